What follows belongs to an exercise in optimizing a design on an open flow for small area; a production flow would make more cautious choices.
In this exercise RTL edits were held to simulation tests only and were not proved equivalent to the original.
Order is by start time. A run may have started before the one above it ended, and the first run may already hold edits.
Not every run is shown, and edits may drop behaviour that the tests do not exercise.
Power and IR drop assume default switching activity. The clock port is modelled as an ideal driver; clocking choices that lean on that would not hold on a real chip.

## flow/config.mk

```make
export PLATFORM = sky130hd
export DESIGN_NAME = gdt_top
export DESIGN_NICKNAME = gdt_top
export VERILOG_FILES = /design/flow/design.v
export SDC_FILE = /design/flow/constraint.sdc
export NUM_CORES = 8
export LEC_CHECK = 0
export CAP_MARGIN = 20
export CORE_MARGIN = 2
export CORE_UTILIZATION = 35
export SLEW_MARGIN = 20
export SYNTH_HIERARCHICAL = 1
```

## flow/run.sh

```bash
#!/bin/bash
# synth_recipe.tcl (not shown) runs the flow's synth.tcl, then flattens the netlist and writes it again
# the make line also repeats each setting of config.mk as NAME=value (left out here)
make -C /OpenROAD-flow-scripts/flow DESIGN_CONFIG=/design/flow/config.mk WORK_HOME=/design/flow/orfs CLKGATE_MAP_FILE= SYNTH_SCRIPT=/design/flow/synth_recipe.tcl finish
```

## flow/constraint.sdc

```tcl
create_clock -name core_clock -period 8.0 [get_ports {clock}]
set_input_delay 1.6000 -clock core_clock [delete_from_list [all_inputs] [get_ports {clock}]]
set_output_delay 1.6000 -clock core_clock [all_outputs]
set_load 0.01 [all_outputs]
```

## flow/design.v

```verilog
module gdt_table_param #(
  parameter  int DATA_W  = 32,
  parameter  int GUESTS  = 8,
  parameter  int ENTRIES = 8,
  localparam int GW      = (GUESTS  > 1) ? $clog2(GUESTS)  : 1,
  localparam int EW      = (ENTRIES > 1) ? $clog2(ENTRIES) : 1
) (
  input  logic              clock,
  input  logic              reset,
  input  logic              enable,
  input  logic              RD0_WR1,
  input  logic [GW-1:0]     guest_line,
  input  logic [EW-1:0]     GDT_column,
  input  logic [DATA_W-1:0] i_data,
  output logic [DATA_W-1:0] o_data,
  output logic              o_valid,
  output logic              o_err,
  input  logic              clear_req,
  input  logic [GW-1:0]     clear_guest,
  output logic              busy,
  output logic              clear_done
  ,
  input  logic              lock_wr
);
  localparam int N = GUESTS * ENTRIES;
  logic              busy_q, done_q;
  logic [EW-1:0]     cnt_q;
  logic              pol_q;
  logic [DATA_W-1:0] data_q;
  logic              valid_q, err_q;
  logic [N-1:0]      vld_q;
  logic [N-1:0][DATA_W-1:0] mem_q;
  logic idle;
  assign idle = !busy_q;
  logic [GUESTS-1:0]  g_hit, c_g_hit;
  logic [ENTRIES-1:0] col_hit;
  always_comb begin
    for (int g = 0; g < GUESTS; g++) begin
      g_hit[g]   = (guest_line  == GW'(g));
      c_g_hit[g] = (clear_guest == GW'(g));
    end
    for (int c = 0; c < ENTRIES; c++) col_hit[c] = (GDT_column == EW'(c));
  end
  logic acc_in_range, clr_in_range;
  assign acc_in_range = |g_hit;
  assign clr_in_range = |c_g_hit;
  logic [GUESTS-1:0] lock_q;
  logic access, acc_locked, clr_locked;
  assign access     = idle && enable && !lock_wr;
  assign acc_locked = |(g_hit & lock_q);
  assign clr_locked = |(c_g_hit & lock_q);
  always_ff @(posedge clock or posedge reset) begin
    if (reset) lock_q <= '0;
    else begin
      for (int g = 0; g < GUESTS; g++)
        if (idle && lock_wr && g_hit[g]) lock_q[g] <= i_data[0];
    end
  end
  logic rd, wr, clr_go, clr_bad;
  assign rd      = access && !RD0_WR1;
  assign wr      = access && RD0_WR1;
  assign clr_go  = idle && clear_req && clr_in_range && !clr_locked;
  assign clr_bad = idle && clear_req && !(clr_in_range && !clr_locked);
  logic [GUESTS-1:0] g_wr, g_clr;
  logic [N-1:0]      we, hold, sel;
  always_comb begin
    for (int g = 0; g < GUESTS; g++) begin
      g_wr[g]  = wr && g_hit[g] && !lock_q[g];
      g_clr[g] = clr_go && c_g_hit[g];
    end
    for (int g = 0; g < GUESTS; g++)
      for (int c = 0; c < ENTRIES; c++) begin
        we[g*ENTRIES+c]   = g_wr[g] && col_hit[c];
        hold[g*ENTRIES+c] = !(g_wr[g] && col_hit[c]);
        sel[g*ENTRIES+c]  = rd && g_hit[g] && col_hit[c] && vld_q[g*ENTRIES+c];
      end
  end
  always_ff @(posedge clock or posedge reset) begin
    if (reset) vld_q <= '0;
    else begin
      for (int g = 0; g < GUESTS; g++)
        for (int c = 0; c < ENTRIES; c++)
          vld_q[g*ENTRIES+c] <= !g_clr[g] && (vld_q[g*ENTRIES+c] || we[g*ENTRIES+c]);
    end
  end
  logic [DATA_W-1:0] wdata;
  assign wdata = i_data ^ {DATA_W{pol_q}};
  for (genvar e = 0; e < N; e++) begin : g_word
    gdt_word #(.W(DATA_W)) u_word (
      .clock(clock), .hold(hold[e]), .we(we[e]), .wd(wdata), .q(mem_q[e])
    );
  end
  localparam int NG = (N + 2) / 3;
  logic [3*NG-1:0]              sel_p;
  logic [3*NG-1:0][DATA_W-1:0]  mem_p;
  logic [NG-1:0][DATA_W-1:0]    grp_n;
  always_comb begin
    sel_p = '0;
    mem_p = '0;
    for (int e = 0; e < N; e++) begin
      sel_p[e] = sel[e];
      mem_p[e] = mem_q[e];
    end
  end
  for (genvar k = 0; k < NG; k++) begin : g_rd
    gdt_rd3 #(.W(DATA_W)) u_rd (
      .s0(sel_p[3*k]), .s1(sel_p[3*k+1]), .s2(sel_p[3*k+2]),
      .d0(mem_p[3*k]), .d1(mem_p[3*k+1]), .d2(mem_p[3*k+2]), .yn(grp_n[k])
    );
  end
  logic [DATA_W-1:0] rraw;
  logic              hit;
  always_comb begin
    rraw = data_q & {DATA_W{!rd}};
    for (int j = 0; j < NG; j++) rraw |= ~grp_n[j];
    hit = |sel;
  end
  always_ff @(posedge clock or posedge reset) begin
    if (reset) begin
      busy_q  <= 1'b0;
      done_q  <= 1'b0;
      cnt_q   <= '0;
      pol_q   <= 1'b0;
      data_q  <= '0;
      valid_q <= 1'b0;
      err_q   <= 1'b0;
    end else begin
      pol_q   <= !pol_q;
      data_q  <= rraw ^ {DATA_W{hit && pol_q}};
      valid_q <= rd;
      err_q   <= (access && (!acc_in_range || (RD0_WR1 && acc_locked))) || clr_bad;
      if (idle) begin
        if (clear_req) begin
          busy_q <= 1'b1;
          done_q <= clr_bad;
        end
      end else if (!done_q) begin
        cnt_q <= cnt_q + 1'b1;
        if (cnt_q == EW'(ENTRIES - 1)) done_q <= 1'b1;
      end else begin
        busy_q <= 1'b0;
        done_q <= 1'b0;
      end
    end
  end
  assign o_data     = data_q;
  assign o_valid    = valid_q;
  assign o_err      = err_q;
  assign busy       = busy_q;
  assign clear_done = done_q;
endmodule
module gdt_word #(
  parameter int W = 32
) (
  input  logic         clock,
  input  logic         hold,
  input  logic         we,
  input  logic [W-1:0] wd,
  output logic [W-1:0] q
);
  always_ff @(posedge clock) q <= ~((q & {W{hold}}) | ({W{we}} & wd));
endmodule
module gdt_rd3 #(
  parameter int W = 32
) (
  input  logic         s0, s1, s2,
  input  logic [W-1:0] d0, d1, d2,
  output logic [W-1:0] yn
);
  assign yn = ~(({W{s0}} & d0) | ({W{s1}} & d1) | ({W{s2}} & d2));
endmodule
module gdt_top (
  input  logic        clock,
  input  logic        reset,
  input  logic        enable,
  input  logic        RD0_WR1,
  input  logic [2:0]  guest_line,
  input  logic [2:0]  GDT_column,
  input  logic [31:0] i_data,
  output logic [31:0] o_data,
  output logic        o_valid,
  output logic        o_err,
  input  logic        clear_req,
  input  logic [2:0]  clear_guest,
  output logic        busy,
  output logic        clear_done,
  input  logic        lock_wr
);
  gdt_table_param #(
    .DATA_W (32),
    .GUESTS (6),
    .ENTRIES(8)
  ) u_table (
    .clock      (clock),
    .reset      (reset),
    .enable     (enable),
    .RD0_WR1    (RD0_WR1),
    .guest_line (guest_line),
    .GDT_column (GDT_column),
    .i_data     (i_data),
    .o_data     (o_data),
    .o_valid    (o_valid),
    .o_err      (o_err),
    .clear_req  (clear_req),
    .clear_guest(clear_guest),
    .busy       (busy),
    .clear_done (clear_done),
    .lock_wr    (lock_wr)
  );
endmodule
```

==> results of run 1 <==
==> kinds of logic (layout without fill, tap and decap cells) <==
group | after synthesis | in the layout | synth area share, %
compound gates | 2167 | 2167 | 30.5
xor+xnor | 65 | 65 | 0.994
fa+ha+maj | 2 | 2 | 0.0437
buf+inv | 517 | 627 | 7.02
flops | 1630 | 1630 | 57.8
mux | 14 | 14 | 0.323
other cells | 0 | 13 | 0
simple gates | 336 | 336 | 3.35
==> state kept, by name, indices dropped and copies added, names as in the netlist <==
name / flops
u_table.g_word.u_word.q: 1536
u_table.vld_q: 48
u_table.data_q: 32
u_table.lock_q: 6
u_table.cnt_q: 3
u_table.busy_q: 1
u_table.done_q: 1
u_table.err_q: 1
u_table.pol_q: 1
u_table.valid_q: 1
==> worst max-delay path, stage by stage <==
cell	delay, ns
clkdlybuf4s50_1	0.50
or4b_4	0.63
nor2_1	0.36
and3_2	0.61
a222oi_1	1.05
nand4_1	0.59
or4_1	0.58
a21oi_1	0.17
xor2_1	0.16
==> cell type report <==
class | count | area, µm² | area share, %
Clock inverter | 57 | 847 | 1.31
Tap cell | 2175 | 2720 | 4.20
Sequential cell | 1630 | 33100 | 51.0
Inverter | 56 | 213 | 0.328
Clock buffer | 246 | 4890 | 7.55
Multi-Input combinational cell | 2584 | 20800 | 32.1
Antenna cell | 13 | 32.5 | 0.0502
Timing Repair Buffer | 268 | 2240 | 3.45
==> synthesized netlist by cell type (6+ instances only) <==
library cell,count,area [µm²]
a222oi_1,512,5120
buf_6,244,2750
nand2_1,68,255
and3_1,41,257
o21ai_0,7,35.0
a22oi_1,1547,11600
nand4_1,128,801
nor2_1,27,101
dfrtp_1,94,2350
clkbuf_1,16,60.1
o21a_1,48,360
inv_1,56,210
dfxtp_1,1536,30700
xor2_1,65,569
mux2_2,6,67.6
nor3_1,11,55.1
or4_1,32,240
buf_2,198,991
a21oi_1,36,180
==> power groups by stage <==
| stage | registers, mW | logic, mW | clock network (mW) |
|---|---|---|---|
| after detailed placement | 9.01 | 0.768 | 0 |
| after CTS | 8.84 | 0.768 | 8.15 |
| after global routing | 8.89 | 0.836 | 8.49 |
| after global placement | 9.00 | 0.741 | 0 |
| final | 8.85 | 0.775 | 8.11 |
| after floorplan | 8.92 | 0.474 | 0 |
==> routing by layer <==
layer  wire, µm  track usage (%)  share of wire, %  vias to the layer above
li1           -                -                 -                    19600
met1      90000             35.2                40                    24400
met2      94700             36.9                42                     3262
met3      29100             7.64                13                      438
met4       8960             10.7               4.0                       20
met5        135                0             0.061                        -
==> final timing paths <==
kind	to	from	slack [ns]	cells after the start
max	u_table.data_q[12]$_DFF_PP0_	lock_wr	2.40	9
min	u_table.g_word[34].u_word.q[29]$_DFF_P_	u_table.g_word[34].u_word.q[29]$_DFF_P_	0.45	1
max reg2reg	u_table.data_q[12]$_DFF_PP0_	u_table.busy_q$_DFF_PP0_	3.20	8
min reg2reg	u_table.g_word[34].u_word.q[29]$_DFF_P_	u_table.g_word[34].u_word.q[29]$_DFF_P_	0.45	1
max in group asynchronous	u_table.pol_q$_DFF_PP0_	reset	5.10	3
min in group asynchronous	u_table.cnt_q[2]$_DFFE_PP0P_	reset	1.25	2
==> through the flow <==
stage          cells  util, %  setup slack (ns)  cell area [µm²]  hold slack (ns)
2_1_floorplan   4731        -              3.95            57300            0.431
3_3_place_gp    6712     36.3              1.72            59100            0.440
3_5_place_dp    6713     36.3              1.77            59100            0.447
4_1_cts         7016     39.9              2.61            64800            0.457
5_1_grt         7019     39.9              2.42            64800            0.465
6_report        7029     39.9              2.40            64900            0.454
==> impl_metrics.json, run 1 <==
{
  "num_vias": 47700,
  "outcome": "finished clean",
  "total_leakage_power_nw": 22.7,
  "grt_pass1_wl_mm": 320,
  "ys_types": 47,
  "n_fill_cell": 15600,
  "routed_wl_mm": 223,
  "path_clk_slew_ns": 0.06,
  "slew_headroom_pct": 17.8,
  "worst_slew_pin_slew_ns": 1.23,
  "nNetsFinal": 4753,
  "grt_max_degree": 61,
  "layout_common_cells": "a22oi_1 (1547), dfxtp_1 (1536), a222oi_1 (512)",
  "cts_sinks": 1630,
  "cts_root_buf": "clkbuf_16",
  "ys_warn_count": 8,
  "syn_area_mm2": 0.0573,
  "mostFrequentLayoutCell": "a22oi_1",
  "cts-buffers-inserted": 164,
  "ys_seq_area_share_pct": 57.8,
  "synthToLayoutAreaGrowth_pct": 13.2,
  "grt_antenna_before_repair": 25,
  "io_buffers": 82,
  "cts_setup_buffers": 0,
  "pwr-share-seq_pct": 49.9,
  "max-cap-violations": 0,
  "wl_per_cell_um": 31.7,
  "fin_crit_ns": 5.60,
  "p_total_mw": 17.7,
  "fmax_mhz": 179,
  "setup_viol": 0,
  "combPwrFrac_pct": 4.4,
  "grt_pass1_vias": 44400,
  "synth_ff_type": "dfxtp_1",
  "crit_arrival_ns": 6.32,
  "tns_ns": 0,
  "route.detailed.drc": 0,
  "crit_required_ns": 8.72,
  "min_path_type": "register to register",
  "p_int_mw": 13.7,
  "worstSetupStartpointType": "input pin",
  "rsz0062_at_grt": "no",
  "cts_resized": 0,
  "p_sw_mw": 4.07,
  "crit_type": "input pin to register",
  "firstDrtPassIters": 15,
  "gp_congestion": 0.928,
  "initial_utilization_pct": 35.2,
  "clockBufferDepth": 3,
  "ys_ff_latch": 1630,
  "hold_viol": 0,
  "grt_overflow": 0,
  "fin_skew_ns": 0.0374,
  "via_per_inst": 6.78,
  "drive_gt1_share_pct": 10.7,
  "cts_hold_buf": 0,
  "synth_area_per_cell_um2": 12.1,
  "p_sw_share_pct": 23.0,
  "share_clk_of_total_power_pct": 45.7,
  "fp.dieArea_mm2": 0.167,
  "cts_tree": "built",
  "ant_nets": 0,
  "die_h_um": 409,
  "cp_max_fo": 41,
  "synthCells": 4731,
  "drt_iter0_drc": 9745,
  "irDropWorstVdd_uv": 243,
  "synth-edff-count": 0,
  "power_density_mw_per_mm2": 273,
  "ioPinCount": 83,
  "rows": 148,
  "end_kind": "register",
  "track_usage_pct": 25.5,
  "ctsHtreeMaxLevel": 4,
  "slew_violations": 0,
  "core_area_mm2": 0.163,
  "min_period_over_period_pct": 70.0,
  "syn-num-nets": 4780,
  "dpl.hpwl_mm": 131,
  "synthArstFlopShare_pct": 5.77,
  "die_x_um": 409,
  "clkLatencyLatePin_ns": 0.81
}
==> inputs of run 2 (changes only) <==
--- a/flow/config.mk
+++ b/flow/config.mk
@@ -9,3 +9,5 @@
 export CORE_MARGIN = 2
-export CORE_UTILIZATION = 35
+export CORE_UTILIZATION = 70
+export CTS_CLUSTER_DIAMETER = 100
+export CTS_CLUSTER_SIZE = 30
 export SLEW_MARGIN = 20
==> impl_metrics.json, run 2 <==
{
  "outcome": "finished clean",
  "worstSetupStartpointType": "input pin",
  "slew_headroom_pct": 18.2,
  "ys_seq_area_share_pct": 57.8,
  "cp_max_fo": 32,
  "reg_top3": "u_table.g_word.u_word.q x1536, u_table.vld_q x48, u_table.data_q x32",
  "tns_ns": 0,
  "clockBufferDepth": 3,
  "cts_setup_buffers": 0,
  "io_buffers": 82,
  "layout_common_cells": "a22oi_1 (1547), dfxtp_1 (1536), a222oi_1 (512)",
  "dpl.hpwl_mm": 121,
  "via_per_inst": 8.33,
  "yosys-top-cells-area": "dfxtp_1 (54%), a22oi_1 (20%), a222oi_1 (8.9%)",
  "setup_viol": 0,
  "cts_tree": "built",
  "rsz0062_at_grt": "no",
  "grt_overflow": 0,
  "crit_required_ns": 8.64,
  "clkLatencyLatePin_ns": 0.72,
  "synth_ff_type": "dfxtp_1",
  "top_register": "u_table.g_word.u_word.q",
  "end_kind": "register",
  "gp_congestion": 0.981,
  "synthCells": 4731,
  "fin_crit_ns": 5.55,
  "core_area_mm2": 0.0808,
  "crit_type": "input pin to register",
  "cts_resized": 0,
  "nNetsFinal": 4629,
  "die_h_um": 290,
  "wl_per_cell_um": 35.8,
  "die_x_um": 290,
  "fin_util_pct": 73.3,
  "worst_slew_pin_slew_ns": 1.23,
  "ant_nets": 0,
  "largest_reg_flops": 1536,
  "firstDrtPassIters": 14,
  "routed_wl_mm": 203,
  "min_period_over_period_pct": 69.4,
  "synth-edff-count": 0,
  "initial_utilization_pct": 70.9,
  "ctsHtreeMaxLevel": 2,
  "synth_area_leader_cell": "dfxtp_1",
  "path_clk_slew_ns": 0.11,
  "grt_pass1_wl_mm": 293,
  "syn-num-nets": 4780,
  "rows": 104,
  "grt_antenna_before_repair": 21,
  "total_leakage_power_nw": 20.5,
  "cts_root_buf": "clkbuf_16",
  "min_path_cells": 1,
  "synth_common_cells": "a22oi_1 (1547), dfxtp_1 (1536), a222oi_1 (512)",
  "max-cap-violations": 0,
  "mostFrequentLayoutCell": "a22oi_1",
  "grt_pass1_vias": 43400,
  "grt_max_degree": 70,
  "crit_arrival_ns": 6.20,
  "track_usage_pct": 46.2,
  "route.detailed.drc": 0,
  "ys_warn_count": 8,
  "cts-buffers-inserted": 60,
  "fin_ws_ns": 2.45,
  "hold_viol": 0,
  "p_total_mw": 13.5,
  "drive_gt1_share_pct": 6.86,
  "num_vias": 47200,
  "ioPinCount": 83,
  "power_density_mw_per_mm2": 228,
  "ys_types": 47,
  "synthArstFlopShare_pct": 5.77,
  "reg2regPathDepth": 9,
  "irDropWorstVdd_uv": 254,
  "synth_area_per_cell_um2": 12.1,
  "synthToLayoutAreaGrowth_pct": 3.41,
  "syn_area_mm2": 0.0573,
  "drt_iter0_drc": 10800,
  "pre_cts_slack_ns": 1.99,
  "yosysMostFrequentCell": "a22oi_1",
  "cts_hold_buf": 0,
  "fp.dieArea_mm2": 0.0841,
  "fmax_mhz": 180,
  "slew_violations": 0,
  "ys_ff_latch": 1630,
  "min_path_type": "register to register",
  "yosysTopAreaCellShare_pct": 53.7,
  "fin_skew_ns": 0.0301,
  "cts_sinks": 1630
}
[run 2: cell count changes in the layout (fill, tap and decap cells not counted), sizes merged]
cell,before,now
inv,61,53
clkinvlp,7,0
buf,186,166
bufinv,15,0
diode,13,10
clkbuf,246,83
clkinv,30,6
[run 2: final timing paths]
kind / from / endpoint / slack [ns]
max: GDT_column[2] / u_table.data_q[29]$_DFF_PP0_ / 2.45
min: u_table.g_word[23].u_word.q[29]$_DFF_P_ / u_table.g_word[23].u_word.q[29]$_DFF_P_ / 0.46
max reg2reg: u_table.busy_q$_DFF_PP0_ / u_table.data_q[29]$_DFF_PP0_ / 3.28
min reg2reg: u_table.g_word[23].u_word.q[29]$_DFF_P_ / u_table.g_word[23].u_word.q[29]$_DFF_P_ / 0.46
max in group asynchronous: reset / u_table.data_q[3]$_DFF_PP0_ / 5.47
min in group asynchronous: reset / u_table.done_q$_DFFE_PP0P_ / 1.30
[run 2: through the flow]
stage	instances	hold WS [ns]	instance area [µm²]
floorplan	4731	0.431	57300
global placement	5575	0.440	57500
detailed placement	5577	0.447	57500
CTS	5663	0.461	59200
global route	5664	0.474	59200
finish	5674	0.457	59200
[run 2: kinds of logic after synthesis]
logic type / count (synthesis) / share of synthesized area (%)
multiplexers: 14 / 0.323
AO/OA/AOI/OAI: 2167 / 30.5
XOR/XNOR: 65 / 0.994
buffers and inverters: 517 / 7.02
adder cells (fa/ha/maj): 2 / 0.0437
flip-flops: 1630 / 57.8
AND/OR/NAND/NOR: 336 / 3.35
[run 2: routing by layer]
metal | vias up | global-route usage [%] | part of all wire, %
met5 | - | 0 | 0.048
met4 | 16 | 27.3 | 7.1
met3 | 731 | 15.1 | 15
met2 | 3953 | 67.1 | 42
met1 | 23400 | 60.2 | 35
li1 | 19200 | - | -
[run 2: final cells by class]
type | count | area [µm²]
Sequential cell | 1630 | 33100
Fill cell | 5854 | 21600
Multi-Input combinational cell | 2584 | 20800
Timing Repair Buffer | 248 | 2080
Clock buffer | 83 | 1610
Tap cell | 1060 | 1330
Inverter | 56 | 213
Clock inverter | 3 | 37.5
Antenna cell | 10 | 25.0
[run 2: critical path, stage by stage]
cell and delay, ns:
clkdlybuf4s50_1 0.99, and3b_1 0.47, and3_1 0.28, buf_4 0.27
a222oi_1 0.96, nand4_1 0.62, or4_1 0.66, a21oi_1 0.16
xor2_1 0.16
[run 2: report_power, final]
part	internal, mW	total, mW	leakage [nW]	switching [mW]
clock network	1.43	3.90	0.797	2.47
logic	0.358	0.767	4.44	0.409
registers	8.55	8.84	15.3	0.282
total	10.3	13.5	20.5	3.16
==> inputs of run 3 (changes only) <==
==> flow/flow/run.sh (new file) <==
#!/bin/bash
# Layout flow: the standard ORFS flow (standard.sh) with two changes:
#  * port buffers use the smallest buffer cell (buf_1) instead of the
#    resizer's default pick;
#  * clock tree synthesis does not insert dummy loads.
# Synthesis is the standard one (standard.sh synth), unchanged.
set -euo pipefail
export BUFFER_PORTS_ARGS="-buffer_cell sky130_fd_sc_hd__buf_1"
export CTS_ARGS="-sink_clustering_enable -repair_clock_nets -sink_clustering_size 30 -sink_clustering_max_diameter 100 -dont_use_dummy_load"
bash standard.sh synth > make_synth.log 2>&1
bash standard.sh floorplan > make_floorplan.log 2>&1
bash standard.sh place > make_place.log 2>&1
bash standard.sh cts > make_cts.log 2>&1
bash standard.sh route > make_route.log 2>&1
bash standard.sh finish > make_finish.log 2>&1
==> flow/standard.sh (new file) <==
#!/bin/bash
# synth_recipe.tcl (not shown) runs the flow's synth.tcl, then flattens the netlist and writes it again
# the make line also repeats each setting of config.mk as NAME=value (left out here)
make -C /OpenROAD-flow-scripts/flow DESIGN_CONFIG=/design/flow/config.mk WORK_HOME=/design/flow/orfs CLKGATE_MAP_FILE= SYNTH_SCRIPT=/design/flow/synth_recipe.tcl "${@:-finish}"
removed: flow/run.sh
==> impl_metrics.json, run 3 <==
{
  "rows": 104,
  "wl_per_cell_um": 35.0,
  "grt_antenna_before_repair": 13,
  "yosysTopAreaCellShare_pct": 53.7,
  "power_density_mw_per_mm2": 227,
  "outcome": "finished clean",
  "clockBufferDepth": 3,
  "top_signal_layer_used": "met5",
  "setup_viol": 0,
  "irDropWorstVdd_uv": 213,
  "mostFrequentLayoutCell": "a22oi_1",
  "min-delay-start": "u_table.g_word[23].u_word.q[22]$_DFF_P_",
  "pre_cts_slack_ns": 2.34,
  "die_h_um": 290,
  "ant_nets": 0,
  "firstDrtPassIters": 12,
  "crit_path_start": "GDT_column[2]",
  "crit_required_ns": 8.62,
  "drt_iter0_drc": 11700,
  "cts_tree": "built",
  "nNetsFinal": 4634,
  "slew_violations": 0,
  "p_total_mw": 13.3,
  "syn-num-nets": 4780,
  "fin_skew_ns": 0.0721,
  "yosysMostFrequentCell": "a22oi_1",
  "crit_arrival_ns": 6.05,
  "path_clk_slew_ns": 0.11,
  "synth_common_cells": "a22oi_1 (1547), dfxtp_1 (1536), a222oi_1 (512)",
  "worstReg2RegStart": "u_table.busy_q$_DFF_PP0_",
  "synth-edff-count": 0,
  "met2_length_mm": 81.5,
  "largest_reg_flops": 1536,
  "route.detailed.drc": 0,
  "cp_max_fo": 32,
  "layout_common_cells": "a22oi_1 (1547), dfxtp_1 (1536), a222oi_1 (512)",
  "synthToLayoutAreaGrowth_pct": 2.29,
  "cpLargestDelayFamily": "simple AND/OR/NAND/NOR gates",
  "reg_top3": "u_table.g_word.u_word.q x1536, u_table.vld_q x48, u_table.data_q x32",
  "slowest_stage": "a222oi_1",
  "max_stage_delay_ns": 1.10,
  "crit_path_cell_trace": "buf_1, and3_1, and3_2, a222oi_1, nand4_1, or4_1, a21oi_1, xor2_1",
  "die_x_um": 290,
  "grt_overflow": 0,
  "ctsHtreeMaxLevel": 2,
  "synth_area_per_cell_um2": 12.1,
  "num_vias": 47000,
  "synthArstFlopShare_pct": 5.77,
  "io_buffers": 82,
  "crit_type": "input pin to register",
  "min_path_type": "register to register",
  "total_leakage_power_nw": 20.3,
  "core_area_mm2": 0.0808,
  "clkLatencyLatePin_ns": 0.73,
  "drt-met1-wl_mm": 72.2,
  "min_period_over_period_pct": 67.8,
  "ys_seq_area_share_pct": 57.8,
  "crit_buf_inv": 1,
  "synthCells": 4731,
  "syn_area_mm2": 0.0573,
  "gp_congestion": 0.987,
  "cts-buffers-inserted": 60,
  "fp.dieArea_mm2": 0.0841,
  "cts_hold_buf": 0,
  "fmax_mhz": 184,
  "grt_pass1_wl_mm": 287,
  "grt_pass1_vias": 42600,
  "ys_types": 47,
  "track_usage_pct": 44.9,
  "yosys-top-cells-area": "dfxtp_1 (54%), a22oi_1 (20%), a222oi_1 (8.9%)",
  "cts_resized": 0,
  "rsz0062_at_grt": "no",
  "slew_headroom_pct": 20.1,
  "fin_crit_ns": 5.43,
  "synth_area_leader_cell": "dfxtp_1",
  "ys_ff_latch": 1630,
  "max-cap-violations": 0,
  "worstSetupStartpointType": "input pin",
  "tns_ns": 0,
  "cts_sinks": 1630,
  "ioPinCount": 83,
  "dpl.hpwl_mm": 122,
  "ys_warn_count": 8,
  "worst_slew_pin_slew_ns": 1.20,
  "grt_max_degree": 74,
  "end_kind": "register",
  "cts_root_buf": "clkbuf_16",
  "via_per_inst": 8.32,
  "routed_wl_mm": 198,
  "synth_ff_type": "dfxtp_1",
  "cts_setup_buffers": 0,
  "top_register": "u_table.g_word.u_word.q",
  "initial_utilization_pct": 70.9,
  "fin_hold_ws_ns": 0.459,
  "wl_met3_mm": 31.4,
  "fin_ws_ns": 2.57,
  "drive_gt1_share_pct": 6.85,
  "hold_viol": 0
}
## run 3: layout make-up
cell class                      instances  area, µm²
Sequential cell                      1630      33100
Fill cell                            5853      22200
Multi-Input combinational cell       2584      20800
Timing Repair Buffer                  253       1600
Clock buffer                           60       1500
Tap cell                             1060       1330
Inverter                               56        213
Antenna cell                            6       15.0
## run 3: through the flow
| step | util [%] | instances | instance area [µm²] |
|---|---|---|---|
| after floorplan | - | 4731 | 57300 |
| after global placement | 70.6 | 5583 | 57100 |
| after detailed placement | 70.6 | 5583 | 57100 |
| after CTS | 72.5 | 5643 | 58600 |
| after global routing | 72.5 | 5643 | 58600 |
| final | 72.5 | 5649 | 58600 |
## run 3: power by group
group | switching, mW | internal (mW)
Sequential | 0.284 | 8.55
Clock | 2.40 | 1.35
Combinational | 0.399 | 0.316
Total | 3.08 | 10.2
## run 3: cell families (layout without fill, tap and decap cells)
logic type	Yosys count	after routing	synth area share [%]
other	0	6	0
muxes	14	14	0.323
DFF	1630	1630	57.8
AOI/OAI and AO/OA	2167	2167	30.5
adders and majority gates	2	2	0.0437
xor gates and xnor gates	65	65	0.994
buffers and inverters	517	369	7.02
and+or+nand+nor	336	336	3.35
## run 3: path summary, 6_finish.rpt
path	slack, ns	end	cells after the start
max	2.57	u_table.data_q[3]$_DFF_PP0_	8
max reg2reg	3.24	u_table.data_q[3]$_DFF_PP0_	8
min	0.46	u_table.g_word[23].u_word.q[22]$_DFF_P_	1
min reg2reg	0.46	u_table.g_word[23].u_word.q[22]$_DFF_P_	1
min in group asynchronous	0.89	u_table.cnt_q[2]$_DFFE_PP0P_	2
max in group asynchronous	5.89	u_table.pol_q$_DFF_PP0_	3
## run 3: metal layers
metal | track usage (%) | up-vias
li1 | - | 19200
met1 | 62.3 | 23200
met2 | 63.3 | 3953
met3 | 13.8 | 638
met4 | 23.0 | 18
met5 | 0 | -
==> inputs of run 4 (changes only) <==
--- a/flow/flow/run.sh
+++ b/flow/flow/run.sh
@@ -4,3 +4,4 @@
 #    resizer's default pick;
-#  * clock tree synthesis does not insert dummy loads.
+#  * clock tree synthesis does not insert dummy loads;
+#  * after global routing, non-critical gates are downsized (RECOVER_POWER).
 # Synthesis is the standard one (standard.sh synth), unchanged.
@@ -9,2 +10,3 @@
 export CTS_ARGS="-sink_clustering_enable -repair_clock_nets -sink_clustering_size 30 -sink_clustering_max_diameter 100 -dont_use_dummy_load"
+export RECOVER_POWER=100
 bash standard.sh synth > make_synth.log 2>&1
==> impl_metrics.json, run 4 <==
{
  "outcome": "complete, but fails checks",
  "so_faults": "max-capacitance violations, max-slew violations",
  "clockNetworkPower_mw": 3.74,
  "drt_iter0_drc": 11300,
  "dpl_cell_area_mm2": 0.0571,
  "cts_hold_buf": 0,
  "pre_cts_slack_ns": 2.34,
  "cp_max_fo": 33,
  "grt_overflow": 0,
  "ioPinCount": 83,
  "top_register": "u_table.g_word.u_word.q",
  "n_fill_cell": 5969,
  "grt_pass1_vias": 42600,
  "fin_skew_ns": 0.0701,
  "grt_max_degree": 74,
  "slew_violations": 3080,
  "via_per_inst": 8.32,
  "nNetsFinal": 4634,
  "slowest_stage": "nor3_1",
  "cts_sinks": 1630,
  "path_clk_slew_ns": 0.11,
  "synthCells": 4731,
  "critPathCapture": "u_table.g_word[18].u_word.q[26]$_DFF_P_",
  "max-cap-violations": 84,
  "p_int_mw": 10.2,
  "grt_pass1_wl_mm": 287,
  "core_area_mm2": 0.0808,
  "ys_warn_count": 8,
  "ant_nets": 0,
  "min_period_over_period_pct": 84.3,
  "yosysTopAreaCellShare_pct": 53.7,
  "syn-num-nets": 4780,
  "crit_buf_inv": 4,
  "clockBufferDepth": 3,
  "cts_root_buf": "clkbuf_16",
  "die_x_um": 290,
  "dpl.hpwl_mm": 122,
  "synthArstFlopShare_pct": 5.77,
  "wl_per_cell_um": 35.0,
  "fin_hold_ws_ns": 0.459,
  "crit_required_ns": 8.44,
  "fin_crit_ns": 6.74,
  "end_kind": "register",
  "crit_type": "input pin to register",
  "fp.dieArea_mm2": 0.0841,
  "synthToLayoutAreaGrowth_pct": 1.45,
  "min_to": "u_table.g_word[23].u_word.q[22]$_DFF_P_",
  "route.detailed.drc": 0,
  "layout_common_cells": "a22oi_1 (1547), dfxtp_1 (1536), a222oi_1 (512)",
  "gp_congestion": 0.987,
  "synth_area_leader_cell": "dfxtp_1",
  "mostFrequentLayoutCell": "a22oi_1",
  "power.group.top": "registers",
  "ys_ff_latch": 1630,
  "crit_path_cell_trace": "clkbuf_1, or3b_1, nor3_1, nand2_1, clkbuf_1, clkinv_1, clkbuf_1, a22oi_1",
  "initial_utilization_pct": 70.9,
  "total_leakage_power_nw": 19.9,
  "yosys-top-cells-area": "dfxtp_1 (54%), a22oi_1 (20%), a222oi_1 (8.9%)",
  "worst_slew_pin_slew_ns": 3.59,
  "min-delay-start": "u_table.g_word[23].u_word.q[22]$_DFF_P_",
  "grt_antenna_before_repair": 13,
  "cts_resized": 0,
  "min_path_cells": 1,
  "tns_ns": 0,
  "share_clk_of_total_power_pct": 28.2,
  "power_density_mw_per_mm2": 229,
  "crit_arrival_ns": 7.18,
  "worstSetupStartpointType": "input pin",
  "worstReg2RegStart": "u_table.pol_q$_DFF_PP0_",
  "yosysMostFrequentCell": "a22oi_1",
  "stdcell_area_mm2": 0.0581,
  "ys_seq_area_share_pct": 57.8,
  "p_seq_mw": 8.84,
  "irDropWorstVdd_uv": 213,
  "ys_types": 47,
  "seq_area_mm2": 0.0331,
  "syn_area_mm2": 0.0573,
  "p_sw_mw": 3.07,
  "max_stage_delay_ns": 1.32,
  "largest_reg_flops": 1536,
  "p_sw_share_pct": 23.1,
  "path_common_cell": "clkbuf_1",
  "track_usage_pct": 44.9,
  "die_h_um": 290,
  "comb-power_mw": 0.709,
  "drive_gt1_share_pct": 4.34,
  "synth_area_per_cell_um2": 12.1,
  "crit_path_start": "guest_line[1]",
  "hold_viol": 0,
  "combPwrFrac_pct": 5.3,
  "io_buffers": 82,
  "rows": 104,
  "reg2regPathDepth": 4,
  "synth_common_cells": "a22oi_1 (1547), dfxtp_1 (1536), a222oi_1 (512)",
  "reg_top3": "u_table.g_word.u_word.q x1536, u_table.vld_q x48, u_table.data_q x32",
  "clkLatencyLatePin_ns": 0.73,
  "routed_wl_mm": 198,
  "multi_input_area_mm2": 0.0208,
  "setup_viol": 0,
  "fin_ws_ns": 1.26,
  "p_total_mw": 13.3,
  "cp.depth": 8,
  "synth_ff_type": "dfxtp_1",
  "firstDrtPassIters": 12,
  "cpLargestDelayFamily": "buffers and inverters",
  "cts-buffers-inserted": 60,
  "num_vias": 47000,
  "r2r_slack_ns": 1.53,
  "synth-edff-count": 0,
  "fmax_mhz": 148,
  "rsz0062_at_grt": "no",
  "pwr-share-seq_pct": 66.5,
  "min_path_type": "register to register",
  "slew_headroom_pct": -140,
  "cts_tree": "built",
  "cts_setup_buffers": 0,
  "rr_endpoint": "u_table.g_word[16].u_word.q[20]$_DFF_P_",
  "ctsHtreeMaxLevel": 2
}
[run 4: cell counts after synthesis]
No cell type changed its count.
[run 4: metal layers]
metal | vias to the layer above | global-route usage (%) | wire, µm
met5 | - | 0 | 136
met4 | 20 | 23.0 | 12800
met3 | 652 | 13.8 | 31000
met2 | 3868 | 63.3 | 81500
met1 | 23200 | 62.3 | 72500
li1 | 19200 | - | -
[run 4: power by group through the flow]
stage / logic (mW) / registers [mW] / clock network (mW)
after floorplan: 0.474 / 8.92 / 0
after CTS: 0.702 / 8.82 / 3.75
after global routing: 0.762 / 8.88 / 4.00
after detailed placement: 0.704 / 9.00 / 0
after global placement: 0.673 / 8.99 / 0
[run 4: final cells by class]
cell class,instances,share of cell area [%]
sequential,1630,57.0
clock buffer,60,2.58
timing repair buffer,253,2.07
inverter,56,0.364
tap,1060,2.28
multi-input combinational,2584,35.7
antenna,3,0.0129
[run 4: cell families after synthesis]
kind of cell	share of synthesized area [%]
AOI/OAI and AO/OA	30.5
DFF	57.8
and+or+nand+nor	3.35
buffers and inverters	7.02
muxes	0.323
xor gates and xnor gates	0.994
adders and majority gates	0.0437
[run 4: worst min-delay path by stage]
stage	cells past startpoint	slack, ns	startpoint	endpoint
5_1_grt	1	0.47	u_table.g_word[22].u_word.q[30]$_DFF_P_	u_table.g_word[22].u_word.q[30]$_DFF_P_
3_3_place_gp	1	0.44	u_table.g_word[1].u_word.q[29]$_DFF_P_	u_table.g_word[1].u_word.q[29]$_DFF_P_
2_1_floorplan	1	0.43	u_table.g_word[10].u_word.q[29]$_DFF_P_	u_table.g_word[10].u_word.q[29]$_DFF_P_
3_5_place_dp	1	0.45	u_table.g_word[42].u_word.q[29]$_DFF_P_	u_table.g_word[42].u_word.q[29]$_DFF_P_
4_1_cts	1	0.46	u_table.g_word[23].u_word.q[22]$_DFF_P_	u_table.g_word[23].u_word.q[22]$_DFF_P_
[run 4: metrics by stage]
step           util [%]  std cells
6_report           71.9       5646
4_1_cts            72.5       5643
2_1_floorplan         -       4731
3_3_place_gp       70.6       5583
5_1_grt            71.9       5643
3_5_place_dp       70.6       5583
==> inputs of run 5 (changes only) <==
==> flow/flow/run.sh (replaced) <==
#!/bin/bash
# Layout flow: the standard ORFS flow (standard.sh) with these changes:
#  * port buffers use the smallest buffer cell (buf_1) instead of the
#    resizer's default pick;
#  * after the placement resize step, flow/post_resize.tcl removes buffers
#    that a stronger driver of the same area or less can replace, and
#    shrinks gates that only drive a buffer;
#  * clock tree synthesis does not insert dummy loads;
# Synthesis is the standard one (standard.sh synth), unchanged.
set -euo pipefail
export BUFFER_PORTS_ARGS="-buffer_cell sky130_fd_sc_hd__buf_1"
export POST_RESIZE_TCL="$PWD/flow/post_resize.tcl"
export CTS_ARGS="-sink_clustering_enable -repair_clock_nets -sink_clustering_size 30 -sink_clustering_max_diameter 100 -dont_use_dummy_load"
bash standard.sh synth > make_synth.log 2>&1
bash standard.sh floorplan > make_floorplan.log 2>&1
bash standard.sh place > make_place.log 2>&1
bash standard.sh cts > make_cts.log 2>&1
bash standard.sh route > make_route.log 2>&1
bash standard.sh finish > make_finish.log 2>&1
==> flow/flow/post_resize.tcl (new file) <==
# Area clean-up after placement repair. Two patterns left by the resizer:
#  1. a gate that drives a buffer (and maybe other loads): the buffer is
#     removed, its loads move to the gate's net and the gate takes a
#     stronger cell of the same function, when that is smaller in area;
#  2. a gate whose only load is a buffer takes the smallest cell of its
#     function.
set ub_up {
  sky130_fd_sc_hd__inv_1    sky130_fd_sc_hd__inv_2
  sky130_fd_sc_hd__inv_2    sky130_fd_sc_hd__inv_2
  sky130_fd_sc_hd__clkinv_1 sky130_fd_sc_hd__inv_2
  sky130_fd_sc_hd__nand2_1  sky130_fd_sc_hd__nand2_2
  sky130_fd_sc_hd__and3_1   sky130_fd_sc_hd__and3_2
  sky130_fd_sc_hd__and2_1   sky130_fd_sc_hd__and2_2
  sky130_fd_sc_hd__nor2_1   sky130_fd_sc_hd__nor2_4
  sky130_fd_sc_hd__nor2_2   sky130_fd_sc_hd__nor2_4
}
set ub_down {
  sky130_fd_sc_hd__xor2_2   sky130_fd_sc_hd__xor2_1
  sky130_fd_sc_hd__xor2_4   sky130_fd_sc_hd__xor2_1
}
set ub_n 0; set ub_d 0
set ub_area0 [rsz::design_area]
set block [ord::get_db_block]
foreach inst [$block getInsts] {
  set m [[$inst getMaster] getName]
  if {![regexp {^sky130_fd_sc_hd__buf_[0-9]+$} $m]} continue
  set in ""; set out ""
  foreach it [$inst getITerms] {
    if {[$it isInputSignal]} { set in [$it getNet] }
    if {[$it isOutputSignal]} { set out [$it getNet] }
  }
  if {$in eq "" || $out eq "" || $in eq "NULL" || $out eq "NULL"} continue
  if {[llength [$in getBTerms]] > 0 || [llength [$out getBTerms]] > 0} continue
  set drv ""; set nload 0
  foreach it [$in getITerms] {
    if {[$it isOutputSignal]} { set drv [$it getInst] } elseif {[$it isInputSignal]} { incr nload }
  }
  if {$drv eq ""} continue
  set dm [[$drv getMaster] getName]
  if {$nload == 1 && [dict exists $ub_down $dm]} {
    $drv swapMaster [[ord::get_db] findMaster [dict get $ub_down $dm]]
    incr ub_d
    continue
  }
  if {![dict exists $ub_up $dm]} continue
  set loads {}
  foreach it [$out getITerms] { if {[$it isInputSignal]} { lappend loads $it } }
  foreach it $loads { $it disconnect; $it connect $in }
  foreach it [$inst getITerms] { $it disconnect }
  odb::dbInst_destroy $inst
  odb::dbNet_destroy $out
  $drv swapMaster [[ord::get_db] findMaster [dict get $ub_up $dm]]
  incr ub_n
}
puts "UNBUF removed $ub_n buffers, downsized $ub_d drivers, area [expr {([rsz::design_area]-$ub_area0)*1e12}] um2"
# Fix anything the clean-up left over the limits, as the resize step does.
estimate_parasitics -placement
repair_design_helper
==> impl_metrics.json, run 5 <==
{
  "clockBufferDepth": 3,
  "synth_ff_type": "dfxtp_1",
  "tns_ns": 0,
  "power_density_mw_per_mm2": 232,
  "cp.depth": 8,
  "route.detailed.drc": 0,
  "worstSetupStartpointType": "input pin",
  "synthToLayoutAreaGrowth_pct": 0.0502,
  "fin_skew_ns": 0.0612,
  "slowest_stage": "a222oi_1",
  "ctsHtreeMaxLevel": 2,
  "num_vias": 46500,
  "p_sw_mw": 3.09,
  "firstDrtPassIters": 14,
  "top_register": "u_table.g_word.u_word.q",
  "fin_ws_ns": 2.56,
  "synthCells": 4731,
  "ioPinCount": 83,
  "reg_top3": "u_table.g_word.u_word.q x1536, u_table.vld_q x48, u_table.data_q x32",
  "irDropWorstVdd_uv": 207,
  "hold_viol": 0,
  "cpLargestDelayFamily": "simple AND/OR/NAND/NOR gates",
  "drive_gt1_share_pct": 6.17,
  "grt_antenna_before_repair": 10,
  "core_area_mm2": 0.0808,
  "synth-edff-count": 0,
  "slew_violations": 0,
  "synthArstFlopShare_pct": 5.77,
  "grt_pass1_vias": 42300,
  "path_clk_slew_ns": 0.11,
  "synth_common_cells": "a22oi_1 (1547), dfxtp_1 (1536), a222oi_1 (512)",
  "pwr-share-seq_pct": 66.4,
  "ys_ff_latch": 1630,
  "cts_root_buf": "clkbuf_16",
  "cp_max_fo": 32,
  "cts_hold_buf": 0,
  "ant_nets": 0,
  "track_usage_pct": 44.6,
  "synth_area_per_cell_um2": 12.1,
  "nNetsFinal": 4509,
  "crit_buf_inv": 1,
  "crit_arrival_ns": 6.08,
  "synth_area_leader_cell": "dfxtp_1",
  "cts_resized": 0,
  "layout_common_cells": "a22oi_1 (1547), dfxtp_1 (1536), a222oi_1 (512)",
  "crit_path_cell_trace": "buf_1, and3_1, and3_2, a222oi_1, nand4_1, or4_1, a21oi_1, xor2_1",
  "total_leakage_power_nw": 19.6,
  "min_period_over_period_pct": 68.0,
  "cts_tree": "built",
  "cts_setup_buffers": 0,
  "grt_overflow": 0,
  "fin_crit_ns": 5.44,
  "grt_max_degree": 74,
  "min_path_type": "register to register",
  "dpl.hpwl_mm": 118,
  "min_path_cells": 1,
  "io_buffers": 82,
  "clkLatencyLatePin_ns": 0.72,
  "share_clk_of_total_power_pct": 28.3,
  "die_h_um": 290,
  "fp.dieArea_mm2": 0.0841,
  "wl_per_cell_um": 35.6,
  "crit_type": "input pin to register",
  "syn-num-nets": 4780,
  "syn_area_mm2": 0.0573,
  "yosysTopAreaCellShare_pct": 53.7,
  "pre_cts_slack_ns": 2.23,
  "initial_utilization_pct": 70.9,
  "grt_pass1_wl_mm": 286,
  "rsz0062_at_grt": "no",
  "cts_sinks": 1630,
  "worst_slew_pin_slew_ns": 1.19,
  "yosysMostFrequentCell": "a22oi_1",
  "ys_warn_count": 8,
  "routed_wl_mm": 197,
  "slew_headroom_pct": 20.3,
  "reg2regPathDepth": 8,
  "p_sw_share_pct": 23.2,
  "end_kind": "register",
  "combPwrFrac_pct": 5.3,
  "max-cap-violations": 0,
  "die_x_um": 290,
  "max_stage_delay_ns": 1.08,
  "outcome": "finished clean",
  "via_per_inst": 8.43,
  "p_int_mw": 10.2,
  "drt_iter0_drc": 11500,
  "ys_types": 47,
  "crit_required_ns": 8.64,
  "mostFrequentLayoutCell": "a22oi_1",
  "yosys-top-cells-area": "dfxtp_1 (54%), a22oi_1 (20%), a222oi_1 (8.9%)",
  "setup_viol": 0,
  "largest_reg_flops": 1536,
  "cts-buffers-inserted": 60,
  "rows": 104,
  "fmax_mhz": 184,
  "ys_seq_area_share_pct": 57.8,
  "gp_congestion": 0.987
}
## run 5: cell type report
class / instances / area (µm²)
antenna: 4 / 10.0
multi-input combinational: 2584 / 20500
inverter: 56 / 213
fill: 5945 / 23500
tap: 1060 / 1330
timing repair buffer: 128 / 677
sequential: 1630 / 33100
clock buffer: 60 / 1500
## run 5: metal layers
layer,track usage (%),vias up,wire length (µm)
li1,-,18900,-
met1,62.0,23100,72600
met2,62.7,3946,80700
met3,13.7,578,30500
met4,23.2,12,12900
met5,0.340,-,77
## run 5: logic make-up after synthesis
logic type | synth area share, %
AOI/OAI and AO/OA | 30.5
DFF | 57.8
xor gates and xnor gates | 0.994
muxes | 0.323
and+or+nand+nor | 3.35
buffers and inverters | 7.02
adders and majority gates | 0.0437
## run 5: per-stage QoR
step | power [mW] | instances | hold WS, ns | util, % | cell area (µm²)
6_report | 13.3 | 5522 | 0.458 | 70.9 | 57300
2_1_floorplan | 9.39 | 4731 | 0.431 | - | 57300
3_3_place_gp | 9.66 | 5583 | 0.440 | 70.6 | 57100
3_5_place_dp | 9.69 | 5457 | 0.447 | 69.0 | 55800
5_1_grt | 13.6 | 5518 | 0.472 | 70.9 | 57300
4_1_cts | 13.2 | 5517 | 0.460 | 70.9 | 57300
## run 5: worst paths after layout
check	end	slack (ns)	start
max	u_table.data_q[3]$_DFF_PP0_	2.56	GDT_column[2]
min	u_table.g_word[22].u_word.q[28]$_DFF_P_	0.46	u_table.g_word[22].u_word.q[28]$_DFF_P_
max reg2reg	u_table.data_q[3]$_DFF_PP0_	3.25	u_table.busy_q$_DFF_PP0_
min reg2reg	u_table.g_word[22].u_word.q[28]$_DFF_P_	0.46	u_table.g_word[22].u_word.q[28]$_DFF_P_
max in group asynchronous	u_table.pol_q$_DFF_PP0_	5.90	reset
min in group asynchronous	u_table.cnt_q[2]$_DFFE_PP0P_	0.90	reset
## run 5: worst register-to-register path, delay by kind of cell (launching register included)
kind / cells / cell delay [ns]
simple gates: 5 / 2.81
xor+xnor: 1 / 0.15
flops: 1 / 0.51
compound gates: 2 / 1.25
## run 5: power by group through the flow
stage               logic (mW)  registers (mW)  clock network, mW
floorplan                0.474            8.92                  0
global placement         0.673            8.99                  0
detailed placement       0.692            9.00                  0
CTS                      0.690            8.82               3.74
global route             0.757            8.88               4.00
finish                   0.702            8.84               3.76
==> inputs of run 6 (changes only) <==
--- a/flow/design.v
+++ b/flow/design.v
@@ -30,3 +30,4 @@
   logic              valid_q, err_q;
-  logic [N-1:0]      vld_q;
+  logic              run_q;     
+  logic [GW-1:0]     guest_q;   
   logic [N-1:0][DATA_W-1:0] mem_q;
@@ -58,4 +59,5 @@
   end
-  logic rd, wr, clr_go, clr_bad;
+  logic rd, rd_ok, wr, clr_go, clr_bad, clearing;
   assign rd      = access && !RD0_WR1;
+  assign rd_ok   = rd && run_q;
   assign wr      = access && RD0_WR1;
@@ -63,3 +65,4 @@
   assign clr_bad = idle && clear_req && !(clr_in_range && !clr_locked);
-  logic [GUESTS-1:0] g_wr, g_clr;
+  assign clearing = busy_q && !done_q;
+  logic [GUESTS-1:0] g_wr, g_zap;
   logic [N-1:0]      we, hold, sel;
@@ -68,3 +71,3 @@
       g_wr[g]  = wr && g_hit[g] && !lock_q[g];
-      g_clr[g] = clr_go && c_g_hit[g];
+      g_zap[g] = !run_q || (clearing && (guest_q == GW'(g)) && !pol_q);
     end
@@ -73,13 +76,5 @@
         we[g*ENTRIES+c]   = g_wr[g] && col_hit[c];
-        hold[g*ENTRIES+c] = !(g_wr[g] && col_hit[c]);
-        sel[g*ENTRIES+c]  = rd && g_hit[g] && col_hit[c] && vld_q[g*ENTRIES+c];
+        hold[g*ENTRIES+c] = !(g_wr[g] && col_hit[c]) && !g_zap[g];
+        sel[g*ENTRIES+c]  = rd_ok && g_hit[g] && col_hit[c];
       end
-  end
-  always_ff @(posedge clock or posedge reset) begin
-    if (reset) vld_q <= '0;
-    else begin
-      for (int g = 0; g < GUESTS; g++)
-        for (int c = 0; c < ENTRIES; c++)
-          vld_q[g*ENTRIES+c] <= !g_clr[g] && (vld_q[g*ENTRIES+c] || we[g*ENTRIES+c]);
-    end
   end
@@ -115,3 +110,3 @@
     for (int j = 0; j < NG; j++) rraw |= ~grp_n[j];
-    hit = |sel;
+    hit = rd_ok && acc_in_range;
   end
@@ -121,2 +116,4 @@
       done_q  <= 1'b0;
+      run_q   <= 1'b0;
+      guest_q <= '0;
       cnt_q   <= '0;
@@ -127,2 +124,3 @@
     end else begin
+      run_q   <= 1'b1;
       pol_q   <= !pol_q;
@@ -132,2 +130,3 @@
       if (idle) begin
+        guest_q <= clear_guest;
         if (clear_req) begin
--- a/flow/flow/run.sh
+++ b/flow/flow/run.sh
@@ -7,3 +7,3 @@
 #    shrinks gates that only drive a buffer;
-#  * clock tree synthesis does not insert dummy loads;
+#  * clock tree synthesis does not insert dummy loads.
 # Synthesis is the standard one (standard.sh synth), unchanged.
==> impl_metrics.json, run 6 <==
{
  "min_path_type": "register to register",
  "reg_top3": "u_table.g_word.u_word.q x1536, u_table.data_q x32, u_table.lock_q x6",
  "ys_ff_latch": 1586,
  "min-delay-start": "u_table.g_word[26].u_word.q[29]$_DFF_P_",
  "largest_reg_flops": 1536,
  "ys_types": 46,
  "cts_root_buf": "clkbuf_16",
  "end_kind": "register",
  "max-cap-violations": 0,
  "rows": 103,
  "via_per_inst": 8.36,
  "worstReg2RegStart": "u_table.busy_q$_DFF_PP0_",
  "grt_pass1_wl_mm": 278,
  "min_path_cells": 1,
  "slew_headroom_pct": 17.8,
  "outcome": "finished clean",
  "worst_slew_pin_slew_ns": 1.23,
  "path_clk_slew_ns": 0.11,
  "syn_area_mm2": 0.0557,
  "synthToLayoutAreaGrowth_pct": 2.43,
  "layout_common_cells": "a22oi_1 (1538), dfxtp_1 (1536), a222oi_1 (512)",
  "ys_seq_area_share_pct": 57.5,
  "hold_viol": 0,
  "top_register": "u_table.g_word.u_word.q",
  "die_x_um": 286,
  "mostFrequentLayoutCell": "a22oi_1",
  "syn-num-nets": 4673,
  "cts_resized": 0,
  "dpl.hpwl_mm": 112,
  "min_period_over_period_pct": 70.4,
  "grt_pass1_vias": 41700,
  "clkLatencyLatePin_ns": 0.70,
  "synth_comb_area_leader": "compound AO/OA/AOI/OAI gates",
  "cts_setup_buffers": 0,
  "crit_arrival_ns": 6.23,
  "fin_crit_ns": 5.63,
  "synthCells": 4624,
  "power_density_mw_per_mm2": 285,
  "gp_congestion": 1.02,
  "yosysMostFrequentCell": "a22oi_1",
  "synth_xor_area_share_pct": 1.02,
  "ioPinCount": 83,
  "reg2regPathDepth": 10,
  "fp.dieArea_mm2": 0.0818,
  "irDropWorstVdd_uv": 224,
  "dp_cells": 5378,
  "initial_utilization_pct": 70.6,
  "ant_nets": 0,
  "clockBufferDepth": 3,
  "crit_type": "input pin to register",
  "route.detailed.drc": 0,
  "min_to": "u_table.g_word[26].u_word.q[29]$_DFF_P_",
  "synthMuxAreaShare_pct": 0.254,
  "synthArstFlopShare_pct": 3.15,
  "setup_viol": 0,
  "cts_sinks": 1586,
  "drive_gt1_share_pct": 7.52,
  "synth-adder-area-share_pct": 0.0450,
  "crit_required_ns": 8.60,
  "firstDrtPassIters": 13,
  "die_h_um": 286,
  "synth-simple-area-share_pct": 3.47,
  "io_buffers": 82,
  "tns_ns": 0,
  "wl_per_cell_um": 35.2,
  "track_usage_pct": 44.8,
  "worstSetupStartpointType": "input pin",
  "synth_area_per_cell_um2": 12.0,
  "cts_tree": "built",
  "yosys-top-cells-area": "dfxtp_1 (55%), a22oi_1 (21%), a222oi_1 (9.2%)",
  "fin_skew_ns": 0.0348,
  "synth_ff_type": "dfxtp_1",
  "rr_endpoint": "u_table.data_q[2]$_DFF_PP0_",
  "total_leakage_power_nw": 20.3,
  "cp_max_fo": 34,
  "grt_antenna_before_repair": 21,
  "core_area_mm2": 0.0789,
  "cts_hold_buf": 0,
  "grt_max_degree": 51,
  "nNetsFinal": 4441,
  "r2r_slack_ns": 2.80,
  "num_vias": 45500,
  "yosysTopAreaCellShare_pct": 55.2,
  "routed_wl_mm": 192,
  "rsz0062_at_grt": "no",
  "synth-compound-area-share_pct": 30.8,
  "ys_warn_count": 8,
  "cts-buffers-inserted": 58,
  "grt_overflow": 0,
  "synth-edff-count": 0,
  "fin_util_pct": 72.3,
  "instances_no_fill": 5448,
  "ctsHtreeMaxLevel": 2,
  "drt_iter0_drc": 10000,
  "synth_area_leader_cell": "dfxtp_1",
  "synth_common_cells": "a22oi_1 (1538), dfxtp_1 (1536), a222oi_1 (512)",
  "slew_violations": 0,
  "fmax_mhz": 178
}
run 6: changes by cell type after synthesis, sizes merged, moves of 9 or more:
cell and change:
a21oi +45, o21a -48, clkbuf +9, and3 -40, nand2 -48, a22oi -9, inv -51, dfrtp -44
nor2 +77
run 6: per-stage QoR:
stage / power, mW / hold slack, ns / setup WS, ns / instance area [µm²]
floorplan: 12.0 / 0.431 / 4.14 / 55700
global placement: 12.6 / 0.440 / 2.06 / 56000
detailed placement: 12.7 / 0.447 / 1.86 / 55400
CTS: 16.1 / 0.463 / 2.56 / 56900
global route: 16.8 / 0.473 / 2.35 / 57000
finish: 16.2 / 0.459 / 2.37 / 57000
run 6: worst max-delay path by stage:
stage	from	endpoint	slack, ns	cells past startpoint
finish	lock_wr	u_table.data_q[2]$_DFF_PP0_	2.37	11
floorplan	GDT_column[0]	u_table.data_q[6]$_DFF_PP0_	4.14	10
global placement	lock_wr	u_table.data_q[6]$_DFF_PP0_	2.06	12
global route	lock_wr	u_table.data_q[2]$_DFF_PP0_	2.35	11
CTS	lock_wr	u_table.data_q[6]$_DFF_PP0_	2.56	11
detailed placement	lock_wr	u_table.data_q[6]$_DFF_PP0_	1.86	11
run 6: critical path: stages:
cell,delay [ns]
buf_1,0.19
or4b_1,0.18
buf_4,0.45
nor3b_4,0.10
nand2_1,0.64
nor2_4,0.34
a222oi_1,0.91
nand4_1,0.71
or4_1,0.73
a21oi_1,0.17
xor2_1,0.17
run 6: cells by family (layout without fill, tap and decap cells):
family,Yosys count,in the layout
and+or+nand+nor,341,341
buffers and inverters,475,241
xor gates and xnor gates,65,65
AOI/OAI and AO/OA,2141,2141
adders and majority gates,2,2
muxes,13,13
other,1,9
DFF,1586,1586
run 6: cell type report:
class	count	area (µm²)
repair buffers	178	1230
well taps	1050	1310
clock buffers	58	1450
inverters	5	21.3
multi-input cells	2563	21000
flip-flops and latches	1586	32000
fillers	5814	21900
diodes	8	20.0
run 6: power breakdown:
part | internal [mW] | total (mW) | leakage (nW) | switching (mW)
registers | 9.77 | 10.9 | 13.5 | 1.15
clock network | 1.31 | 3.63 | 0.715 | 2.32
logic | 0.846 | 1.69 | 6.08 | 0.844
total | 11.9 | 16.2 | 20.3 | 4.32
run 6: layer usage:
layer | up-vias | part of all wire [%] | wire length (µm) | GRT usage [%]
met2 | 3611 | 43 | 81800 | 65.5
met3 | 607 | 15 | 28100 | 13.5
met5 | - | 0.055 | 106 | 0
met4 | 14 | 6.8 | 13100 | 27.2
li1 | 18700 | - | - | -
met1 | 22600 | 36 | 68400 | 58.6
==> inputs of run 7 (changes only) <==
--- a/flow/design.v
+++ b/flow/design.v
@@ -117,4 +117,2 @@
       run_q   <= 1'b0;
-      guest_q <= '0;
-      cnt_q   <= '0;
       pol_q   <= 1'b0;
@@ -130,3 +128,2 @@
       if (idle) begin
-        guest_q <= clear_guest;
         if (clear_req) begin
@@ -136,3 +133,2 @@
       end else if (!done_q) begin
-        cnt_q <= cnt_q + 1'b1;
         if (cnt_q == EW'(ENTRIES - 1)) done_q <= 1'b1;
@@ -142,2 +138,10 @@
       end
+    end
+  end
+  always_ff @(posedge clock) begin
+    if (idle) begin
+      guest_q <= clear_guest;
+      cnt_q   <= '0;
+    end else if (!done_q) begin
+      cnt_q   <= cnt_q + 1'b1;
     end
--- a/flow/flow/run.sh
+++ b/flow/flow/run.sh
@@ -5,4 +5,5 @@
 #  * after the placement resize step, flow/post_resize.tcl removes buffers
-#    that a stronger driver of the same area or less can replace, and
-#    shrinks gates that only drive a buffer;
+#    where a stronger cell of the driving gate is smaller than gate plus
+#    buffer, and shrinks gates that only drive a buffer (flow/cells.tcl holds
+#    the cells' areas and max capacitances, taken from the platform liberty);
 #  * clock tree synthesis does not insert dummy loads.
==> flow/flow/cells.tcl (new file) <==
# area (um2) and max capacitance (pF) of single-output logic cells, from the sky130hd liberty
set ub_cells {
  a2111o_1 {11.2608 0.175791}
  a2111o_2 {12.5120 0.324107}
  a2111o_4 {21.2704 0.535593}
  a2111oi_0 {8.7584 0.021067}
  a2111oi_1 {10.0096 0.031138}
  a2111oi_2 {15.0144 0.056773}
  a2111oi_4 {27.5264 0.105296}
  a211o_1 {8.7584 0.176707}
  a211o_2 {10.0096 0.325022}
  a211o_4 {17.5168 0.559397}
  a211oi_1 {7.5072 0.047617}
  a211oi_2 {12.5120 0.088816}
  a211oi_4 {20.0192 0.141917}
  a21bo_1 {10.0096 0.183115}
  a21bo_2 {10.0096 0.288401}
  a21bo_4 {16.2656 0.475169}
  a21boi_0 {7.5072 0.048533}
  a21boi_1 {7.5072 0.075999}
  a21boi_2 {11.2608 0.129099}
  a21boi_4 {18.7680 0.215159}
  a21o_1 {7.5072 0.177622}
  a21o_2 {8.7584 0.309458}
  a21o_4 {15.0144 0.568552}
  a21oi_1 {5.0048 0.074168}
  a21oi_2 {8.7584 0.128184}
  a21oi_4 {16.2656 0.221568}
  a221o_1 {10.0096 0.158396}
  a221o_2 {11.2608 0.299387}
  a221o_4 {21.2704 0.537424}
  a221oi_1 {8.7584 0.054942}
  a221oi_2 {15.0144 0.096140}
  a221oi_4 {26.2752 0.166636}
  a222oi_1 {10.0096 0.065928}
  a22o_1 {8.7584 0.159312}
  a22o_2 {10.0096 0.301218}
  a22o_4 {17.5168 0.556650}
  a22oi_1 {7.5072 0.088816}
  a22oi_2 {12.5120 0.170298}
  a22oi_4 {21.2704 0.293894}
  a2bb2o_1 {10.0096 0.158396}
  a2bb2o_2 {11.2608 0.300303}
  a2bb2o_4 {20.0192 0.502634}
  a2bb2oi_1 {8.7584 0.069590}
  a2bb2oi_2 {15.0144 0.130015}
  a2bb2oi_4 {26.2752 0.226145}
  a311o_1 {10.0096 0.142832}
  a311o_2 {11.2608 0.298472}
  a311o_4 {20.0192 0.453196}
  a311oi_1 {8.7584 0.043955}
  a311oi_2 {15.0144 0.084238}
  a311oi_4 {26.2752 0.133677}
  a31o_1 {8.7584 0.160227}
  a31o_2 {8.7584 0.271922}
  a31o_4 {17.5168 0.498972}
  a31oi_1 {6.2560 0.065928}
  a31oi_2 {12.5120 0.118113}
  a31oi_4 {21.2704 0.211497}
  a32o_1 {10.0096 0.151072}
  a32o_2 {11.2608 0.264597}
  a32o_4 {21.2704 0.536509}
  a32oi_1 {8.7584 0.085154}
  a32oi_2 {16.2656 0.155650}
  a32oi_4 {27.5264 0.251780}
  a41o_1 {10.0096 0.165720}
  a41o_2 {11.2608 0.325022}
  a41o_4 {21.2704 0.560313}
  a41oi_1 {8.7584 0.065928}
  a41oi_2 {16.2656 0.124522}
  a41oi_4 {27.5264 0.194102}
  and2_0 {6.2560 0.108958}
  and2_1 {6.2560 0.158396}
  and2_2 {7.5072 0.303049}
  and2_4 {8.7584 0.539255}
  and2b_1 {7.5072 0.169383}
  and2b_2 {8.7584 0.310374}
  and2b_4 {10.0096 0.468760}
  and3_1 {6.2560 0.157481}
  and3_2 {7.5072 0.309458}
  and3_4 {11.2608 0.532847}
  and3b_1 {8.7584 0.157481}
  and3b_2 {10.0096 0.309458}
  and3b_4 {12.5120 0.460520}
  and4_1 {8.7584 0.161143}
  and4_2 {10.0096 0.300303}
  and4_4 {11.2608 0.531931}
  and4b_1 {10.0096 0.155650}
  and4b_2 {11.2608 0.297556}
  and4b_4 {13.7632 0.463267}
  and4bb_1 {12.5120 0.156565}
  and4bb_2 {12.5120 0.270090}
  and4bb_4 {16.2656 0.461436}
  buf_1 {3.7536 0.130015}
  buf_12 {20.0192 5.000000}
  buf_16 {27.5264 5.000000}
  buf_2 {5.0048 0.315867}
  buf_4 {7.5072 0.561228}
  buf_6 {11.2608 0.785532}
  buf_8 {15.0144 5.000000}
  bufbuf_16 {32.5312 1.494150}
  bufbuf_8 {18.7680 0.941172}
  bufinv_16 {30.0288 1.509714}
  bufinv_8 {17.5168 0.942087}
  clkbuf_1 {3.7536 0.130015}
  clkbuf_16 {25.0240 1.531687}
  clkbuf_2 {5.0048 0.281077}
  clkbuf_4 {7.5072 0.517283}
  clkbuf_8 {13.7632 0.909128}
  clkdlybuf4s15_1 {10.0096 0.160227}
  clkdlybuf4s15_2 {11.2608 0.280161}
  clkdlybuf4s18_1 {10.0096 0.160227}
  clkdlybuf4s18_2 {10.0096 0.297556}
  clkdlybuf4s25_1 {10.0096 0.151987}
  clkdlybuf4s25_2 {10.0096 0.298472}
  clkdlybuf4s50_1 {10.0096 0.156565}
  clkdlybuf4s50_2 {11.2608 0.292979}
  clkinv_1 {3.7536 0.190440}
  clkinv_16 {30.0288 2.348337}
  clkinv_2 {5.0048 0.395518}
  clkinv_4 {8.7584 0.782786}
  clkinv_8 {16.2656 1.381540}
  clkinvlp_2 {5.0048 0.154734}
  clkinvlp_4 {7.5072 0.321360}
  dlygate4sd1_1 {8.7584 0.159312}
  dlygate4sd2_1 {8.7584 0.159312}
  dlygate4sd3_1 {10.0096 0.154734}
  dlymetal6s2s_1 {12.5120 0.157481}
  dlymetal6s4s_1 {12.5120 0.156565}
  dlymetal6s6s_1 {12.5120 0.160227}
  ebufn_1 {10.0096 0.075999}
  ebufn_2 {11.2608 0.125437}
  ebufn_4 {16.2656 0.219736}
  ebufn_8 {26.2752 0.380869}
  einvn_0 {5.0048 0.050364}
  einvn_1 {6.2560 0.074168}
  einvn_2 {8.7584 0.128184}
  einvn_4 {13.7632 0.244456}
  einvn_8 {22.5216 0.411082}
  einvp_1 {6.2560 0.076914}
  einvp_2 {8.7584 0.135508}
  einvp_4 {13.7632 0.236216}
  einvp_8 {22.5216 0.403757}
  inv_1 {3.7536 0.181284}
  inv_12 {16.2656 1.417246}
  inv_16 {20.0192 1.681833}
  inv_2 {3.7536 0.331431}
  inv_4 {6.2560 0.563059}
  inv_6 {8.7584 0.782786}
  inv_8 {11.2608 1.035471}
  lpflow_clkbufkapwr_1 {3.7536 0.130930}
  lpflow_clkbufkapwr_16 {25.0240 1.742258}
  lpflow_clkbufkapwr_2 {5.0048 0.281992}
  lpflow_clkbufkapwr_4 {7.5072 0.521860}
  lpflow_clkbufkapwr_8 {13.7632 0.950327}
  lpflow_clkinvkapwr_1 {3.7536 0.191355}
  lpflow_clkinvkapwr_16 {30.0288 2.351084}
  lpflow_clkinvkapwr_2 {5.0048 0.395518}
  lpflow_clkinvkapwr_4 {8.7584 0.784617}
  lpflow_clkinvkapwr_8 {16.2656 1.424570}
  lpflow_inputiso0n_1 {6.2560 0.158396}
  lpflow_inputiso0p_1 {7.5072 0.169383}
  lpflow_inputiso1n_1 {7.5072 0.169383}
  lpflow_inputiso1p_1 {6.2560 0.164805}
  lpflow_isobufsrc_1 {6.2560 0.082407}
  lpflow_isobufsrc_16 {45.0432 0.576792}
  lpflow_isobufsrc_2 {8.7584 0.142832}
  lpflow_isobufsrc_4 {13.7632 0.254527}
  lpflow_isobufsrc_8 {23.7728 0.420237}
  lpflow_isobufsrckapwr_16 {38.7872 1.719370}
  lpflow_lsbuf_lh_hl_isowell_tap_1 {35.0336 0.128184}
  lpflow_lsbuf_lh_hl_isowell_tap_2 {35.0336 0.301218}
  lpflow_lsbuf_lh_hl_isowell_tap_4 {40.0384 0.549326}
  lpflow_lsbuf_lh_isowell_4 {40.0384 0.549326}
  lpflow_lsbuf_lh_isowell_tap_1 {35.0336 0.128184}
  lpflow_lsbuf_lh_isowell_tap_2 {35.0336 0.301218}
  lpflow_lsbuf_lh_isowell_tap_4 {40.0384 0.549326}
  macro_sparecell {36.2848 1.894800}
  maj3_1 {10.0096 0.155650}
  maj3_2 {11.2608 0.304880}
  maj3_4 {13.7632 0.534678}
  mux2_1 {11.2608 0.173045}
  mux2_2 {11.2608 0.297556}
  mux2_4 {15.0144 0.536509}
  mux2_8 {26.2752 0.931101}
  mux2i_1 {10.0096 0.068675}
  mux2i_2 {13.7632 0.108042}
  mux2i_4 {22.5216 0.190440}
  mux4_1 {26.2752 0.161143}
  mux4_2 {22.5216 0.301218}
  mux4_4 {25.0240 0.548411}
  nand2_1 {3.7536 0.166636}
  nand2_2 {6.2560 0.295725}
  nand2_4 {11.2608 0.530100}
  nand2_8 {20.0192 0.933848}
  nand2b_1 {6.2560 0.150156}
  nand2b_2 {8.7584 0.285654}
  nand2b_4 {13.7632 0.521860}
  nand3_1 {5.0048 0.146494}
  nand3_2 {10.0096 0.260020}
  nand3_4 {17.5168 0.469675}
  nand3b_1 {7.5072 0.143748}
  nand3b_2 {11.2608 0.263682}
  nand3b_4 {20.0192 0.479746}
  nand4_1 {6.2560 0.124522}
  nand4_2 {12.5120 0.200510}
  nand4_4 {21.2704 0.357981}
  nand4b_1 {8.7584 0.124522}
  nand4b_2 {15.0144 0.200510}
  nand4b_4 {23.7728 0.364390}
  nand4bb_1 {11.2608 0.123606}
  nand4bb_2 {16.2656 0.200510}
  nand4bb_4 {27.5264 0.356150}
  nor2_1 {3.7536 0.086070}
  nor2_2 {6.2560 0.141917}
  nor2_4 {11.2608 0.251780}
  nor2_8 {20.0192 0.433054}
  nor2b_1 {6.2560 0.082407}
  nor2b_2 {8.7584 0.142832}
  nor2b_4 {13.7632 0.254527}
  nor3_1 {5.0048 0.052195}
  nor3_2 {10.0096 0.092478}
  nor3_4 {16.2656 0.153819}
  nor3b_1 {7.5072 0.049448}
  nor3b_2 {12.5120 0.093394}
  nor3b_4 {18.7680 0.146494}
  nor4_1 {6.2560 0.036631}
  nor4_2 {12.5120 0.064097}
  nor4_4 {21.2704 0.112620}
  nor4b_1 {8.7584 0.033884}
  nor4b_2 {15.0144 0.065012}
  nor4b_4 {23.7728 0.113535}
  nor4bb_1 {10.0096 0.036631}
  nor4bb_2 {16.2656 0.060435}
  nor4bb_4 {25.0240 0.111704}
  o2111a_1 {11.2608 0.161143}
  o2111a_2 {12.5120 0.299387}
  o2111a_4 {20.0192 0.551157}
  o2111ai_1 {8.7584 0.071421}
  o2111ai_2 {15.0144 0.129099}
  o2111ai_4 {26.2752 0.215159}
  o211a_1 {10.0096 0.183115}
  o211a_2 {10.0096 0.268259}
  o211a_4 {17.5168 0.509043}
  o211ai_1 {7.5072 0.074168}
  o211ai_2 {12.5120 0.133677}
  o211ai_4 {21.2704 0.215159}
  o21a_1 {7.5072 0.162974}
  o21a_2 {8.7584 0.294810}
  o21a_4 {15.0144 0.509959}
  o21ai_0 {5.0048 0.050364}
  o21ai_1 {5.0048 0.080576}
  o21ai_2 {8.7584 0.139170}
  o21ai_4 {16.2656 0.224314}
  o21ba_1 {10.0096 0.156565}
  o21ba_2 {10.0096 0.264597}
  o21ba_4 {16.2656 0.452280}
  o21bai_1 {7.5072 0.077830}
  o21bai_2 {11.2608 0.140086}
  o21bai_4 {18.7680 0.245371}
  o221a_1 {11.2608 0.152903}
  o221a_2 {11.2608 0.281077}
  o221a_4 {20.0192 0.487986}
  o221ai_1 {8.7584 0.070506}
  o221ai_2 {15.0144 0.128184}
  o221ai_4 {26.2752 0.216074}
  o22a_1 {8.7584 0.162058}
  o22a_2 {10.0096 0.304880}
  o22a_4 {17.5168 0.530100}
  o22ai_1 {6.2560 0.073252}
  o22ai_2 {12.5120 0.137339}
  o22ai_4 {20.0192 0.216990}
  o2bb2a_1 {10.0096 0.156565}
  o2bb2a_2 {11.2608 0.294810}
  o2bb2a_4 {20.0192 0.497141}
  o2bb2ai_1 {8.7584 0.075999}
  o2bb2ai_2 {15.0144 0.134592}
  o2bb2ai_4 {27.5264 0.246287}
  o311a_1 {10.0096 0.155650}
  o311a_2 {11.2608 0.293894}
  o311a_4 {21.2704 0.539255}
  o311ai_0 {8.7584 0.029307}
  o311ai_1 {8.7584 0.045786}
  o311ai_2 {16.2656 0.082407}
  o311ai_4 {26.2752 0.142832}
  o31a_1 {8.7584 0.149241}
  o31a_2 {10.0096 0.285654}
  o31a_4 {17.5168 0.544749}
  o31ai_1 {7.5072 0.047617}
  o31ai_2 {12.5120 0.080576}
  o31ai_4 {21.2704 0.144663}
  o32a_1 {10.0096 0.150156}
  o32a_2 {11.2608 0.300303}
  o32a_4 {22.5216 0.556650}
  o32ai_1 {8.7584 0.046702}
  o32ai_2 {16.2656 0.088816}
  o32ai_4 {27.5264 0.153819}
  o41a_1 {11.2608 0.147410}
  o41a_2 {12.5120 0.305796}
  o41a_4 {21.2704 0.544749}
  o41ai_1 {8.7584 0.033884}
  o41ai_2 {16.2656 0.062266}
  o41ai_4 {27.5264 0.108958}
  or2_0 {6.2560 0.100718}
  or2_1 {6.2560 0.164805}
  or2_2 {6.2560 0.299387}
  or2_4 {8.7584 0.514536}
  or2b_1 {7.5072 0.169383}
  or2b_2 {8.7584 0.312205}
  or2b_4 {11.2608 0.515452}
  or3_1 {6.2560 0.167551}
  or3_2 {7.5072 0.310374}
  or3_4 {11.2608 0.531931}
  or3b_1 {8.7584 0.167551}
  or3b_2 {8.7584 0.269175}
  or3b_4 {11.2608 0.469675}
  or4_1 {7.5072 0.167551}
  or4_2 {8.7584 0.310374}
  or4_4 {11.2608 0.534678}
  or4b_1 {10.0096 0.167551}
  or4b_2 {10.0096 0.265513}
  or4b_4 {13.7632 0.533762}
  or4bb_1 {11.2608 0.167551}
  or4bb_2 {12.5120 0.312205}
  or4bb_4 {15.0144 0.532847}
  probe_p_8 {15.0144 0.954905}
  probec_p_8 {15.0144 0.952158}
  xnor2_1 {8.7584 0.069590}
  xnor2_2 {16.2656 0.121775}
  xnor2_4 {27.5264 0.211497}
  xnor3_1 {22.5216 0.154734}
  xnor3_2 {23.7728 0.301218}
  xnor3_4 {26.2752 0.554819}
  xor2_1 {8.7584 0.076914}
  xor2_2 {16.2656 0.130015}
  xor2_4 {27.5264 0.219736}
  xor3_1 {23.7728 0.151072}
  xor3_2 {25.0240 0.285654}
  xor3_4 {27.5264 0.506296}
}
==> flow/flow/post_resize.tcl (replaced) <==
# Area clean-up after the placement resize step.
# The resizer fixes a gate that drives a large load by putting a buffer
# after it. Where a stronger cell of the gate's own function can drive the
# whole load (within the max capacitance less CAP_MARGIN) and is smaller than
# gate plus buffer, the buffer is removed and the gate resized. A gate whose
# only load is a buffer takes the smallest cell of its function that drives
# that buffer. Anything left over a limit is fixed by repair_design after.
source [file join [file dirname [info script]] cells.tcl]
set ub_pfx sky130_fd_sc_hd__
set ub_margin [expr {1.0 - [env_var_or_empty CAP_MARGIN] / 100.0}]
if {[env_var_or_empty CAP_MARGIN] eq ""} { set ub_margin 0.8 }

proc ub_cap {net} {
  return [expr {[sta::Net_capacitance [get_nets [$net getName]] [sta::cmd_scene] max] * 1e12}]
}
# smallest cell of the function of $cell whose max capacitance covers $cap
proc ub_fit {cell cap} {
  if {![regexp {^(.+)_[0-9]+$} $cell -> base]} { return "" }
  set best ""; set ba 1e9
  dict for {n v} $::ub_cells {
    if {![regexp "^${base}_\[0-9\]+\$" $n]} continue
    lassign $v a mc
    if {$mc * $::ub_margin >= $cap && $a < $ba} { set best $n; set ba $a }
  }
  return $best
}
proc ub_area {cell} { return [lindex [dict get $::ub_cells $cell] 0] }

estimate_parasitics -placement
set ub_area0 [rsz::design_area]
set ub_merged 0; set ub_shrunk 0; set ub_drivers {}
set block [ord::get_db_block]
foreach inst [$block getInsts] {
  set bm [[$inst getMaster] getName]
  if {![regexp "^${ub_pfx}buf_\[0-9\]+\$" $bm]} continue
  set in ""; set out ""
  foreach it [$inst getITerms] {
    if {[$it isInputSignal]} { set in [$it getNet] }
    if {[$it isOutputSignal]} { set out [$it getNet] }
  }
  if {$in eq "" || $out eq "" || $in eq "NULL" || $out eq "NULL"} continue
  if {[llength [$in getBTerms]] > 0 || [llength [$out getBTerms]] > 0} continue
  set drv ""; set nload 0
  foreach it [$in getITerms] {
    if {[$it isOutputSignal]} { set drv [$it getInst] } elseif {[$it isInputSignal]} { incr nload }
  }
  if {$drv eq "" || [$drv isFixed]} continue
  set dm [string range [[$drv getMaster] getName] [string length $ub_pfx] end]
  if {![dict exists $ub_cells $dm] || [regexp {^(buf|clkbuf|dly|clkdly)} $dm]} continue
  set bcell [string range $bm [string length $ub_pfx] end]
  set cin [ub_cap $in]
  set cout [ub_cap $out]
  set fit [ub_fit $dm [expr {$cin + $cout}]]
  if {$fit ne "" && [ub_area $fit] < [ub_area $dm] + [ub_area $bcell]} {
    set loads {}
    foreach it [$out getITerms] { if {[$it isInputSignal]} { lappend loads $it } }
    foreach it $loads { $it disconnect; $it connect $in }
    foreach it [$inst getITerms] { $it disconnect }
    odb::dbInst_destroy $inst
    odb::dbNet_destroy $out
    if {$fit ne $dm} { $drv swapMaster [[ord::get_db] findMaster $ub_pfx$fit] }
    lappend ub_drivers $drv
    incr ub_merged
  } elseif {$nload == 1} {
    set fit [ub_fit $dm $cin]
    if {$fit ne "" && [ub_area $fit] < [ub_area $dm]} {
      $drv swapMaster [[ord::get_db] findMaster $ub_pfx$fit]
      incr ub_shrunk
    }
  }
}
# Step up any merged driver whose net still has a pin over the slew limit
# less SLEW_MARGIN.
set ub_slew_lim [expr {1.5e-9 * (1.0 - ([env_var_or_empty SLEW_MARGIN] eq "" ? 20 : [env_var_or_empty SLEW_MARGIN]) / 100.0)}]
proc ub_worst_slew {drv} {
  set w 0.0
  foreach it [$drv getITerms] {
    if {![$it isOutputSignal]} continue
    foreach t [[$it getNet] getITerms] {
      set p [get_pins [[$t getInst] getName]/[[$t getMTerm] getName]]
      foreach e {rise fall} {
        set s [get_property $p slew_max_$e]
        if {[string is double -strict $s]} { set w [expr {max($w, [sta::time_ui_sta $s])}] }
      }
    }
  }
  return $w
}
for {set pass 0} {$pass < 4} {incr pass} {
  estimate_parasitics -placement
  set bumped 0
  foreach drv $ub_drivers {
    if {[ub_worst_slew $drv] <= $ub_slew_lim} continue
    set dm [string range [[$drv getMaster] getName] [string length $ub_pfx] end]
    regexp {^(.+)_[0-9]+$} $dm -> base
    set cur [ub_area $dm]; set next ""; set na 1e9
    dict for {n v} $ub_cells {
      if {[regexp "^${base}_\[0-9\]+\$" $n] && [lindex $v 0] > $cur && [lindex $v 0] < $na} { set next $n; set na [lindex $v 0] }
    }
    if {$next ne ""} { $drv swapMaster [[ord::get_db] findMaster $ub_pfx$next]; incr bumped }
  }
  if {$bumped == 0} break
}
estimate_parasitics -placement
puts "UNBUF merged $ub_merged buffers into their drivers, shrank $ub_shrunk drivers, area [format %.1f [expr {([rsz::design_area]-$ub_area0)*1e12}]] um2"
repair_design_helper
==> impl_metrics.json, run 7 <==
{
  "yosys-top-cells-area": "dfxtp_1 (55%), a22oi_1 (21%), a222oi_1 (9.2%)",
  "stop_stage": "placement repair",
  "synthCells": 4616,
  "synth-simple-area-share_pct": 3.34,
  "syn_area_mm2": 0.0556,
  "synth-compound-area-share_pct": 30.9,
  "ys_seq_area_share_pct": 57.6,
  "synth_common_cells": "dfxtp_1 (1539), a22oi_1 (1537), a222oi_1 (512)",
  "ys_warn_count": 8,
  "synth-edff-count": 3,
  "synthMuxAreaShare_pct": 0.236,
  "yosysTopAreaCellShare_pct": 55.4,
  "die_h_um": 286,
  "ys_ff_latch": 1586,
  "synth_xor_area_share_pct": 1.02,
  "synth_ff_type": "dfxtp_1",
  "synth_area_leader_cell": "dfxtp_1",
  "ioPinCount": 83,
  "synth_comb_area_leader": "compound AO/OA/AOI/OAI gates",
  "rows": 103,
  "synthArstFlopShare_pct": 2.77,
  "ys_types": 46,
  "syn-num-nets": 4665,
  "yosysMostFrequentCell": "dfxtp_1",
  "synth_area_per_cell_um2": 12.0,
  "first-error": "Error: resize.tcl, 39 can't read \"::ub_cells\": no such variable",
  "synth-adder-area-share_pct": 0.0450,
  "io_buffers": 82,
  "gp_congestion": 0.971,
  "outcome": "stopped before the end",
  "die_x_um": 286,
  "initial_utilization_pct": 70.5
}
-- run 7: how the worst min path moves through the flow --
stage,from,endpoint,slack [ns],cells after the start
3_3_place_gp,u_table.g_word[5].u_word.q[29]$_DFF_P_,u_table.g_word[5].u_word.q[29]$_DFF_P_,0.44,1
2_1_floorplan,u_table.g_word[10].u_word.q[29]$_DFF_P_,u_table.g_word[10].u_word.q[29]$_DFF_P_,0.43,1
-- run 7: cell families after synthesis --
| logic type | count (synthesis) |
|---|---|
| AOI/OAI and AO/OA | 2145 |
| xor gates and xnor gates | 65 |
| adders and majority gates | 2 |
| buffers and inverters | 476 |
| DFF | 1586 |
| muxes | 11 |
| other | 1 |
| and+or+nand+nor | 330 |
-- run 7: power groups by stage --
stage,combinational [mW],sequential (mW),clock (mW)
2_1_floorplan,1.03,9.85,0
3_3_place_gp,1.39,10.1,0
-- run 7: metrics by stage --
step	setup slack (ns)	total power, mW	hold slack, ns
2_1_floorplan	4.14	10.9	0.431
3_3_place_gp	1.88	11.4	0.441
==> inputs of run 8 (changes only) <==
--- a/flow/design.v
+++ b/flow/design.v
@@ -66,18 +66,24 @@
   assign clearing = busy_q && !done_q;
-  logic [GUESTS-1:0] g_wr, g_zap;
-  logic [N-1:0]      we, hold, sel;
+  logic [GUESTS-1:0] g_wr, g_rdq, g_nzap;
+  logic [N-1:0]      we, hold, sel, we_n, hold_n, sel_n;
   always_comb begin
     for (int g = 0; g < GUESTS; g++) begin
-      g_wr[g]  = wr && g_hit[g] && !lock_q[g];
-      g_zap[g] = !run_q || (clearing && (guest_q == GW'(g)) && !pol_q);
-    end
-    for (int g = 0; g < GUESTS; g++)
-      for (int c = 0; c < ENTRIES; c++) begin
-        we[g*ENTRIES+c]   = g_wr[g] && col_hit[c];
-        hold[g*ENTRIES+c] = !(g_wr[g] && col_hit[c]) && !g_zap[g];
-        sel[g*ENTRIES+c]  = rd_ok && g_hit[g] && col_hit[c];
-      end
-  end
-  logic [DATA_W-1:0] wdata;
-  assign wdata = i_data ^ {DATA_W{pol_q}};
+      g_wr[g]   = wr && g_hit[g] && !lock_q[g];
+      g_rdq[g]  = rd_ok && g_hit[g];
+      g_nzap[g] = run_q && !(clearing && (guest_q == GW'(g)) && !pol_q);
+    end
+  end
+  for (genvar e = 0; e < N; e++) begin : g_ctl
+    gdt_nand2 u_we_n   (.a(g_wr[e / ENTRIES]),  .b(col_hit[e % ENTRIES]), .y(we_n[e]));
+    gdt_nand2 u_hold_n (.a(we_n[e]),            .b(g_nzap[e / ENTRIES]),  .y(hold_n[e]));
+    gdt_nand2 u_sel_n  (.a(g_rdq[e / ENTRIES]), .b(col_hit[e % ENTRIES]), .y(sel_n[e]));
+    gdt_inv u_we   (.a(we_n[e]),   .y(we[e]));
+    gdt_inv u_hold (.a(hold_n[e]), .y(hold[e]));
+    gdt_inv u_sel  (.a(sel_n[e]),  .y(sel[e]));
+  end
+  logic [DATA_W-1:0] wdata, wdata_n;
+  assign wdata_n = ~(i_data ^ {DATA_W{pol_q}});
+  for (genvar j = 0; j < DATA_W; j++) begin : g_wd
+    gdt_inv u_wd (.a(wdata_n[j]), .y(wdata[j]));
+  end
   for (genvar e = 0; e < N; e++) begin : g_word
@@ -165,2 +171,15 @@
 endmodule
+module gdt_nand2 (
+  input  logic a,
+  input  logic b,
+  output logic y
+);
+  assign y = ~(a & b);
+endmodule
+module gdt_inv (
+  input  logic a,
+  output logic y
+);
+  assign y = ~a;
+endmodule
 module gdt_rd3 #(
--- a/flow/flow/cells.tcl
+++ b/flow/flow/cells.tcl
@@ -1,3 +1,3 @@
 # area (um2) and max capacitance (pF) of single-output logic cells, from the sky130hd liberty
-set ub_cells {
+set ::ub_cells {
   a2111o_1 {11.2608 0.175791}
==> flow/flow/post_resize.tcl (replaced) <==
# Hook run after the placement resize step (POST_RESIZE_TCL). ORFS sources
# it inside a procedure, so run the clean-up at global scope.
uplevel #0 [list source [file join [file dirname [info script]] unbuf.tcl]]
==> flow/flow/unbuf.tcl (new file) <==
# Area clean-up after the placement resize step.
# The resizer fixes a gate that drives a large load by putting a buffer
# after it. Where a stronger cell of the gate's own function can drive the
# whole load (within the max capacitance less CAP_MARGIN) and is smaller than
# gate plus buffer, the buffer is removed and the gate resized. A gate whose
# only load is a buffer takes the smallest cell of its function that drives
# that buffer. Anything left over a limit is fixed by repair_design after.
source [file join [file dirname [info script]] cells.tcl]
set ub_pfx sky130_fd_sc_hd__
set ub_margin 0.8
if {[env_var_or_empty CAP_MARGIN] ne ""} { set ub_margin [expr {1.0 - $::env(CAP_MARGIN) / 100.0}] }

proc ub_cap {net} {
  return [expr {[sta::Net_capacitance [get_nets [$net getName]] [sta::cmd_scene] max] * 1e12}]
}
# smallest cell of the function of $cell whose max capacitance covers $cap
proc ub_fit {cell cap} {
  if {![regexp {^(.+)_[0-9]+$} $cell -> base]} { return "" }
  set best ""; set ba 1e9
  dict for {n v} $::ub_cells {
    if {![regexp "^${base}_\[0-9\]+\$" $n]} continue
    lassign $v a mc
    if {$mc * $::ub_margin >= $cap && $a < $ba} { set best $n; set ba $a }
  }
  return $best
}
proc ub_area {cell} { return [lindex [dict get $::ub_cells $cell] 0] }

estimate_parasitics -placement
set ub_area0 [rsz::design_area]
set ub_merged 0; set ub_shrunk 0; set ub_drivers {}
set block [ord::get_db_block]
foreach inst [$block getInsts] {
  set bm [[$inst getMaster] getName]
  if {![regexp "^${ub_pfx}buf_\[0-9\]+\$" $bm]} continue
  set in ""; set out ""
  foreach it [$inst getITerms] {
    if {[$it isInputSignal]} { set in [$it getNet] }
    if {[$it isOutputSignal]} { set out [$it getNet] }
  }
  if {$in eq "" || $out eq "" || $in eq "NULL" || $out eq "NULL"} continue
  if {[llength [$in getBTerms]] > 0 || [llength [$out getBTerms]] > 0} continue
  set drv ""; set nload 0
  foreach it [$in getITerms] {
    if {[$it isOutputSignal]} { set drv [$it getInst] } elseif {[$it isInputSignal]} { incr nload }
  }
  if {$drv eq "" || [$drv isFixed]} continue
  set dm [string range [[$drv getMaster] getName] [string length $ub_pfx] end]
  if {![dict exists $ub_cells $dm] || [regexp {^(buf|clkbuf|dly|clkdly)} $dm]} continue
  set bcell [string range $bm [string length $ub_pfx] end]
  set cin [ub_cap $in]
  set cout [ub_cap $out]
  set fit [ub_fit $dm [expr {$cin + $cout}]]
  if {$fit ne "" && [ub_area $fit] < [ub_area $dm] + [ub_area $bcell]} {
    set loads {}
    foreach it [$out getITerms] { if {[$it isInputSignal]} { lappend loads $it } }
    foreach it $loads { $it disconnect; $it connect $in }
    foreach it [$inst getITerms] { $it disconnect }
    odb::dbInst_destroy $inst
    odb::dbNet_destroy $out
    if {$fit ne $dm} { $drv swapMaster [[ord::get_db] findMaster $ub_pfx$fit] }
    lappend ub_drivers $drv
    incr ub_merged
  } elseif {$nload == 1} {
    set fit [ub_fit $dm $cin]
    if {$fit ne "" && [ub_area $fit] < [ub_area $dm]} {
      $drv swapMaster [[ord::get_db] findMaster $ub_pfx$fit]
      incr ub_shrunk
    }
  }
}
# Step up any merged driver whose net still has a pin over the slew limit
# less SLEW_MARGIN.
set ub_slew_lim [expr {1.5e-9 * (1.0 - ([env_var_or_empty SLEW_MARGIN] eq "" ? 20 : [env_var_or_empty SLEW_MARGIN]) / 100.0)}]
proc ub_worst_slew {drv} {
  set w 0.0
  foreach it [$drv getITerms] {
    if {![$it isOutputSignal]} continue
    foreach t [[$it getNet] getITerms] {
      set p [get_pins [[$t getInst] getName]/[[$t getMTerm] getName]]
      foreach e {rise fall} {
        set s [get_property $p slew_max_$e]
        if {[string is double -strict $s]} { set w [expr {max($w, [sta::time_ui_sta $s])}] }
      }
    }
  }
  return $w
}
for {set pass 0} {$pass < 4} {incr pass} {
  estimate_parasitics -placement
  set bumped 0
  foreach drv $ub_drivers {
    if {[ub_worst_slew $drv] <= $ub_slew_lim} continue
    set dm [string range [[$drv getMaster] getName] [string length $ub_pfx] end]
    regexp {^(.+)_[0-9]+$} $dm -> base
    set cur [ub_area $dm]; set next ""; set na 1e9
    dict for {n v} $ub_cells {
      if {[regexp "^${base}_\[0-9\]+\$" $n] && [lindex $v 0] > $cur && [lindex $v 0] < $na} { set next $n; set na [lindex $v 0] }
    }
    if {$next ne ""} { $drv swapMaster [[ord::get_db] findMaster $ub_pfx$next]; incr bumped }
  }
  if {$bumped == 0} break
}
estimate_parasitics -placement
puts "UNBUF merged $ub_merged buffers into their drivers, shrank $ub_shrunk drivers, area [format %.1f [expr {([rsz::design_area]-$ub_area0)*1e12}]] um2"
repair_design_helper
==> impl_metrics.json, run 8 <==
{
  "reg2regPathDepth": 13,
  "min_period_over_period_pct": 73.2,
  "rr_endpoint": "u_table.data_q[21]$_DFF_PP0_",
  "synth-adder-area-share_pct": 0.0447,
  "fin_hold_ws_ns": 0.462,
  "wl_per_cell_um": 35.8,
  "synth_xor_area_share_pct": 1.02,
  "syn-num-nets": 4801,
  "ioPinCount": 83,
  "outcome": "finished clean",
  "fp.dieArea_mm2": 0.0822,
  "cts_tree": "built",
  "total_leakage_power_nw": 20.9,
  "ys_seq_area_share_pct": 57.2,
  "clockBufferDepth": 3,
  "wl_met3_mm": 31.6,
  "end_kind": "register",
  "pre_cts_slack_ns": 1.83,
  "p_sw_share_pct": 26.3,
  "cp.depth": 14,
  "ys_types": 43,
  "pwr-share-seq_pct": 66.5,
  "via_per_inst": 8.37,
  "reg_top3": "u_table.g_word.u_word.q x1536, u_table.data_q x32, u_table.lock_q x6",
  "fin_crit_ns": 5.86,
  "crit_path_cell_trace": "buf_1, nor3b_2, nand2b_2, inv_2, nand2_2, or2_2, nor3_2, nand2_1, clkinv_1, a222oi_1, nand4_1, or4_1, a21oi_1, xor2_1",
  "instances_no_fill": 5524,
  "rows": 103,
  "cp_max_fo": 33,
  "min_to": "u_table.g_word[14].u_word.q[10]$_DFF_P_",
  "synthMuxAreaShare_pct": 0.250,
  "synth_area_per_cell_um2": 11.8,
  "core_area_mm2": 0.0791,
  "grt_antenna_before_repair": 22,
  "synth_area_leader_cell": "dfxtp_1",
  "power_density_mw_per_mm2": 270,
  "cts_hold_buf": 0,
  "ys_warn_count": 8,
  "p_sw_mw": 3.96,
  "share_clk_of_total_power_pct": 24.3,
  "firstDrtPassIters": 13,
  "grt_pass1_wl_mm": 285,
  "num_vias": 46200,
  "synthToLayoutAreaGrowth_pct": -0.467,
  "ant_nets": 0,
  "min_path_cells": 1,
  "synth-compound-area-share_pct": 30.2,
  "synth_ff_type": "dfxtp_1",
  "grt_overflow": 0,
  "combPwrFrac_pct": 9.2,
  "cts_setup_buffers": 0,
  "fin_skew_ns": 0.0478,
  "drt-met1-wl_mm": 70.8,
  "initial_utilization_pct": 70.7,
  "min-delay-start": "u_table.g_word[14].u_word.q[10]$_DFF_P_",
  "r2r_slack_ns": 2.72,
  "synthArstFlopShare_pct": 2.77,
  "largest_reg_flops": 1536,
  "min_path_type": "register to register",
  "yosysTopAreaCellShare_pct": 55.0,
  "fin_ws_ns": 2.14,
  "synth-edff-count": 3,
  "synth_common_cells": "dfxtp_1 (1539), a22oi_1 (1536), a222oi_1 (512)",
  "max_stage_delay_ns": 1.09,
  "hold_viol": 0,
  "path_clk_slew_ns": 0.12,
  "tns_ns": 0,
  "syn_area_mm2": 0.0560,
  "synthCells": 4752,
  "die_x_um": 287,
  "layout_common_cells": "dfxtp_1 (1539), a22oi_1 (1536), a222oi_1 (512)",
  "crit_arrival_ns": 6.47,
  "slew_violations": 0,
  "setup_viol": 0,
  "p_int_mw": 11.1,
  "grt_pass1_vias": 42200,
  "worst_slew_pin_slew_ns": 1.39,
  "max-cap-violations": 0,
  "cts_root_buf": "clkbuf_16",
  "cts_resized": 0,
  "dp_cells": 5447,
  "mostFrequentLayoutCell": "dfxtp_1",
  "p_total_mw": 15.0,
  "io_buffers": 82,
  "synth_comb_area_leader": "compound AO/OA/AOI/OAI gates",
  "slew_headroom_pct": 7.48,
  "cts-buffers-inserted": 58,
  "cpLargestDelayFamily": "simple AND/OR/NAND/NOR gates",
  "dpl.hpwl_mm": 114,
  "irDropWorstVdd_uv": 216,
  "synth-simple-area-share_pct": 3.35,
  "crit_required_ns": 8.61,
  "slowest_stage": "a222oi_1",
  "crit_buf_inv": 3,
  "die_h_um": 287,
  "met2_length_mm": 82.2,
  "drive_gt1_share_pct": 5.89,
  "ys_ff_latch": 1586,
  "yosysMostFrequentCell": "dfxtp_1",
  "track_usage_pct": 46.2,
  "route.detailed.drc": 0,
  "nNetsFinal": 4519,
  "drt_iter0_drc": 10600,
  "top_signal_layer_used": "met5",
  "rsz0062_at_grt": "no",
  "gp_congestion": 0.990,
  "ctsHtreeMaxLevel": 2,
  "routed_wl_mm": 198,
  "worstSetupStartpointType": "input pin",
  "crit_type": "input pin to register",
  "grt_max_degree": 49,
  "cts_sinks": 1586,
  "top_register": "u_table.g_word.u_word.q",
  "clkLatencyLatePin_ns": 0.72,
  "yosys-top-cells-area": "dfxtp_1 (55%), a22oi_1 (21%), a222oi_1 (9.2%)",
  "worstReg2RegStart": "u_table.busy_q$_DFF_PP0_",
  "fmax_mhz": 171
}
==> run 8: logic make-up after synthesis <==
group | count (synthesis)
buffers and inverters | 632
multiplexers | 12
adder cells (fa/ha/maj) | 2
XOR/XNOR | 65
flip-flops | 1586
AO/OA/AOI/OAI | 2093
AND/OR/NAND/NOR | 361
other | 1
==> run 8: worst max path at each step <==
stage | startpoint | to
6_report | enable | u_table.data_q[21]$_DFF_PP0_
4_1_cts | lock_wr | u_table.data_q[7]$_DFF_PP0_
3_5_place_dp | lock_wr | u_table.data_q[7]$_DFF_PP0_
3_3_place_gp | lock_wr | u_table.data_q[7]$_DFF_PP0_
2_1_floorplan | enable | u_table.data_q[10]$_DFF_PP0_
5_1_grt | enable | u_table.data_q[7]$_DFF_PP0_
==> run 8: Yosys stat by module, one instance, submodules excluded, a selection <==
module     area, µm²  flops+latches
gdt_inv         3.75              0
gdt_nand2       3.75              0
==> run 8: area by class of cell <==
type / instances / area [µm²]
well taps: 1050 / 1310
repair buffers: 105 / 577
multi-input cells: 2534 / 19600
fillers: 5964 / 23400
diodes: 6 / 15.0
clock buffers: 58 / 1450
flip-flops and latches: 1586 / 32000
inverters: 185 / 757
==> run 8: routing by layer <==
| metal | GRT usage, % | up-vias |
|---|---|---|
| met2 | 65.1 | 3729 |
| met5 | 0 | - |
| met1 | 61.1 | 23100 |
| li1 | - | 18700 |
| met3 | 17.4 | 692 |
| met4 | 25.8 | 30 |
==> run 8: through the flow <==
stage | utilization, % | cell area (µm²)
final | 70.4 | 55700
after global routing | 70.4 | 55700
after CTS | 70.1 | 55500
after detailed placement | 68.3 | 54000
after global placement | 69.5 | 55000
after floorplan | - | 56000
==> run 8: power groups by stage <==
stage	Combinational [mW]	Sequential, mW	Clock, mW
6_report	1.39	9.98	3.65
5_1_grt	1.50	10.1	3.90
4_1_cts	1.36	9.90	3.63
3_5_place_dp	1.36	10.1	0
3_3_place_gp	1.31	10.1	0
2_1_floorplan	1.02	9.83	0
==> run 8: worst register-to-register path, stage by stage, from the launching register on <==
cell and delay (ns):
dfrtp_1 0.47, nor3b_2 0.10, nand2b_2 0.60, inv_2 0.09, nand2_2 0.12, or2_2 0.15, nor3_2 0.11, nand2_1 0.13
clkinv_1 0.86, a222oi_1 1.10, nand4_1 0.52, or4_1 0.65, a21oi_1 0.16, xor2_1 0.16
==> inputs of run 9 (changes only) <==
--- a/flow/design.v
+++ b/flow/design.v
@@ -67,3 +67,3 @@
   logic [GUESTS-1:0] g_wr, g_rdq, g_nzap;
-  logic [N-1:0]      we, hold, sel, we_n, hold_n, sel_n;
+  logic [N-1:0]      we_n, rel, sel, sel_n;
   always_comb begin
@@ -77,6 +77,4 @@
     gdt_nand2 u_we_n   (.a(g_wr[e / ENTRIES]),  .b(col_hit[e % ENTRIES]), .y(we_n[e]));
-    gdt_nand2 u_hold_n (.a(we_n[e]),            .b(g_nzap[e / ENTRIES]),  .y(hold_n[e]));
+    gdt_nand2 u_rel    (.a(we_n[e]),            .b(g_nzap[e / ENTRIES]),  .y(rel[e]));
     gdt_nand2 u_sel_n  (.a(g_rdq[e / ENTRIES]), .b(col_hit[e % ENTRIES]), .y(sel_n[e]));
-    gdt_inv u_we   (.a(we_n[e]),   .y(we[e]));
-    gdt_inv u_hold (.a(hold_n[e]), .y(hold[e]));
     gdt_inv u_sel  (.a(sel_n[e]),  .y(sel[e]));
@@ -84,3 +82,3 @@
   logic [DATA_W-1:0] wdata, wdata_n;
-  assign wdata_n = ~(i_data ^ {DATA_W{pol_q}});
+  assign wdata_n = i_data ^ {DATA_W{pol_q}};
   for (genvar j = 0; j < DATA_W; j++) begin : g_wd
@@ -90,3 +88,3 @@
     gdt_word #(.W(DATA_W)) u_word (
-      .clock(clock), .hold(hold[e]), .we(we[e]), .wd(wdata), .q(mem_q[e])
+      .clock(clock), .rel(rel[e]), .we_n(we_n[e]), .d(wdata), .q(mem_q[e])
     );
@@ -130,3 +128,3 @@
       pol_q   <= !pol_q;
-      data_q  <= rraw ^ {DATA_W{hit && pol_q}};
+      data_q  <= rraw ^ {DATA_W{hit && !pol_q}};
       valid_q <= rd;
@@ -164,8 +162,8 @@
   input  logic         clock,
-  input  logic         hold,
-  input  logic         we,
-  input  logic [W-1:0] wd,
+  input  logic         rel,
+  input  logic         we_n,
+  input  logic [W-1:0] d,
   output logic [W-1:0] q
 );
-  always_ff @(posedge clock) q <= ~((q & {W{hold}}) | ({W{we}} & wd));
+  always_ff @(posedge clock) q <= ~((q | {W{rel}}) & ({W{we_n}} | d));
 endmodule
==> impl_metrics.json, run 9 <==
{
  "ys_seq_area_share_pct": 59.6,
  "path_clk_slew_ns": 0.11,
  "drive_gt1_share_pct": 6.06,
  "route.detailed.drc": 0,
  "max_stage_delay_ns": 0.90,
  "cts_sinks": 1586,
  "crit_type": "input pin to register",
  "grt_pass1_vias": 41000,
  "crit_path_cell_trace": "buf_1, nor3b_2, nand2b_2, inv_2, nand2_2, or2_2, nor2_1, nand2_1, clkinv_1, a222oi_1, nand4_1, or4_1, a21oi_1, xor2_1",
  "synthToLayoutAreaGrowth_pct": -0.482,
  "fmax_mhz": 167,
  "initial_utilization_pct": 70.7,
  "crit_buf_inv": 3,
  "die_h_um": 281,
  "ys_ff_latch": 1586,
  "max-cap-violations": 0,
  "synthArstFlopShare_pct": 2.77,
  "ioPinCount": 83,
  "fin_crit_ns": 5.99,
  "cp.depth": 14,
  "ys_warn_count": 8,
  "pre_cts_slack_ns": 1.93,
  "top_register": "u_table.g_word.u_word.q",
  "cts-buffers-inserted": 58,
  "grt_antenna_before_repair": 22,
  "n_fill_cell": 5753,
  "drt-met1-wl_mm": 68.5,
  "fin_skew_ns": 0.0368,
  "power_density_mw_per_mm2": 276,
  "cts_setup_buffers": 0,
  "nNetsFinal": 4406,
  "outcome": "finished clean",
  "grt_max_degree": 49,
  "reg2regPathDepth": 13,
  "core_area_mm2": 0.0759,
  "wl_per_cell_um": 34.1,
  "grt_overflow": 0,
  "fin_ws_ns": 2.01,
  "synthCells": 4656,
  "ctsHtreeMaxLevel": 2,
  "cts_resized": 0,
  "cts_hold_buf": 0,
  "wl_met3_mm": 26.7,
  "met2_length_mm": 78.5,
  "crit_arrival_ns": 6.51,
  "layout_common_cells": "dfxtp_1 (1539), o22ai_1 (1536), a222oi_1 (512)",
  "end_kind": "register",
  "synth_ff_type": "dfxtp_1",
  "worst_slew_pin_slew_ns": 1.23,
  "worstSetupStartpointType": "input pin",
  "fp.dieArea_mm2": 0.0789,
  "largest_reg_flops": 1536,
  "synth_common_cells": "dfxtp_1 (1539), o22ai_1 (1536), a222oi_1 (512)",
  "cpLargestDelayFamily": "simple AND/OR/NAND/NOR gates",
  "irDropWorstVdd_uv": 220,
  "cp_max_fo": 33,
  "synth-edff-count": 3,
  "yosysMostFrequentCell": "dfxtp_1",
  "slew_violations": 0,
  "track_usage_pct": 44.8,
  "total_leakage_power_nw": 19.1,
  "dpl.hpwl_mm": 103,
  "cts_tree": "built",
  "min_path_cells": 1,
  "ant_nets": 0,
  "yosys-top-cells-area": "dfxtp_1 (57%), o22ai_1 (18%), a222oi_1 (9.5%)",
  "mostFrequentLayoutCell": "dfxtp_1",
  "ys_types": 42,
  "io_buffers": 82,
  "clockBufferDepth": 3,
  "via_per_inst": 8.30,
  "syn-num-nets": 4705,
  "clkLatencyLatePin_ns": 0.70,
  "num_vias": 44700,
  "slew_headroom_pct": 17.7,
  "min_path_type": "register to register",
  "top_signal_layer_used": "met5",
  "tns_ns": 0,
  "setup_viol": 0,
  "synth_area_per_cell_um2": 11.5,
  "die_x_um": 281,
  "gp_congestion": 0.949,
  "routed_wl_mm": 184,
  "yosysTopAreaCellShare_pct": 57.4,
  "grt_pass1_wl_mm": 268,
  "synth_area_leader_cell": "dfxtp_1",
  "reg_top3": "u_table.g_word.u_word.q x1536, u_table.data_q x32, u_table.lock_q x6",
  "drt_iter0_drc": 8883,
  "firstDrtPassIters": 13,
  "slowest_stage": "a222oi_1",
  "syn_area_mm2": 0.0537,
  "crit_required_ns": 8.51,
  "hold_viol": 0,
  "cts_root_buf": "clkbuf_16",
  "rows": 101,
  "rsz0062_at_grt": "no",
  "min_period_over_period_pct": 74.9
}
[run 9: cell count changes in the layout (fill, tap and decap cells not counted), sizes merged]
cell    delta
a22oi   -1536
o22ai   +1536
inv       -74
xnor2     -32
xor2      +32
clkinv    -22
buf       -10
clkbuf     -7
[run 9: power by group]
group	internal, mW	switching, mW	leakage (nW)
Clock	1.31	2.32	0.715
Combinational	0.527	0.728	4.89
Sequential	9.11	0.758	13.5
Total	10.9	3.80	19.1
[run 9: final cells by class]
class | instances | area (µm²) | share of cell area [%]
sequential | 1586 | 32000 | 59.9
multi-input combinational | 2534 | 17900 | 33.5
clock buffer | 58 | 1450 | 2.72
tap | 1030 | 1290 | 2.41
timing repair buffer | 88 | 413 | 0.773
inverter | 89 | 347 | 0.649
antenna | 6 | 15.0 | 0.0281
[run 9: per-layer routing]
| metal | vias up | GRT usage, % |
|---|---|---|
| met1 | 22100 | 59.9 |
| met3 | 560 | 13.6 |
| met5 | - | 0 |
| met4 | 24 | 23.6 |
| met2 | 3385 | 65.3 |
| li1 | 18700 | - |
[run 9: through the flow]
stage / utilization [%] / hold WS (ns) / power [mW] / cell area [µm²] / cells
after floorplan: - / 0.421 / 10.7 / 53700 / 4656
after global placement: 69.2 / 0.429 / 11.1 / 52600 / 5455
after detailed placement: 68.3 / 0.436 / 11.2 / 51900 / 5322
after CTS: 70.2 / 0.450 / 14.6 / 53300 / 5380
after global routing: 70.3 / 0.458 / 15.2 / 53400 / 5388
final: 70.4 / 0.448 / 14.8 / 53400 / 5391
[run 9: logic make-up after synthesis]
| kind of cell | count (synthesis) | share of synthesized area (%) |
|---|---|---|
| mux | 12 | 0.261 |
| simple gates | 361 | 3.49 |
| compound gates | 2093 | 27.9 |
| fa+ha+maj | 2 | 0.0466 |
| flops | 1586 | 59.6 |
| other cells | 1 | 0.00698 |
| buf+inv | 536 | 7.61 |
| xor+xnor | 65 | 1.06 |
[run 9: Yosys stat by module (local to each module, per instance), a selection]
module,flip-flops and latches,times used,cells,cell area [µm²]
gdt_nand2,0,144,1,3.75
gdt_inv,0,80,1,3.75
[run 9: path summary, 6_finish.rpt]
check / from / end / slack, ns
max in group asynchronous: reset / u_table.data_q[2]$_DFF_PP0_ / 6.46
max reg2reg: u_table.busy_q$_DFF_PP0_ / u_table.data_q[0]$_DFF_PP0_ / 2.60
min in group asynchronous: reset / u_table.data_q[30]$_DFF_PP0_ / 1.02
min reg2reg: u_table.g_word[44].u_word.q[22]$_DFF_P_ / u_table.g_word[44].u_word.q[22]$_DFF_P_ / 0.45
max: enable / u_table.data_q[0]$_DFF_PP0_ / 2.01
min: u_table.g_word[44].u_word.q[22]$_DFF_P_ / u_table.g_word[44].u_word.q[22]$_DFF_P_ / 0.45
==> inputs of run 10 (changes only) <==
--- a/flow/flow/run.sh
+++ b/flow/flow/run.sh
@@ -13,3 +13,3 @@
 export POST_RESIZE_TCL="$PWD/flow/post_resize.tcl"
-export CTS_ARGS="-sink_clustering_enable -repair_clock_nets -sink_clustering_size 30 -sink_clustering_max_diameter 100 -dont_use_dummy_load"
+export CTS_ARGS="-sink_clustering_enable -repair_clock_nets -sink_clustering_size 27 -sink_clustering_max_diameter 100 -dont_use_dummy_load"
 bash standard.sh synth > make_synth.log 2>&1
--- a/flow/config.mk
+++ b/flow/config.mk
@@ -11,3 +11,3 @@
 export CTS_CLUSTER_DIAMETER = 100
-export CTS_CLUSTER_SIZE = 30
+export CTS_CLUSTER_SIZE = 27
 export SLEW_MARGIN = 20
==> impl_metrics.json, run 10 <==
{
  "pwr-share-seq_pct": 65.6,
  "ant_nets": 0,
  "reg2regPathDepth": 13,
  "min_period_over_period_pct": 75.2,
  "cts_root_buf": "clkbuf_16",
  "cts_tree": "built",
  "synthCells": 4656,
  "firstDrtPassIters": 11,
  "via_per_inst": 8.32,
  "syn-num-nets": 4705,
  "instances_no_fill": 5407,
  "initial_utilization_pct": 70.7,
  "power_density_mw_per_mm2": 280,
  "seq_area_mm2": 0.0320,
  "slew_headroom_pct": 16.6,
  "rr_endpoint": "u_table.data_q[0]$_DFF_PP0_",
  "fmax_mhz": 166,
  "min_path_type": "register to register",
  "worstReg2RegStart": "u_table.busy_q$_DFF_PP0_",
  "routed_wl_mm": 184,
  "wl_per_cell_um": 34.1,
  "grt_pass1_vias": 41300,
  "yosysMostFrequentCell": "dfxtp_1",
  "ys_seq_area_share_pct": 59.6,
  "io_buffers": 82,
  "grt_antenna_before_repair": 21,
  "grt_overflow": 0,
  "ioPinCount": 83,
  "hold_viol": 0,
  "route.detailed.drc": 0,
  "cts_sinks": 1586,
  "cts_hold_buf": 0,
  "cts_resized": 0,
  "core_area_mm2": 0.0759,
  "synth-edff-count": 3,
  "fin_crit_ns": 6.01,
  "critPathCapture": "u_table.data_q[0]$_DFF_PP0_",
  "ys_warn_count": 8,
  "grt_pass1_wl_mm": 270,
  "die_x_um": 281,
  "min_path_cells": 1,
  "end_kind": "register",
  "p_int_mw": 11.2,
  "yosys-top-cells-area": "dfxtp_1 (57%), o22ai_1 (18%), a222oi_1 (9.5%)",
  "cp_max_fo": 33,
  "worstSetupStartpointType": "input pin",
  "crit_type": "input pin to register",
  "p_sw_share_pct": 25.7,
  "clockBufferDepth": 3,
  "clkLatencyLatePin_ns": 0.66,
  "outcome": "finished clean",
  "fin_ws_ns": 1.99,
  "dpl.hpwl_mm": 103,
  "layout_common_cells": "dfxtp_1 (1539), o22ai_1 (1536), a222oi_1 (512)",
  "tns_ns": 0,
  "multi_input_area_mm2": 0.0179,
  "top_register": "u_table.g_word.u_word.q",
  "slew_violations": 0,
  "cts_setup_buffers": 0,
  "synth_area_leader_cell": "dfxtp_1",
  "crit_arrival_ns": 6.51,
  "max-cap-violations": 0,
  "gp_congestion": 0.949,
  "syn_area_mm2": 0.0537,
  "ys_ff_latch": 1586,
  "n_fill_cell": 5732,
  "combPwrFrac_pct": 8.4,
  "setup_viol": 0,
  "share_clk_of_total_power_pct": 26.0,
  "die_h_um": 281,
  "reg_top3": "u_table.g_word.u_word.q x1536, u_table.data_q x32, u_table.lock_q x6",
  "dp_cells": 5322,
  "irDropWorstVdd_uv": 208,
  "crit_required_ns": 8.49,
  "path_clk_slew_ns": 0.10,
  "synthArstFlopShare_pct": 2.77,
  "cts-buffers-inserted": 68,
  "worst_slew_pin_slew_ns": 1.25,
  "synth_ff_type": "dfxtp_1",
  "synth_area_per_cell_um2": 11.5,
  "largest_reg_flops": 1536,
  "p_total_mw": 15.0,
  "fin_skew_ns": 0.0418,
  "total_leakage_power_nw": 19.3,
  "fin_hold_ws_ns": 0.448,
  "synthToLayoutAreaGrowth_pct": 0.142,
  "p_sw_mw": 3.86,
  "drive_gt1_share_pct": 6.34,
  "rows": 101,
  "ctsHtreeMaxLevel": 3,
  "ys_types": 42,
  "nNetsFinal": 4419,
  "rsz0062_at_grt": "no",
  "fp.dieArea_mm2": 0.0789,
  "num_vias": 45000,
  "grt_max_degree": 49,
  "crit_path_start": "enable",
  "yosysTopAreaCellShare_pct": 57.4,
  "pre_cts_slack_ns": 1.93,
  "track_usage_pct": 45.1,
  "r2r_slack_ns": 2.60,
  "mostFrequentLayoutCell": "dfxtp_1",
  "synth_common_cells": "dfxtp_1 (1539), o22ai_1 (1536), a222oi_1 (512)",
  "drt_iter0_drc": 9016
}
-- run 10: cell counts after synthesis --
Identical to the previous run, type by type.
-- run 10: cell families (layout without fill, tap and decap cells) --
kind of cell | after synthesis | in the layout | synth area share [%]
AOI/OAI and AO/OA | 2093 | 2093 | 27.9
DFF | 1586 | 1586 | 59.6
buffers and inverters | 536 | 248 | 7.61
and+or+nand+nor | 361 | 361 | 3.49
xor gates and xnor gates | 65 | 65 | 1.06
muxes | 12 | 12 | 0.261
adders and majority gates | 2 | 2 | 0.0466
other | 1 | 10 | 0.00698
-- run 10: area by class of cell --
| type | instances | area share [%] |
|---|---|---|
| flip-flops and latches | 1586 | 59.5 |
| multi-input cells | 2534 | 33.3 |
| clock buffers | 68 | 3.16 |
| well taps | 1030 | 2.40 |
| repair buffers | 91 | 0.896 |
| inverters | 89 | 0.649 |
| diodes | 9 | 0.0419 |
-- run 10: worst max-delay path: stages --
cell	delay, ns
buf_1	0.07
nor3b_2	0.16
nand2b_2	0.72
inv_2	0.09
nand2_2	0.14
or2_2	0.16
nor2_1	0.18
nand2_1	0.13
clkinv_1	0.84
a222oi_1	0.85
nand4_1	0.59
or4_1	0.69
a21oi_1	0.16
xor2_1	0.10
-- run 10: power groups by stage --
stage               combinational [mW]  sequential [mW]  clock [mW]
CTS                               1.22             9.82        3.89
global placement                  1.17             9.97           0
floorplan                        0.916             9.79           0
global route                      1.34             9.97        4.16
finish                            1.26             9.87        3.91
detailed placement                1.22             9.99           0
-- run 10: worst min path at each step --
stage                     slack, ns                                    start                                      end
final                          0.45   u_table.g_word[11].u_word.q[5]$_DFF_P_   u_table.g_word[11].u_word.q[5]$_DFF_P_
after global routing           0.46  u_table.g_word[44].u_word.q[17]$_DFF_P_  u_table.g_word[44].u_word.q[17]$_DFF_P_
after CTS                      0.45  u_table.g_word[22].u_word.q[31]$_DFF_P_  u_table.g_word[22].u_word.q[31]$_DFF_P_
after detailed placement       0.44  u_table.g_word[21].u_word.q[30]$_DFF_P_  u_table.g_word[21].u_word.q[30]$_DFF_P_
after global placement         0.43  u_table.g_word[33].u_word.q[30]$_DFF_P_  u_table.g_word[33].u_word.q[30]$_DFF_P_
after floorplan                0.42   u_table.g_word[0].u_word.q[30]$_DFF_P_   u_table.g_word[0].u_word.q[30]$_DFF_P_
-- run 10: modules after synthesis, one instance, submodules excluded, excerpt --
module / flops+latches / cell area [µm²]
gdt_nand2: 0 / 3.75
gdt_inv: 0 / 3.75
-- run 10: metrics by stage --
step,utilization (%),cell area [µm²]
after global routing,70.8,53800
after floorplan,-,53700
final,70.8,53800
after global placement,69.2,52600
after CTS,70.5,53600
after detailed placement,68.3,51900
-- run 10: metal layers --
| metal | vias to the layer above | global-route usage (%) | wire length (µm) |
|---|---|---|---|
| li1 | 18700 | - | - |
| met1 | 22300 | 59.5 | 68400 |
| met2 | 3380 | 65.5 | 78900 |
| met3 | 571 | 15.1 | 26800 |
| met4 | 22 | 24.7 | 10200 |
| met5 | - | 0 | 148 |

[what the ideal ports hide]
The flow's constraints put no driver on any port. The routed layouts listed below were extracted and timed again, unchanged, in two steps. Step 1 sets driving cells, clkbuf_16 on the clock port and buf_2 on the other inputs (assumed; they add their load-dependent delay and slew). Step 2 moves the port delays by t, midway between the first and last clock arrival at a register: inputs arrive t later, outputs are due t later. That takes back most of the time a late clock gives input paths. Slacks: ideal / step 1 / step 2; pairs: ideal / step 1.
| run | shift t [ns] | setup slack, ns | clock arrival spread, ns | slew at the worst register clock pin (ns) |
|---|---|---|---|---|
| run 1 | 0.873 | 2.402 / 2.458 / 1.584 | 0.044 / 0.043 | 0.07 / 0.07 |
| run 2 | 0.786 | 2.447 / 2.500 / 1.714 | 0.036 / 0.036 | 0.12 / 0.12 |
| run 3 | 0.774 | 2.573 / 2.629 / 1.855 | 0.072 / 0.072 | 0.12 / 0.12 |
| run 4 | 0.772 | 1.258 / 1.309 / 0.537 | 0.071 / 0.070 | 0.12 / 0.12 |
| run 5 | 0.762 | 2.563 / 2.619 / 1.857 | 0.064 / 0.064 | 0.12 / 0.12 |
| run 6 | 0.760 | 2.367 / 2.420 / 1.659 | 0.042 / 0.041 | 0.12 / 0.12 |
| run 8 | 0.773 | 2.143 / 2.198 / 1.425 | 0.050 / 0.050 | 0.12 / 0.12 |
| run 9 | 0.748 | 2.005 / 2.058 / 1.310 | 0.045 / 0.044 | 0.12 / 0.12 |
| run 10 | 0.714 | 1.985 / 2.039 / 1.324 | 0.050 / 0.049 | 0.11 / 0.11 |
For run 1, which loses most, drivers alone change the setup slack by +0.056 ns; drivers and shift together by -0.818 ns.
